What follows belongs to an exercise in optimizing a design on an open flow for small area; a production flow would make more cautious choices. At most, simulation tests tie the RTL to the original design; equivalence was not proved. Runs are listed by start time; runs that overlapped did not see each other's results, and the first one shown may already differ from the original design. Some runs may be left out. An edit can pass the tests and still lose a function that they never use. Only the layout flow was run in runs 2 to 5; the RTL was not checked for function there. Power figures rest on the tool's default switching activity, not on a simulated workload.

[flow/run.sh]
#!/bin/bash
# synth_recipe.tcl (not shown) runs the flow's synth.tcl, then flattens the netlist and writes it again
# the make line also repeats each setting of config.mk as NAME=value (left out here)
make -C /OpenROAD-flow-scripts/flow DESIGN_CONFIG=/design/flow/config.mk WORK_HOME=/design/flow/orfs CLKGATE_MAP_FILE= SYNTH_SCRIPT=/design/flow/synth_recipe.tcl finish
[flow/constraint.sdc]
create_clock -name core_clock -period 10.0 [get_ports {Clock}]
set_input_delay 2.0000 -clock core_clock [delete_from_list [all_inputs] [get_ports {Clock}]]
set_output_delay 2.0000 -clock core_clock [all_outputs]
set_load 0.01 [all_outputs]
[flow/design.v]
`timescale 1ns/1ps
`default_nettype none
module selectEncode (
        input  logic [26:0]            ir,
        input  logic                   irValid,
        input  logic                   GRA,
        input  logic                   GRB,
        input  logic                   GRC,
        input  logic                   Rin,
        input  logic                   Rout,
        input  logic                   BAout,
        output logic [16-1:0]  rIn,
        output logic [16-1:0]  rOut
);
        logic [3:0]            selField;
        logic                  anyGr;
        logic [16-1:0] selOneHot;
        assign anyGr = GRA | GRB | GRC;
        assign selField = ({4{GRA}} & ir[26:23]) | ({4{GRB}} & ir[22:19]) |
                          ({4{GRC}} & ir[18:15]);
        always_comb begin
                selOneHot = '0;
                selOneHot[selField & {4{irValid}}] = anyGr;
        end
        assign rIn = selOneHot & {16{Rin}};
        always_comb begin
                rOut    = selOneHot & {16{Rout | BAout}};
                rOut[0] = selOneHot[0] & Rout & ~BAout;
        end
endmodule
`default_nettype wire
`timescale 1ns/1ps
`default_nettype none
module registerFile (
        input  logic                                   Clock,
        input  logic                                   arstN,
        input  logic [16-1:0]                  rIn,
        input  logic [32-1:0]                 busData,
        output logic [16-1:0][32-1:0] regWords,
        output logic [16-1:0]                  regValid
);
        logic [16-1:0][32-1:0] regs;
        always_ff @(posedge Clock) begin
                for (int i = 0; i < 16; i++) begin
                        if (rIn[i]) begin
                                regs[i] <= busData;
                        end
                end
        end
        always_ff @(posedge Clock or negedge arstN) begin
                if (!arstN) begin
                        regValid <= '0;
                end else begin
                        regValid <= regValid | rIn;
                end
        end
        assign regWords = regs;
endmodule
`default_nettype wire
`timescale 1ns/1ps
`default_nettype none
module aluUnit (
        input  logic                   Clock,
        input  logic                   arstN,
        input  logic                   Yin,
        input  logic                   Zin,
        input  logic                   IncPC,
        input  logic [4:0]             operation,
        input  logic [32-1:0] busData,
        output logic [32-1:0] zLowWord,
        output logic                   zHighBit,
        output logic                   zValid
);
        logic [32-1:0] yReg;
        logic                   yValid;
        logic [32-1:0] zLowReg;
        logic                   zHighReg;
        logic       useY, invB, carryIn, signHigh;
        logic       selSum, selAnd, selOr, selShr, selShl;
        logic [2:0] op3;
        assign op3      = operation[2:0];
        assign useY     = ~IncPC & ~operation[4];
        assign invB     = ~IncPC & (operation[4] | op3 == 3'b100);
        assign carryIn  = IncPC | (operation[4] ? ~operation[0] : op3 == 3'b100);
        assign signHigh = useY & (op3 == 3'b011 | op3 == 3'b100);
        assign selSum   = ~useY | op3 == 3'b011 | op3 == 3'b100;
        assign selAnd   = useY & op3 == 3'b101;
        assign selOr    = useY & op3 == 3'b110;
        assign selShr   = useY & op3 == 3'b111;
        assign selShl   = useY & op3 == 3'b001;
        logic [32-1:0] aWord, bWord;
        logic [32:0]   sumExt;
        logic [32-1:0] shrWord, shlWord;
        logic [32-1:0] result;
        logic                   signBit;
        assign aWord  = yReg & {32{useY & yValid}};
        assign bWord  = busData ^ {32{invB}};
        assign sumExt = {1'b0, aWord} + {1'b0, bWord} + {{32{1'b0}}, carryIn};
        assign signBit = aWord[32-1] ^ bWord[32-1] ^ sumExt[32];
        assign shrWord = aWord >> busData[4:0];
        assign shlWord = aWord << busData[4:0];
        assign result = ({32{selSum}} & sumExt[32-1:0]) |
                        ({32{selAnd}} & (aWord & busData)) |
                        ({32{selOr}}  & (aWord | busData)) |
                        ({32{selShr}} & shrWord) |
                        ({32{selShl}} & shlWord);
        always_ff @(posedge Clock) begin
                if (Yin) yReg <= busData;
                if (Zin) begin
                        zLowReg  <= result;
                        zHighReg <= signHigh & signBit;
                end
        end
        always_ff @(posedge Clock or negedge arstN) begin
                if (!arstN) begin
                        yValid <= 1'b0;
                        zValid <= 1'b0;
                end else begin
                        if (Yin) yValid <= 1'b1;
                        if (Zin) zValid <= 1'b1;
                end
        end
        assign zLowWord = zLowReg;
        assign zHighBit = zHighReg;
endmodule
`default_nettype wire
`timescale 1ns/1ps
`default_nettype none
module specialRegs (
        input  logic                   Clock,
        input  logic                   arstN,
        input  logic                   PCin,
        input  logic                   IRin,
        input  logic                   MARin,
        input  logic                   MDRin,
        input  logic                   Read,
        input  logic [32-1:0] memDataIn,
        input  logic [32-1:0] busData,
        output logic [26:0]            ir,
        output logic [32-1:0] marData,
        output logic [32-1:0] pcWord,
        output logic [32-1:0] mdrWord,
        output logic                   pcValid,
        output logic                   irValid,
        output logic                   mdrValid
);
        logic [32-1:0] pcReg;
        logic [26:0]            irReg;
        logic [32-1:0] marReg;
        logic [32-1:0] mdrReg;
        always_ff @(posedge Clock) begin
                if (PCin) pcReg <= busData;
                if (IRin) irReg <= busData[26:0];
                if (Read) mdrReg <= memDataIn;
                else if (MDRin) mdrReg <= busData;
        end
        always_ff @(posedge Clock or negedge arstN) begin
                if (!arstN) begin
                        marReg   <= '0;
                        pcValid  <= 1'b0;
                        irValid  <= 1'b0;
                        mdrValid <= 1'b0;
                end else begin
                        if (MARin) marReg <= busData;
                        if (PCin) pcValid <= 1'b1;
                        if (IRin) irValid <= 1'b1;
                        if (Read | MDRin) mdrValid <= 1'b1;
                end
        end
        assign ir      = irReg;
        assign marData = marReg;
        assign pcWord  = pcReg;
        assign mdrWord = mdrReg;
endmodule
`default_nettype wire
`timescale 1ns/1ps
`default_nettype none
module busEncoder (
        input  logic [16-1:0][32-1:0] regWords,
        input  logic [16-1:0]                  rOut,
        input  logic [32-1:0]                 pcWord,
        input  logic [32-1:0]                 mdrWord,
        input  logic [32-1:0]                 zLowWord,
        input  logic                                   zHighBit,
        input  logic [18:0]                            constC,
        input  logic                                   pcSel,
        input  logic                                   mdrSel,
        input  logic                                   zLowSel,
        input  logic                                   zHighSel,
        input  logic                                   cSel,
        output logic [32-1:0]                 busData
);
        logic [32-1:0] cWord;
        assign cWord = {{(32 - 19){constC[18]}}, constC};
        always_comb begin
                busData = ({32{pcSel}} & pcWord) |
                          ({32{mdrSel}} & mdrWord) |
                          ({32{zLowSel}} & zLowWord) |
                          ({32{zHighSel & zHighBit}}) |
                          ({32{cSel}} & cWord);
                for (int i = 0; i < 16; i++) begin
                        busData = busData | ({32{rOut[i]}} & regWords[i]);
                end
        end
endmodule
`default_nettype wire
`timescale 1ns/1ps
`default_nettype none
module datapath (
        input  logic                   Clock,
        input  logic                   arstN,
        input  logic                   PCout,
        input  logic                   Zlowout,
        input  logic                   ZHighout,
        input  logic                   MDRout,
        input  logic                   Cout,
        input  logic                   MARin,
        input  logic                   Zin,
        input  logic                   PCin,
        input  logic                   MDRin,
        input  logic                   IRin,
        input  logic                   Yin,
        input  logic                   IncPC,
        input  logic                   Read,
        input  logic                   GRA,
        input  logic                   GRB,
        input  logic                   GRC,
        input  logic                   Rin,
        input  logic                   Rout,
        input  logic                   BAout,
        input  logic [4:0]             operation,
        input  logic [32-1:0] memDataIn,
        output logic [32-1:0] busData,
        output logic [32-1:0] marData
);
        logic [26:0]                            irWord;
        logic [16-1:0]                  rIn;
        logic [16-1:0]                  rOut;
        logic [16-1:0][32-1:0] regWords;
        logic [16-1:0]                  regValid;
        logic [32-1:0]                 pcWord;
        logic [32-1:0]                 mdrWord;
        logic [32-1:0]                 zLowWord;
        logic                                   zHighBit;
        logic                                   pcValid, irValid, mdrValid, zValid;
        logic [32-1:0]                 busWord;    
        assign busData = busWord;
        selectEncode selectEncode_inst (
                .ir(irWord), .irValid(irValid), .GRA(GRA), .GRB(GRB), .GRC(GRC),
                .Rin(Rin), .Rout(Rout), .BAout(BAout), .rIn(rIn), .rOut(rOut)
        );
        registerFile registerFile_inst (
                .Clock(Clock), .arstN(arstN), .rIn(rIn), .busData(busWord),
                .regWords(regWords), .regValid(regValid)
        );
        aluUnit aluUnit_inst (
                .Clock(Clock), .arstN(arstN), .Yin(Yin), .Zin(Zin), .IncPC(IncPC),
                .operation(operation), .busData(busWord), .zLowWord(zLowWord),
                .zHighBit(zHighBit), .zValid(zValid)
        );
        specialRegs specialRegs_inst (
                .Clock(Clock), .arstN(arstN), .PCin(PCin), .IRin(IRin), .MARin(MARin),
                .MDRin(MDRin), .Read(Read), .memDataIn(memDataIn), .busData(busWord),
                .ir(irWord), .marData(marData), .pcWord(pcWord), .mdrWord(mdrWord),
                .pcValid(pcValid), .irValid(irValid), .mdrValid(mdrValid)
        );
        busEncoder busEncoder_inst (
                .regWords(regWords), .rOut(rOut & regValid), .pcWord(pcWord),
                .mdrWord(mdrWord), .zLowWord(zLowWord), .zHighBit(zHighBit),
                .constC(irWord[18:0]),
                .pcSel(PCout & pcValid), .mdrSel(MDRout & mdrValid),
                .zLowSel(Zlowout & zValid), .zHighSel(ZHighout & zValid),
                .cSel(Cout & irValid), .busData(busWord)
        );
endmodule
`default_nettype wire
[flow/config.mk]
export PLATFORM = sky130hd
export DESIGN_NAME = datapath
export DESIGN_NICKNAME = datapath
export VERILOG_FILES = /design/flow/design.v
export SDC_FILE = /design/flow/constraint.sdc
export NUM_CORES = 4
export LEC_CHECK = 0
export CAP_MARGIN = 20
export CORE_MARGIN = 2
export CORE_UTILIZATION = 40
export SLEW_MARGIN = 20
==> metrics.md, run 1 <==
| Metric | Value |
|---|---|
| Post-synthesis sequential area ratio | `65.1%` |
| PwrDens | `210 nW/um^2` |
| Total negative slack | `0 ns` |
| Non-filler cells in the finished layout | `3906` |
| Syn avg cell area | `13.2 sq um` |
| Drt first pass iters | `6` |
| Commonest non-fill, non-tap cell in the layout | `edfxtp_1` |
| Crit end category | `primary output` |
| Hold Path Depth | `1` |
| Flop pwr share | `43.9%` |
| Syn_nets | `2575` |
| Synth warn | `5` |
| Core area | `81700 sq um` |
| Root Buffer | `clkbuf_16` |
| Crit share post-route | `91.7%` |
| GRT Residual Overflow | `0` |
| Vias in the first global route | `24.3k` |
| Largest net degree at the start of global routing | `56` |
| IO buf count | `120` |
| Row Count | `105` |
| CP arrival | `7.17 ns` |
| Ys async rst share | `7.35%` |
| Area Growth Syn to Fin | `19.8%` |
| DRC | `0` |
| Lkg Pwr | `0.0130 uW` |
| Worst min-delay path category | `reg -> reg` |
| Sw power | `2490 uW` |
| Pint | `5780 uW` |
| Final ANT Viol Nets | `0` |
| Net Sw Frac | `30.1%` |
| DRT iter0 DRCs | `3614` |
| Max Clk Rate | `109 MHz` |
| CTS Hold Bufs | `0` |
| Highest-count cells in the layout ignoring fill and taps | `edfxtp_1 (668), buf_4 (226), nand2_1 (200), a22oi_1 (166), nor2_1 (123)` |
| Post-synth EDFFs | `668` |
| Initial Util | `40.2%` |
| Post-synthesis cell count | `2483` |
| Chip width | `291 microns` |
| Mapped cell area | `32900 sq um` |
| Status | `finished clean` |
| Clock Sinks | `721` |
| Area of the multi-input gates | `10800 sq um` |
| Finish-stage setup viols | `0` |
| Total number of vias | `25.5k` |
| Final hold violations | `0` |
| Placed insts | `3760` |
| Pins Over Slew Limit | `0` |
| Final WL | `138000 microns` |
| CTS-repair resized insts | `0` |
| # H-tree levels | `3` |
| Slew margin rel. | `25.6%` |
| First-pass GRT wire length | `191000 microns` |
| Primary FF master, synth | `edfxtp_1` |
| Clock share of power | `34.7%` |
| Worst-path clk slew | `0.05 ns` |
| Post-CTS Repair Setup Buffers | `0` |
| Synth Register Bits | `721` |
| Total Routing Usage GR | `32.1%` |
| Logic pwr share | `21.4%` |
| Fraction of layout cells with a size suffix above 1 | `17.4%` |
| Routed len/inst | `35.3 microns` |
| Finished Core Util | `48.1%` |
| CP Data Required Time | `8.00 ns` |
| CTS tree | `done` |
| Worst-margin pin slew | `1.12 ns` |
| Worst setup SP type | `input port` |
| Antenna violations before repair | `5` |
| Filler Cell Count | `7186` |
| Via density | `6.53` |
| Layout net count | `2862` |
| Worst reg-to-reg path cell count | `24` |
| Critical Path Fanout Max | `13` |
| Yosys cell types | `99` |
| Worst skew pair latency | `0.66 ns` |
| Crit path time final | `9.17 ns` |
| Peak VDD IR | `0.146 mV` |
| Total die area | `84400 sq um` |
| Ports | `122` |
| Die Y-Extent | `291 microns` |
| HPWL Detailed | `96000 microns` |
| Routability Congestion | `1.02` |
| Register area | `21400 sq um` |
| Clk buf depth | `3` |
| Worst Skew | `0.0526 ns` |
| CTS Buf Count | `77` |
| RSZ-0062 raised after global routing | `false` |
| Crit path kind | `in -> out` |
| Max Cap Viol | `0` |
-- critical path: stages --
cell and delay (ns):
clkdlybuf4s50_1 0.64, a222oi_1 0.16, nor2_1 0.36, inv_1 0.12, ha_1 0.41, o21a_1 0.30
and3_1 0.33, o211a_1 0.38, buf_4 0.28, buf_4 0.22, a221oi_1 0.73, nand4_1 0.59
clkdlybuf4s50_1 0.64
-- sequential cells by signal, summed over array words and instances (netlist names) --
name                        cells
specialRegs_inst.mdrValid       1
aluUnit_inst.zValid             1
specialRegs_inst.irReg         27
specialRegs_inst.irValid        1
aluUnit_inst.yValid             1
aluUnit_inst.zLowReg           32
aluUnit_inst.yReg              32
specialRegs_inst.pcReg         32
specialRegs_inst.mdrReg        32
specialRegs_inst.pcValid        1
registerFile_inst.regs        512
specialRegs_inst.marReg        32
aluUnit_inst.zHighReg           1
registerFile_inst.regValid     16
-- final timing paths --
check / to / start / slack [ns]
worst max register to register: aluUnit_inst.zHighReg / specialRegs_inst.irReg[19] / 2.60
worst max-delay path: busData[23] / GRC / 0.83
min in group asynchronous: specialRegs_inst.marReg[5] / arstN / 1.55
max in group asynchronous: registerFile_inst.regValid[15] / arstN / 7.78
worst min register to register: specialRegs_inst.pcValid / specialRegs_inst.pcValid / 0.46
worst min-delay path: specialRegs_inst.pcValid / specialRegs_inst.pcValid / 0.46
-- Yosys cell counts (26+ instances only) --
cell | n | share of area, %
a21oi_1 | 72 | 1.1
a221oi_1 | 53 | 1.4
a222oi_1 | 38 | 1.2
a22o_1 | 27 | 0.72
a22oi_1 | 166 | 3.8
buf_2 | 26 | 0.40
clkbuf_1 | 96 | 1.1
dfrtp_1 | 53 | 4.0
edfxtp_1 | 668 | 61
ha_1 | 32 | 1.2
inv_1 | 45 | 0.51
mux2_2 | 59 | 2.0
nand2_1 | 200 | 2.3
nand3_1 | 75 | 1.1
nand4_1 | 36 | 0.69
nor2_1 | 138 | 1.6
nor3_1 | 29 | 0.44
o21ai_0 | 80 | 1.2
o22ai_1 | 75 | 1.4
xnor2_1 | 47 | 1.3
-- power by group through the flow --
stage                     clock network (uW)  registers, uW  logic [uW]
after floorplan                            0           3670         859
after global placement                     0           3680        1720
after detailed placement                   0           3690        1730
after CTS                               2890           3630        1730
after global routing                    3020           3640        1840
final                                   2870           3630        1770
-- metal layers --
metal / GRT usage [%] / part of all wire, %
met3: 5.90 / 9.9
met1: 45.1 / 40
met4: 13.3 / 4.5
met2: 49.2 / 45
met5: 0 / 0.019
-- cell type report --
| type | count | share of cell area (%) |
|---|---|---|
| well taps | 1070 | 3.40 |
| flip-flops and latches | 721 | 54.4 |
| inverters | 50 | 0.480 |
| diodes | 3 | 0.0191 |
| multi-input cells | 1565 | 27.5 |
| repair buffers | 355 | 7.76 |
| clock inverters | 37 | 1.28 |
| clock buffers | 105 | 5.19 |
-- stage by stage --
step / setup WS [ns] / area (sq um) / total power [uW] / hold slack (ns)
after floorplan: 0.994 / 32900 / 4530 / 0.425
after global placement: 0.528 / 36800 / 5400 / 0.440
after detailed placement: 0.490 / 36800 / 5410 / 0.447
after CTS: 0.950 / 39300 / 8250 / 0.461
after global routing: 0.790 / 39300 / 8500 / 0.472
final: 0.830 / 39300 / 8270 / 0.460
-- logic make-up (layout without fill, tap and decap cells) --
logic type	count (synthesis)	in the layout	share of synthesized area [%]
other	0	3	0
flip-flops	721	721	65.1
multiplexers	78	78	2.61
buffers and inverters	197	547	2.54
adder cells (fa/ha/maj)	34	34	1.34
AO/OA/AOI/OAI	782	782	17.9
AND/OR/NAND/NOR	615	615	9.05
XOR/XNOR	56	56	1.49
==> inputs of run 2 (changes only) <==
--- a/flow/design.v
+++ b/flow/design.v
@@ -14,12 +14,12 @@
 );
-        logic [3:0]            selField;
-        logic                  anyGr;
-        logic [16-1:0] selOneHot;
-        assign anyGr = GRA | GRB | GRC;
-        assign selField = ({4{GRA}} & ir[26:23]) | ({4{GRB}} & ir[22:19]) |
-                          ({4{GRC}} & ir[18:15]);
-        always_comb begin
-                selOneHot = '0;
-                selOneHot[selField & {4{irValid}}] = anyGr;
-        end
+        logic [16-1:0] decA, decB, decC, selOneHot;
+        always_comb begin
+                for (int i = 0; i < 16; i++) begin
+                        decA[i] = (irValid ? ir[26:23] : 4'd0) == i[3:0];
+                        decB[i] = (irValid ? ir[22:19] : 4'd0) == i[3:0];
+                        decC[i] = (irValid ? ir[18:15] : 4'd0) == i[3:0];
+                end
+        end
+        assign selOneHot = ({16{GRA}} & decA) | ({16{GRB}} & decB) |
+                           ({16{GRC}} & decC);
         assign rIn = selOneHot & {16{Rin}};
@@ -97,6 +97,43 @@
         assign bWord  = busData ^ {32{invB}};
-        assign sumExt = {1'b0, aWord} + {1'b0, bWord} + {{32{1'b0}}, carryIn};
+        localparam int B1 = 11;
+        localparam int B2 = 22;
+        logic [32:0]   rippleCarry;    
+        logic [32-1:0] sum0;           
+        logic [32-1:0] allOnes;        
+        logic                   blockCarry1, blockCarry2, carryOut;
+        always_comb begin
+                for (int i = 0; i < 32; i++) begin
+                        logic cIn;
+                        cIn = (i == 0) ? carryIn : (i == B1 || i == B2) ? 1'b0 : rippleCarry[i];
+                        sum0[i]          = aWord[i] ^ bWord[i] ^ cIn;
+                        rippleCarry[i+1] = (aWord[i] & bWord[i]) | (cIn & (aWord[i] ^ bWord[i]));
+                        allOnes[i]       = (i == 0 || i == B1 || i == B2) ? 1'b1 : allOnes[i-1] & sum0[i-1];
+                end
+        end
+        assign blockCarry1 = rippleCarry[B1];
+        assign blockCarry2 = rippleCarry[B2] | (blockCarry1 & allOnes[B2-1] & sum0[B2-1]);
+        assign carryOut    = rippleCarry[32] |
+                             (blockCarry2 & allOnes[32-1] & sum0[32-1]);
+        always_comb begin
+                for (int i = 0; i < 32; i++) begin
+                        if (i < B1)      sumExt[i] = sum0[i];
+                        else if (i < B2) sumExt[i] = sum0[i] ^ (blockCarry1 & allOnes[i]);
+                        else             sumExt[i] = sum0[i] ^ (blockCarry2 & allOnes[i]);
+                end
+                sumExt[32] = carryOut;
+        end
         assign signBit = aWord[32-1] ^ bWord[32-1] ^ sumExt[32];
-        assign shrWord = aWord >> busData[4:0];
-        assign shlWord = aWord << busData[4:0];
+        logic [32-1:0] shiftIn, shiftOut;
+        always_comb begin
+                for (int i = 0; i < 32; i++) begin
+                        shiftIn[i] = selShl ? aWord[32-1-i] : aWord[i];
+                end
+        end
+        assign shiftOut = shiftIn >> busData[4:0];
+        always_comb begin
+                for (int i = 0; i < 32; i++) begin
+                        shrWord[i] = shiftOut[i];
+                        shlWord[i] = shiftOut[32-1-i];
+                end
+        end
         assign result = ({32{selSum}} & sumExt[32-1:0]) |
==> run 2 against run 1 <==
  * Synthesized cell count down 12%
  * Count of clock-buffer cells in the layout shrank 7
  * First-iteration DRC count down 17%
  * Largest cell class unchanged
  * Worst setup slack got worse by 1.1 ns
  * Fmax down 10%
  * Clock skew fell by 0.0088 ns
  * Sequential power is 3% lower
  * Routed wire length fell by 14%
  * Worst hold slack about the same
  * The layout now fails its checks (negative setup slack)
==> metrics.md, run 2 <==
| Metric | Value |
|---|---|
| Crit end category | `register` |
| Root Buffer | `clkbuf_16` |
| Syn_nets | `2269 (-12%)` |
| Post-synth EDFFs | `668 (unchanged)` |
| Area Growth Syn to Fin | `22.4%` |
| Highest-count cells in the layout ignoring fill and taps | `edfxtp_1 (668), buf_4 (245), nand2_1 (183), a22oi_1 (129), clkdlybuf4s50_1 (112)` |
| CTS Hold Bufs | `0 (unchanged)` |
| Finish-stage setup viols | `9 (+9)` |
| CTS tree | `done` |
| Non-filler cells in the finished layout | `3606 (-7.7%)` |
| PnR worst setup slack | `-0.226 ns (-1.06 ns)` |
| Synth area leader | `edfxtp_1` |
| Total Routing Usage GR | `28.6% (-3.5 points)` |
| Die Y-Extent | `286 microns (-1.7%)` |
| Total die area | `81700 sq um (-3.3%)` |
| Crit path time final | `10.23 ns (+1.06 ns)` |
| Flop pwr share | `46.3% (+2.4 points)` |
| Yosys cell types | `77 (-22%)` |
| Routability Congestion | `1.00 (-1.7%)` |
| Ports | `122 (unchanged)` |
| Slew margin rel. | `29.7% (+4.1 points)` |
| HPWL Detailed | `77600 microns (-19%)` |
| Sw power | `2000 uW (-20%)` |
| SO Faults | `negative setup slack` |
| Crit-path most repeated cell | `fa_2` |
| Logic pwr share | `15.2% (-6.2 points)` |
| CP arrival | `10.61 ns (+3.44 ns)` |
| Vias in the first global route | `21.6k (-11%)` |
| Pint | `5580 uW (-3.5%)` |
| # H-tree levels | `3 (unchanged)` |
| Worst reg-to-reg path cell count | `36 (+50%)` |
| Worst min-delay path category | `reg -> reg` |
| Max Cap Viol | `0 (unchanged)` |
| Post-synthesis cell count | `2174 (-12%)` |
| Clock share of power | `38.5% (+3.8 points)` |
| Final ANT Viol Nets | `0 (unchanged)` |
| Worst setup SP type | `input port` |
| Chip width | `286 microns (-1.7%)` |
| Synth Register Bits | `721 (unchanged)` |
| First-pass GRT wire length | `166000 microns (-13%)` |
| Synth warn | `5 (unchanged)` |
| Post-synthesis sequential area ratio | `67.3% (+2.2 points)` |
| Fraction of layout cells with a size suffix above 1 | `24.5% (+7.1 points)` |
| Lkg Pwr | `0.0128 uW (-1.2%)` |
| GRT Residual Overflow | `0 (unchanged)` |
| Syn avg cell area | `14.6 sq um (+10%)` |
| Max FFs per register | `512 (unchanged)` |
| Peak VDD IR | `0.131 mV (-10%)` |
| Max stage delay on crit path | `0.58 ns (-0.15 ns)` |
| M3 GR Usage | `5.02% (-0.88 points)` |
| Area post-placement | `35800 sq um (-2.5%)` |
| Routed len/inst | `32.8 microns (-7.0%)` |
| CP Data Required Time | `10.38 ns (+2.38 ns)` |
| Row Count | `103 (-1.9%)` |
| Crit share post-route | `102% (+11 points)` |
| Worst-margin pin slew | `1.05 ns (-0.0610 ns)` |
| Synth top area share | `63.2% (+2.1 points)` |
| Worst Skew | `0.0438 ns (-0.00882 ns)` |
| Critical Path Fanout Max | `3 (-10)` |
| Biggest register | `registerFile_inst.regs` |
| Drt first pass iters | `8 (+2)` |
| Ys async rst share | `7.35% (unchanged)` |
| Initial Util | `40.3% (+0.13 points)` |
| Pins Over Slew Limit | `0 (unchanged)` |
| Crit path kind | `in -> reg` |
| Status | `failed layout checks` |
| Busiest layer in global routing | `met2` |
| Max Clk Rate | `97.8 MHz (-10%)` |
| RSZ-0062 raised after global routing | `true` |
| CTS Buf Count | `78 (+1.3%)` |
| Mapped cell area | `31800 sq um (-3.3%)` |
| Via density | `6.22 (-4.9%)` |
| Met2 Use GR | `45.6% (-3.6 points)` |
| PwrDens | `195 nW/um^2 (-7.2%)` |
| Clk buf depth | `3 (unchanged)` |
| IO buf count | `120 (unchanged)` |
| Area contributors post-synth | `edfxtp_1 (63%), dfrtp_1 (4.2%), mux2_2 (3.3%)` |
| DRC | `0 (unchanged)` |
| Final WL | `118000 microns (-14%)` |
| Net Sw Frac | `26.4% (-3.7 points)` |
| Filler Cell Count | `6737 (-6.2%)` |
| Worst-path clk slew | `0.06 ns (about the same)` |
| Primary FF master, synth | `edfxtp_1` |
| Antenna violations before repair | `3 (-2)` |
| DRT iter0 DRCs | `2997 (-17%)` |
| Placed insts | `3445 (-8.4%)` |
| Commonest cells in the netlist | `edfxtp_1 (668), nand2_1 (192), a22oi_1 (133), clkbuf_1 (96), mux2_2 (92)` |
| Grt met1 use | `39.5% (-5.5 points)` |
| Hold Path Depth | `1 (unchanged)` |
| Commonest non-fill, non-tap cell in the layout | `edfxtp_1` |
| Core area | `78700 sq um (-3.6%)` |
| Layout net count | `2586 (-9.6%)` |
| Clock Sinks | `721 (unchanged)` |
| Final Cell Area | `38900 sq um (-1.2%)` |
| Worst skew pair latency | `0.67 ns (about the same)` |
| Largest net degree at the start of global routing | `54 (-3.6%)` |
| Total number of vias | `22.4k (-12%)` |
| Slowest CP cell | `nor4bb_1` |
| Most common cell in the netlist | `edfxtp_1` |
| Final hold violations | `0 (unchanged)` |
run 2: what timing repair did:
action	CTS	global route
endpoints found under the setup margin	11	11
gates resized for setup	44	41
setup buffers	7	9
pin swaps	22	32
endpoints found under the hold margin	0	0
run 2: power groups by stage:
stage               Combinational (uW)  Clock (uW)  Sequential, uW
global placement                  1090           0            3560
detailed placement                1100           0            3570
finish                            1150        2920            3510
floorplan                          563           0            3530
CTS                               1120        2950            3500
global route                      1210        3070            3510
run 2: through the flow:
| stage | TNS, ns | hold WS, ns | utilization, % | power, uW | setup slack [ns] |
|---|---|---|---|---|---|
| 2_1_floorplan | -0.698 | 0.425 | - | 4100 | -0.264 |
| 3_3_place_gp | -15.45 | 0.443 | 45.5 | 4650 | -1.36 |
| 3_5_place_dp | -15.85 | 0.442 | 45.5 | 4660 | -1.35 |
| 4_1_cts | -0.754 | 0.459 | 49.1 | 7570 | -0.195 |
| 5_1_grt | -3.01 | 0.479 | 49.4 | 7790 | -0.429 |
| 6_report | -1.39 | 0.460 | 49.4 | 7580 | -0.226 |
run 2: layout make-up:
class / instances / area, sq um / share of cell area, %
diodes: 2 / 5.00 / 0.0129
repair buffers: 370 / 3090 / 7.95
clock inverters: 45 / 541 / 1.39
well taps: 1050 / 1310 / 3.38
flip-flops and latches: 721 / 21400 / 55.0
inverters: 25 / 108 / 0.277
multi-input cells: 1295 / 10400 / 26.7
clock buffers: 98 / 2070 / 5.32
run 2: worst max-delay path, delay by kind of cell:
kind / cells / cell delay (ns)
adders and majority gates: 12 / 4.16
and+or+nand+nor: 13 / 2.33
AOI/OAI and AO/OA: 5 / 1.14
buffers and inverters: 5 / 0.68
xor gates and xnor gates: 2 / 0.30
run 2: final timing paths:
check	slack [ns]	startpoint	to
worst max-delay path	-0.23	GRA	aluUnit_inst.zLowReg[26]
worst min-delay path	0.46	specialRegs_inst.mdrValid	specialRegs_inst.mdrValid
worst max register to register	0.48	specialRegs_inst.irValid	aluUnit_inst.zLowReg[26]
worst min register to register	0.46	specialRegs_inst.mdrValid	specialRegs_inst.mdrValid
max in group asynchronous	7.86	arstN	registerFile_inst.regValid[4]
min in group asynchronous	1.53	arstN	specialRegs_inst.marReg[27]
run 2: kinds of logic after synthesis:
logic type | synth area share [%]
adder cells (fa/ha/maj) | 2.17
buffers and inverters | 2.09
AND/OR/NAND/NOR | 7.79
multiplexers | 4.79
flip-flops | 67.3
AO/OA/AOI/OAI | 14.5
XOR/XNOR | 1.35
run 2: metal layers:
metal,wire (microns),vias up
met4,4350,0
met3,10300,184
met5,0,-
li1,-,9415
met2,55200,1240
met1,48500,11600
==> inputs of run 3 (changes only) <==
--- a/flow/config.mk
+++ b/flow/config.mk
@@ -7,5 +7,6 @@
 export LEC_CHECK = 0
-export CAP_MARGIN = 20
+export CAP_MARGIN = 0
 export CORE_MARGIN = 2
 export CORE_UTILIZATION = 40
-export SLEW_MARGIN = 20
+export CTS_BUF_LIST = sky130_fd_sc_hd__clkbuf_4 sky130_fd_sc_hd__clkbuf_8
+export SLEW_MARGIN = 0
==> run 3 against run 2 <==
  * The layout still fails its checks (negative setup slack)
  * Die area did not move
  * Clock skew increased by 0.010 ns
  * Synthesized cell count is the same
  * Flip-flop and latch count unchanged
  * Worst setup slack better by 0.086 ns
  * Fmax grew 0.85%
  * Clock power fell by 8.6%
  * Worst hold slack worse by 0.00066 ns
  * Via count up 1.2%
  * Cell count up 2.3%
  * Critical endpoint is now aluUnit_inst.zLowReg[31]
  * Largest cell class unchanged
  * Largest power group unchanged
==> metrics.md, run 3 <==
| Metric | Value |
|---|---|
| Yosys cell types | `77 (unchanged)` |
| Register-to-register setup slack | `0.53 ns (+0.05 ns)` |
| CTS tree | `done` |
| Biggest register | `registerFile_inst.regs` |
| Max stage delay on crit path | `0.40 ns (-0.18 ns)` |
| Syn avg cell area | `14.6 sq um (unchanged)` |
| Drt first pass iters | `10 (+2)` |
| Routability Congestion | `1.00 (unchanged)` |
| Synth Register Bits | `721 (unchanged)` |
| Layout net count | `2626 (+1.5%)` |
| GRT Residual Overflow | `0 (unchanged)` |
| Worst setup SP type | `input port` |
| Synth top area share | `63.2% (unchanged)` |
| Pre-CTS setup slack | `-1.35 ns (unchanged)` |
| Ports | `122 (unchanged)` |
| HPWL Detailed | `77600 microns (unchanged)` |
| Worst skew pair latency | `0.76 ns (+0.09 ns)` |
| Max FFs per register | `512 (unchanged)` |
| Worst-margin pin slew | `1.10 ns (+0.0435 ns)` |
| Most common cell in the netlist | `edfxtp_1` |
| Area contributors post-synth | `edfxtp_1 (63%), dfrtp_1 (4.2%), mux2_2 (3.3%)` |
| Crit end category | `register` |
| Via density | `6.15 (-1.0%)` |
| Post-synthesis cell count | `2174 (unchanged)` |
| CTS Buf Count | `116 (+49%)` |
| Clock Sinks | `721 (unchanged)` |
| Crit share post-route | `101% (-0.86 points)` |
| Final ANT Viol Nets | `0 (unchanged)` |
| Mapped cell area | `31800 sq um (unchanged)` |
| Worst min-delay path category | `reg -> reg` |
| DRT iter0 DRCs | `2930 (-2.2%)` |
| Ys async rst share | `7.35% (unchanged)` |
| Post-synthesis sequential area ratio | `67.3% (unchanged)` |
| Die Y-Extent | `286 microns (unchanged)` |
| Pins Over Slew Limit | `0 (unchanged)` |
| Vias in the first global route | `22.0k (+1.7%)` |
| Area post-placement | `35800 sq um (unchanged)` |
| Slowest CP cell | `fa_2` |
| PwrDens | `190 nW/um^2 (-2.8%)` |
| Post-synth EDFFs | `668 (unchanged)` |
| Crit-path most repeated cell | `fa_2` |
| Routed len/inst | `32.2 microns (-1.8%)` |
| Final hold slack | `0.460 ns (-0.000659 ns)` |
| Core area | `78700 sq um (unchanged)` |
| Clk buf depth | `3 (unchanged)` |
| Area Growth Syn to Fin | `21.8%` |
| Commonest cells in the netlist | `edfxtp_1 (668), nand2_1 (192), a22oi_1 (133), clkbuf_1 (96), mux2_2 (92)` |
| Synth area leader | `edfxtp_1` |
| Total die area | `81700 sq um (unchanged)` |
| First-pass GRT wire length | `167000 microns (+0.65%)` |
| Final hold violations | `0 (unchanged)` |
| Finish-stage setup viols | `8 (-1)` |
| Fraction of layout cells with a size suffix above 1 | `26.3% (+1.9 points)` |
| PnR worst setup slack | `-0.139 ns (+0.0865 ns)` |
| Antenna violations before repair | `5 (+2)` |
| RSZ-0062 raised after global routing | `true` |
| Total Routing Usage GR | `28.8% (+0.14 points)` |
| # H-tree levels | `3 (unchanged)` |
| Filler Cell Count | `6765 (+0.42%)` |
| Critical Path Fanout Max | `4 (+1)` |
| Largest net degree at the start of global routing | `54 (unchanged)` |
| CTS Hold Bufs | `0 (unchanged)` |
| Status | `failed layout checks` |
| Row Count | `103 (unchanged)` |
| IO buf count | `120 (unchanged)` |
| CP arrival | `10.58 ns (-0.03 ns)` |
| Max Clk Rate | `98.6 MHz (+0.85%)` |
| Commonest non-fill, non-tap cell in the layout | `edfxtp_1` |
| Highest-count cells in the layout ignoring fill and taps | `edfxtp_1 (668), buf_4 (248), nand2_1 (186), a22oi_1 (129), clkbuf_8 (125)` |
| Lkg Pwr | `0.0128 uW (+0.23%)` |
| Chip width | `286 microns (unchanged)` |
| Primary FF master, synth | `edfxtp_1` |
| Peak VDD IR | `0.115 mV (-12%)` |
| Synth warn | `5 (unchanged)` |
| Root Buffer | `clkbuf_8` |
| CP Data Required Time | `10.44 ns (+0.06 ns)` |
| Total number of vias | `22.7k (+1.2%)` |
| Final Cell Area | `38700 sq um (-0.49%)` |
| Final WL | `119000 microns (+0.48%)` |
| Crit path kind | `in -> reg` |
| Worst-path clk slew | `0.06 ns (about the same)` |
| Crit path time final | `10.14 ns (-0.0865 ns)` |
| Syn_nets | `2269 (unchanged)` |
| SO Faults | `negative setup slack` |
| Worst Skew | `0.0542 ns (+0.0104 ns)` |
| Initial Util | `40.3% (unchanged)` |
| Slew margin rel. | `26.8% (-2.9 points)` |
| Max Cap Viol | `0 (unchanged)` |
| DRC | `0 (unchanged)` |
run 3: cell count changes in the layout (fill, tap and decap cells not counted), sizes merged:
cell	before	now
buf	258	260
clkdlybuf4s50	112	111
clkinvlp	2	1
inv	25	27
bufinv	8	6
clkbuf	98	165
dlygate4sd2	0	1
clkinv	35	45
diode	2	6
run 3: final timing paths:
path,from,end,cells after the start
setup / recovery,GRC,aluUnit_inst.zLowReg[31],40
hold / removal,specialRegs_inst.mdrValid,specialRegs_inst.mdrValid,1
setup reg to reg,specialRegs_inst.irValid,aluUnit_inst.zLowReg[31],40
hold reg to reg,specialRegs_inst.mdrValid,specialRegs_inst.mdrValid,1
max in group asynchronous,arstN,registerFile_inst.regValid[4],2
min in group asynchronous,arstN,specialRegs_inst.marReg[2],2
run 3: critical path: cells and delay by family:
kind / cells / cell delay, ns
AOI/OAI and AO/OA: 7 / 1.44
xor gates and xnor gates: 1 / 0.08
adders and majority gates: 13 / 4.43
buffers and inverters: 3 / 0.44
and+or+nand+nor: 16 / 2.16
run 3: power by group:
group	switching [uW]	internal, uW	leakage [uW]
sequential	66.1	3440	0.00614
clock	1230	1450	0.00131
combinational	690	461	0.00539
run 3: routing by layer:
| metal | wire (microns) | track usage [%] | vias up | share of wire, % |
|---|---|---|---|---|
| met4 | 3920 | 9.40 | 0 | 3.3 |
| met5 | 0 | 0 | - | 0 |
| met2 | 56000 | 46.3 | 1232 | 47 |
| met3 | 10400 | 5.41 | 192 | 8.7 |
| li1 | - | - | 9533 | - |
| met1 | 48600 | 39.5 | 11700 | 41 |
run 3: kinds of logic after synthesis:
group,share of synthesized area (%)
compound gates,14.5
xor+xnor,1.35
fa+ha+maj,2.17
buf+inv,2.09
flops,67.3
mux,4.79
simple gates,7.79
run 3: repair_timing:
item / CTS / global route
setup endpoints to repair: 11 / 10
hold endpoints to repair: 0 / 0
pin swaps: 19 / 23
setup buffers: 8 / 11
resized for setup: 46 / 20
run 3: area by class of cell:
cell class / instances / area (sq um) / share of cell area [%]
clock buffer: 165 / 2020 / 5.22
sequential: 721 / 21400 / 55.3
antenna: 6 / 15.0 / 0.0388
timing repair buffer: 372 / 3100 / 8.01
tap: 1050 / 1310 / 3.40
multi-input combinational: 1295 / 10300 / 26.6
clock inverter: 54 / 440 / 1.14
inverter: 25 / 108 / 0.278
run 3: stage by stage:
stage / util (%) / power [uW] / cells / TNS [ns]
floorplan: - / 4100 / 2174 / -0.698
global placement: 45.5 / 4650 / 3445 / -15.45
detailed placement: 45.5 / 4660 / 3445 / -15.85
CTS: 48.9 / 7330 / 3671 / -0.00351
global route: 49.1 / 7540 / 3683 / -1.74
finish: 49.1 / 7330 / 3688 / -0.557
==> inputs of run 4 (changes only) <==
--- a/flow/design.v
+++ b/flow/design.v
@@ -97,4 +97,4 @@
         assign bWord  = busData ^ {32{invB}};
-        localparam int B1 = 11;
-        localparam int B2 = 22;
+        localparam int BlockBits = 8;
+        localparam int Blocks    = 32 / BlockBits;
         logic [32:0]   rippleCarry;    
@@ -102,3 +102,3 @@
         logic [32-1:0] allOnes;        
-        logic                   blockCarry1, blockCarry2, carryOut;
+        logic [Blocks:0]        blockCarry;     
         always_comb begin
@@ -106,19 +106,21 @@
                         logic cIn;
-                        cIn = (i == 0) ? carryIn : (i == B1 || i == B2) ? 1'b0 : rippleCarry[i];
+                        if (i == 0)                 cIn = carryIn;
+                        else if (i % BlockBits == 0) cIn = 1'b0;
+                        else                         cIn = rippleCarry[i];
                         sum0[i]          = aWord[i] ^ bWord[i] ^ cIn;
                         rippleCarry[i+1] = (aWord[i] & bWord[i]) | (cIn & (aWord[i] ^ bWord[i]));
-                        allOnes[i]       = (i == 0 || i == B1 || i == B2) ? 1'b1 : allOnes[i-1] & sum0[i-1];
+                        if (i % BlockBits == 0) allOnes[i] = 1'b1;
+                        else                    allOnes[i] = allOnes[i-1] & sum0[i-1];
+                end
+                blockCarry[0] = 1'b0;
+                for (int k = 0; k < Blocks; k++) begin
+                        int top;
+                        top = (k + 1) * BlockBits - 1;
+                        blockCarry[k+1] = rippleCarry[top+1] |
+                                          (blockCarry[k] & allOnes[top] & sum0[top]);
                 end
-        end
-        assign blockCarry1 = rippleCarry[B1];
-        assign blockCarry2 = rippleCarry[B2] | (blockCarry1 & allOnes[B2-1] & sum0[B2-1]);
-        assign carryOut    = rippleCarry[32] |
-                             (blockCarry2 & allOnes[32-1] & sum0[32-1]);
-        always_comb begin
                 for (int i = 0; i < 32; i++) begin
-                        if (i < B1)      sumExt[i] = sum0[i];
-                        else if (i < B2) sumExt[i] = sum0[i] ^ (blockCarry1 & allOnes[i]);
-                        else             sumExt[i] = sum0[i] ^ (blockCarry2 & allOnes[i]);
+                        sumExt[i] = sum0[i] ^ (blockCarry[i / BlockBits] & allOnes[i]);
                 end
-                sumExt[32] = carryOut;
+                sumExt[32] = blockCarry[Blocks];
         end
==> flow/config.mk (replaced) <==
export PLATFORM = sky130hd
export DESIGN_NAME = datapath
export DESIGN_NICKNAME = datapath
export VERILOG_FILES = /design/flow/design.v
export SDC_FILE = /design/flow/constraint.sdc
export NUM_CORES = 4
export LEC_CHECK = 0
export CAP_MARGIN = 20
export CORE_MARGIN = 2
export CORE_UTILIZATION = 60
export CTS_CLUSTER_SIZE = 30
export GPL_TIMING_DRIVEN = 0
export SLEW_MARGIN = 20
==> run 4 against run 3 <==
  * Still fails the layout checks on negative setup slack
  * Critical endpoint unchanged
  * Flip-flop and latch count is the same
  * Critical path depth shrank 9
  * Area after synthesis grew 0.49%
  * Utilization grew 25 points
  * Routed wire length grew 7.9%
  * Global-route usage grew 16 points
  * Clock skew shrank 0.020 ns
  * Non-clock buffer count shrank 16
==> metrics.md, run 4 <==
| Metric | Value |
|---|---|
| Vias in the first global route | `24.3k (+11%)` |
| Layout net count | `2612 (-0.53%)` |
| First-pass GRT wire length | `177000 microns (+6.5%)` |
| CP arrival | `11.33 ns (+0.75 ns)` |
| Antenna violations before repair | `7 (+2)` |
| Worst skew pair latency | `0.65 ns (-0.11 ns)` |
| SO Faults | `negative setup slack` |
| Crit end category | `register` |
| Synth area leader | `edfxtp_1` |
| Biggest register | `registerFile_inst.regs` |
| Yosys cell types | `81 (+5.2%)` |
| Max Clk Rate | `90.9 MHz (-7.8%)` |
| Commonest non-fill, non-tap cell in the layout | `edfxtp_1` |
| Commonest cells in the netlist | `edfxtp_1 (668), nand2_1 (200), a22oi_1 (143), clkbuf_1 (102), a221oi_1 (86)` |
| Worst min-delay path category | `reg -> reg` |
| Crit path max-delay family | `adder cells` |
| Crit path kind | `in -> reg` |
| Filler Cell Count | `3046 (-55%)` |
| # H-tree levels | `3 (unchanged)` |
| Worst path bufs/invs | `3 (unchanged)` |
| Root Buffer | `clkbuf_16` |
| Most common cell in the netlist | `edfxtp_1` |
| Routability Congestion | `1.04 (+4.1%)` |
| Routed len/inst | `39.3 microns (+22%)` |
| Max Cap Viol | `0 (unchanged)` |
| Post-synthesis cell count | `2222 (+2.2%)` |
| Crit share post-route | `110% (+8.6 points)` |
| Max stage delay on crit path | `0.77 ns (+0.37 ns)` |
| Register area | `21400 sq um (unchanged)` |
| Register-to-register setup slack | `-0.54 ns (-1.07 ns)` |
| Clk buf depth | `3 (unchanged)` |
| Critical Path Fanout Max | `10 (+6)` |
| Post-synth EDFFs | `668 (unchanged)` |
| Worst-margin pin slew | `1.23 ns (+0.133 ns)` |
| Total die area | `55000 sq um (-33%)` |
| Clock Sinks | `721 (unchanged)` |
| Area Growth Syn to Fin | `21.5%` |
| Finish-stage setup viols | `5 (-3)` |
| CTS tree | `done` |
| Status | `failed layout checks` |
| Ys async rst share | `7.35% (unchanged)` |
| HPWL Detailed | `78400 microns (+0.96%)` |
| Primary FF master, synth | `edfxtp_1` |
| Final hold violations | `0 (unchanged)` |
| CP Data Required Time | `10.33 ns (-0.11 ns)` |
| Lkg Pwr | `0.0128 uW (-0.15%)` |
| Largest net degree at the start of global routing | `43 (-20%)` |
| Final Cell Area | `38800 sq um (+0.23%)` |
| Crit path time final | `11.00 ns (+0.860 ns)` |
| Area of the multi-input gates | `10600 sq um (+2.4%)` |
| Worst setup SP type | `input port` |
| Design Power | `7570 uW (+3.2%)` |
| Total Routing Usage GR | `45.3% (+16 points)` |
| Min-delay src | `registerFile_inst.regValid[0]` |
| Crit-path most repeated cell | `fa_2` |
| Synth top area share | `62.9% (-0.31 points)` |
| Syn avg cell area | `14.4 sq um (-1.7%)` |
| Slowest CP cell | `a222oi_1` |
| Synth Register Bits | `721 (unchanged)` |
| DRT iter0 DRCs | `5009 (+71%)` |
| Final WL | `128000 microns (+7.9%)` |
| Mapped cell area | `31900 sq um (+0.49%)` |
| Peak VDD IR | `0.151 mV (+31%)` |
| DRC | `0 (unchanged)` |
| PnR worst setup slack | `-0.999 ns (-0.860 ns)` |
| Die Y-Extent | `235 microns (-18%)` |
| PwrDens | `195 nW/um^2 (+3.0%)` |
| CTS Buf Count | `74 (-36%)` |
| Drt first pass iters | `7 (-3)` |
| Worst reg-to-reg path cell count | `33 (-18%)` |
| Finished Core Util | `73.8% (+25 points)` |
| Final ANT Viol Nets | `0 (unchanged)` |
| Synth warn | `5 (unchanged)` |
| Core area | `52600 sq um (-33%)` |
| Area post-placement | `34700 sq um (-3.2%)` |
| Reg2reg start | `specialRegs_inst.irReg[15]` |
| Pins Over Slew Limit | `0 (unchanged)` |
| Max FFs per register | `512 (unchanged)` |
| Fraction of layout cells with a size suffix above 1 | `21.2% (-5.1 points)` |
| Chip width | `235 microns (-18%)` |
| Area contributors post-synth | `edfxtp_1 (63%), dfrtp_1 (4.2%), a22oi_1 (3.4%)` |
| Worst Skew | `0.0341 ns (-0.0201 ns)` |
| Highest-count cells in the layout ignoring fill and taps | `edfxtp_1 (668), nand2_1 (197), a22oi_1 (138), clkdlybuf4s50_1 (107), clkbuf_16 (90)` |
| CTS Hold Bufs | `0 (unchanged)` |
| Hold Path Depth | `1 (unchanged)` |
| FF-to-FF End | `aluUnit_inst.zLowReg[31]` |
| Ports | `122 (unchanged)` |
| IO buf count | `117 (-2.5%)` |
| Syn_nets | `2319 (+2.2%)` |
| Via density | `7.71 (+25%)` |
| Critical path depth | `31 (-23%)` |
| Total number of vias | `25.2k (+11%)` |
| Worst-path clk slew | `0.06 ns (about the same)` |
| Hold path endpoint | `registerFile_inst.regValid[0]` |
| Slew margin rel. | `17.9% (-8.9 points)` |
| Row Count | `84 (-18%)` |
| RSZ-0062 raised after global routing | `true` |
| GRT Residual Overflow | `0 (unchanged)` |
| Post-synthesis sequential area ratio | `67.0% (-0.33 points)` |
| Initial Util | `60.7% (+20 points)` |
run 4: cell count changes in the layout (fill, tap and decap cells not counted), moves of 32 or more:
| cell | before | now |
|---|---|---|
| buf_4 | 248 | 85 |
| clkbuf_4 | 40 | 8 |
| clkbuf_8 | 125 | 9 |
| clkbuf_1 | 0 | 63 |
| clkbuf_16 | 0 | 90 |
run 4: per-stage QoR:
stage          std cells  worst slack [ns]  TNS [ns]  hold WS (ns)
2_1_floorplan       2222           0.00473         0         0.425
5_1_grt             3260             -1.09     -3.09         0.486
4_1_cts             3227            -0.817     -2.42         0.462
3_3_place_gp        3027             -3.45    -39.10         0.444
3_5_place_dp        3045             -3.55    -43.63         0.451
6_report            3266            -0.999     -2.56         0.459
run 4: per-layer routing:
metal | GRT usage [%] | vias to the layer above | part of all wire [%]
met5 | 0 | - | 0.010
met4 | 25.8 | 2 | 6.9
met3 | 14.4 | 620 | 16
met2 | 67.5 | 2894 | 44
met1 | 59.0 | 12000 | 33
li1 | - | 9614 | -
run 4: final cells by class:
type,count,share of cell area (%)
repair buffers,217,5.81
well taps,688,2.22
flip-flops and latches,721,55.2
inverters,24,0.255
plain buffers,139,2.84
multi-input cells,1338,27.2
diodes,6,0.0387
clock buffers,87,5.12
clock inverters,46,1.33
run 4: worst max-delay path by stage:
stage / startpoint / end / slack, ns
detailed placement: GRC / aluUnit_inst.zLowReg[31] / -3.55
floorplan: BAout / aluUnit_inst.zLowReg[31] / 0.005
finish: MDRout / aluUnit_inst.zLowReg[31] / -1.0
CTS: BAout / aluUnit_inst.zLowReg[31] / -0.82
global route: GRC / aluUnit_inst.zLowReg[31] / -1.09
global placement: GRC / aluUnit_inst.zLowReg[31] / -3.45
run 4: cells by family after synthesis:
| group | count (synthesis) | share of synthesized area, % |
|---|---|---|
| simple gates | 506 | 7.91 |
| compound gates | 615 | 15.2 |
| fa+ha+maj | 39 | 2.21 |
| xor+xnor | 50 | 1.37 |
| buf+inv | 167 | 2.09 |
| flops | 721 | 67.0 |
| mux | 124 | 4.21 |
run 4: what timing repair did:
action / in CTS / in global routing
pin swaps: 42 / 41
setup buffers: 46 / 38
cloned: 5 / 3
gates resized for setup: 202 / 90
setup endpoints to repair: 22 / 8
run 4: power by group:
part,switching [uW],internal [uW],total (uW)
logic,723,440,1160
registers,60.7,3440,3500
clock network,1250,1650,2900
run 4: worst reg2reg max path, delay by kind of cell, from the launching register on:
family	cells	cell delay (ns)
and+or+nand+nor	11	2.09
DFF	1	0.37
adders and majority gates	11	3.68
buffers and inverters	4	1.54
AOI/OAI and AO/OA	6	2.44
xor gates and xnor gates	1	0.08
==> inputs of run 5 (changes only) <==
--- a/flow/config.mk
+++ b/flow/config.mk
@@ -9,5 +9,3 @@
 export CORE_MARGIN = 2
-export CORE_UTILIZATION = 60
-export CTS_CLUSTER_SIZE = 30
-export GPL_TIMING_DRIVEN = 0
+export CORE_UTILIZATION = 40
 export SLEW_MARGIN = 20
==> run 5 against run 4 <==
  * The run now finishes clean
  * Worst setup slack better by 1.1 ns
  * Clock power down 3%
  * Sequential share of layout area about the same
  * Routed wire length down 1.9%
  * First-iteration DRC count down 37%
  * Global-route usage down 15 points
  * Critical path depth up 7
  * Non-clock buffer count up 14
  * Synthesized cell count unchanged
  * Via count down 7.3%
  * Cell area about the same
  * Critical endpoint unchanged
==> metrics.md, run 5 <==
| Metric | Value |
|---|---|
| Status | `finished clean` |
| Worst min-delay path category | `reg -> reg` |
| Biggest register | `registerFile_inst.regs` |
| Ys async rst share | `7.35% (unchanged)` |
| Worst-margin pin slew | `1.11 ns (-0.120 ns)` |
| Largest net degree at the start of global routing | `54 (+26%)` |
| Core area | `79000 sq um (+50%)` |
| Commonest cells in the netlist | `edfxtp_1 (668), nand2_1 (200), a22oi_1 (143), clkbuf_1 (102), a221oi_1 (86)` |
| CP Data Required Time | `10.37 ns (+0.04 ns)` |
| # H-tree levels | `3 (unchanged)` |
| Crit path capture | `aluUnit_inst.zLowReg[31]` |
| Ports | `122 (unchanged)` |
| Die Y-Extent | `286 microns (+22%)` |
| Row Count | `103 (+23%)` |
| First-pass GRT wire length | `176000 microns (-0.75%)` |
| IO buf count | `120 (+2.6%)` |
| CTS tree | `done` |
| Max stage delay on crit path | `0.37 ns (-0.40 ns)` |
| Commonest non-fill, non-tap cell in the layout | `edfxtp_1` |
| Busiest layer in global routing | `met2` |
| Max FFs per register | `512 (unchanged)` |
| Post-synthesis sequential area ratio | `67.0% (unchanged)` |
| Design Power | `7560 uW (-0.12%)` |
| Final Cell Area | `38800 sq um (about the same)` |
| DRT iter0 DRCs | `3168 (-37%)` |
| Root Buffer | `clkbuf_16` |
| Mapped cell area | `31900 sq um (unchanged)` |
| Worst-path clk slew | `0.06 ns (about the same)` |
| Finished Core Util | `49.1% (-25 points)` |
| Total negative slack | `0 ns (+2.56 ns)` |
| Chip width | `286 microns (+22%)` |
| Filler Cell Count | `6711 (+120%)` |
| Synth Register Bits | `721 (unchanged)` |
| Highest-count cells in the layout ignoring fill and taps | `edfxtp_1 (668), buf_4 (238), nand2_1 (200), a22oi_1 (140), clkdlybuf4s50_1 (109)` |
| Worst Skew | `0.0438 ns (+0.00971 ns)` |
| Yosys cell types | `81 (unchanged)` |
| Total Routing Usage GR | `30.5% (-15 points)` |
| Final ANT Viol Nets | `0 (unchanged)` |
| Post-synth EDFFs | `668 (unchanged)` |
| Layout net count | `2626 (+0.54%)` |
| M3 GR Usage | `5.16% (-9.2 points)` |
| Crit path kind | `in -> reg` |
| FF-to-FF End | `aluUnit_inst.zLowReg[31]` |
| Routability Congestion | `0.956 (-8.4%)` |
| Area post-placement | `36000 sq um (+3.9%)` |
| Max Clk Rate | `101 MHz (+11%)` |
| Final WL | `126000 microns (-1.9%)` |
| Total die area | `82000 sq um (+49%)` |
| Peak VDD IR | `0.124 mV (-18%)` |
| Critical Path Fanout Max | `4 (-6)` |
| DRC | `0 (unchanged)` |
| Met2 Use GR | `48.2% (-19 points)` |
| Syn avg cell area | `14.4 sq um (unchanged)` |
| HPWL Detailed | `83500 microns (+6.6%)` |
| Slowest CP cell | `fa_2` |
| Initial Util | `40.4% (-20 points)` |
| RSZ-0062 raised after global routing | `true` |
| Vias in the first global route | `22.5k (-7.7%)` |
| Max Cap Viol | `0 (unchanged)` |
| Lkg Pwr | `0.0128 uW (+0.17%)` |
| Grt met1 use | `42.5% (-17 points)` |
| Worst skew pair latency | `0.65 ns (about the same)` |
| Synth warn | `5 (unchanged)` |
| Slew margin rel. | `25.9% (+8.0 points)` |
| CTS Hold Bufs | `0 (unchanged)` |
| Primary FF master, synth | `edfxtp_1` |
| Crit-path most repeated cell | `fa_2` |
| Crit. Startpoint | `GRB` |
| Antenna violations before repair | `5 (-2)` |
| Area contributors post-synth | `edfxtp_1 (63%), dfrtp_1 (4.2%), a22oi_1 (3.4%)` |
| Most common cell in the netlist | `edfxtp_1` |
| Register-to-register setup slack | `0.90 ns (+1.44 ns)` |
| Total number of vias | `23.3k (-7.3%)` |
| Syn_nets | `2319 (unchanged)` |
| Pins Over Slew Limit | `0 (unchanged)` |
| Reg2reg start | `specialRegs_inst.irValid` |
| CTS Buf Count | `76 (+2.7%)` |
| CP arrival | `10.24 ns (-1.09 ns)` |
| Via density | `6.41 (-17%)` |
| Worst setup SP type | `input port` |
| Crit end category | `register` |
| Routed len/inst | `34.5 microns (-12%)` |
| Clock Sinks | `721 (unchanged)` |
| PwrDens | `195 nW/um^2 (-0.16%)` |
| GRT Residual Overflow | `0 (unchanged)` |
| Post-synthesis cell count | `2222 (unchanged)` |
| Synth area leader | `edfxtp_1` |
| Register area | `21400 sq um (unchanged)` |
| Worst reg-to-reg path cell count | `37 (+12%)` |
| Area Growth Syn to Fin | `21.6% (about the same)` |
| Finish-stage setup viols | `0 (-5)` |
| Synth top area share | `62.9% (unchanged)` |
| Area of the multi-input gates | `10300 sq um (-2.0%)` |
| Crit share post-route | `98.7% (-11 points)` |
| Fraction of layout cells with a size suffix above 1 | `21.9% (+0.71 points)` |
| Final hold slack | `0.463 ns (+0.00362 ns)` |
| Final hold violations | `0 (unchanged)` |
| Drt first pass iters | `7 (unchanged)` |
| Crit path time final | `9.87 ns (-1.13 ns)` |
| Clk buf depth | `3 (unchanged)` |
[run 5: cell counts after synthesis]
No cell type changed its count.
[run 5: worst min-delay path by stage]
stage                                    from                        end  slack (ns)  cells past startpoint
floorplan           specialRegs_inst.mdrValid  specialRegs_inst.mdrValid        0.42                      1
global placement    specialRegs_inst.mdrValid  specialRegs_inst.mdrValid        0.44                      1
detailed placement  specialRegs_inst.mdrValid  specialRegs_inst.mdrValid        0.44                      1
CTS                 specialRegs_inst.mdrValid  specialRegs_inst.mdrValid        0.46                      1
global route        specialRegs_inst.mdrValid  specialRegs_inst.mdrValid        0.47                      1
finish               specialRegs_inst.pcValid   specialRegs_inst.pcValid        0.46                      1
[run 5: worst max-delay path: cells and delay by family]
kind	cells	cell delay [ns]
buffers and inverters	3	0.36
adders and majority gates	11	3.51
and+or+nand+nor	17	2.66
AOI/OAI and AO/OA	6	1.57
xor gates and xnor gates	1	0.13
[run 5: layout make-up]
class / count / area share, %
flip-flops and latches: 721 / 55.1
multi-input cells: 1336 / 26.7
repair buffers: 370 / 8.14
clock buffers: 92 / 5.06
well taps: 1050 / 3.39
clock inverters: 46 / 1.36
inverters: 24 / 0.239
diodes: 2 / 0.0129
[run 5: report_power, final]
part | switching [uW] | leakage, uW | internal (uW)
clock | 1230 | 0.00120 | 1580
combinational | 751 | 0.00550 | 481
sequential | 66.3 | 0.00615 | 3440
[run 5: stage by stage]
stage          worst slack, ns  std cells
3_5_place_dp             -1.22       3492
4_1_cts               0.000100       3637
3_3_place_gp             -1.18       3492
6_report                 0.132       3641
5_1_grt                -0.0593       3639
2_1_floorplan          0.00473       2222
[run 5: kinds of logic after synthesis]
family                   count (synthesis)  synth area share (%)
buffers and inverters                  167                  2.09
flip-flops                             721                  67.0
multiplexers                           124                  4.21
AO/OA/AOI/OAI                          615                  15.2
adder cells (fa/ha/maj)                 39                  2.21
AND/OR/NAND/NOR                        506                  7.91
XOR/XNOR                                50                  1.37
[run 5: what timing repair did]
action	in CTS	in global routing
setup buffers	5	2
pin swaps	13	14
setup endpoints to repair	10	6
gates resized for setup	23	36
cloned	2	0
[run 5: per-layer routing]
| layer | up-vias | share of wire [%] | wire (microns) |
|---|---|---|---|
| met5 | - | 0.014 | 17 |
| met4 | 2 | 3.7 | 4650 |
| met3 | 189 | 9.0 | 11300 |
| met2 | 1315 | 46 | 58300 |
| met1 | 12200 | 41 | 51500 |
| li1 | 9655 | - | - |
==> inputs of run 6 (changes only) <==
--- a/flow/design.v
+++ b/flow/design.v
@@ -101,3 +101,5 @@
         logic [32-1:0] sum0;           
-        logic [32-1:0] allOnes;        
+        logic [32-1:0] incMask;        
+        logic [Blocks-1:0]      blockOut;       
+        logic [Blocks-1:0]      blockOnes;      
         logic [Blocks:0]        blockCarry;     
@@ -106,3 +108,3 @@
                         logic cIn;
-                        if (i == 0)                 cIn = carryIn;
+                        if (i == 0)                  cIn = carryIn;
                         else if (i % BlockBits == 0) cIn = 1'b0;
@@ -111,14 +113,23 @@
                         rippleCarry[i+1] = (aWord[i] & bWord[i]) | (cIn & (aWord[i] ^ bWord[i]));
-                        if (i % BlockBits == 0) allOnes[i] = 1'b1;
-                        else                    allOnes[i] = allOnes[i-1] & sum0[i-1];
                 end
-                blockCarry[0] = 1'b0;
+                for (int i = 0; i < 32; i++) begin
+                        incMask[i] = 1'b1;
+                        for (int j = (i / BlockBits) * BlockBits; j < i; j++) begin
+                                incMask[i] = incMask[i] & sum0[j];
+                        end
+                end
                 for (int k = 0; k < Blocks; k++) begin
-                        int top;
-                        top = (k + 1) * BlockBits - 1;
-                        blockCarry[k+1] = rippleCarry[top+1] |
-                                          (blockCarry[k] & allOnes[top] & sum0[top]);
+                        blockOut[k]  = rippleCarry[(k + 1) * BlockBits];
+                        blockOnes[k] = &sum0[k * BlockBits +: BlockBits];
                 end
+                blockCarry[0] = 1'b0;
+                blockCarry[1] = blockOut[0];
+                blockCarry[2] = blockOut[1] | (blockOnes[1] & blockOut[0]);
+                blockCarry[3] = blockOut[2] | (blockOnes[2] & blockOut[1]) |
+                                (blockOnes[2] & blockOnes[1] & blockOut[0]);
+                blockCarry[4] = blockOut[3] | (blockOnes[3] & blockOut[2]) |
+                                (blockOnes[3] & blockOnes[2] & blockOut[1]) |
+                                (blockOnes[3] & blockOnes[2] & blockOnes[1] & blockOut[0]);
                 for (int i = 0; i < 32; i++) begin
-                        sumExt[i] = sum0[i] ^ (blockCarry[i / BlockBits] & allOnes[i]);
+                        sumExt[i] = sum0[i] ^ (blockCarry[i / BlockBits] & incMask[i]);
                 end
==> run 6 against run 5 <==
  * Largest power group unchanged
  * Total power shrank 0.80%
  * Critical endpoint unchanged
  * Clock skew shrank 0.00056 ns
  * Via count shrank 2.8%
  * Register-to-register slack improved by 0.70 ns
==> metrics.md, run 6 <==
| Metric | Value |
|---|---|
| Status | `finished clean` |
| DRT iter0 DRCs | `2936 (-7.3%)` |
| Crit share post-route | `97.1% (-1.6 points)` |
| Clk buf depth | `3 (unchanged)` |
| Initial Util | `40.5% (+0.088 points)` |
| Crit path kind | `in -> reg` |
| Busiest layer in global routing | `met2` |
| Ys async rst share | `7.35% (unchanged)` |
| Area of the multi-input gates | `9860 sq um (-4.7%)` |
| First-pass GRT wire length | `172000 microns (-2.6%)` |
| Worst-margin pin slew | `1.16 ns (+0.0502 ns)` |
| Final hold slack | `0.464 ns (+0.00152 ns)` |
| Routed len/inst | `33.9 microns (-1.8%)` |
| Register-to-register setup slack | `1.60 ns (+0.70 ns)` |
| Lkg Pwr | `0.0124 uW (-3.6%)` |
| Min-delay src | `specialRegs_inst.pcValid` |
| Ports | `122 (unchanged)` |
| Max Cap Viol | `0 (unchanged)` |
| Routability Congestion | `0.982 (+2.7%)` |
| Worst path bufs/invs | `7 (+4)` |
| Worst Skew | `0.0432 ns (-0.000557 ns)` |
| Critical Path Fanout Max | `18 (+14)` |
| Hold Path Depth | `1 (unchanged)` |
| DRC | `0 (unchanged)` |
| Crit path max-delay family | `adder cells` |
| Area Growth Syn to Fin | `21.8%` |
| CTS Hold Bufs | `0 (unchanged)` |
| Worst-path clk slew | `0.06 ns (about the same)` |
| Post-synthesis sequential area ratio | `68.0% (+0.95 points)` |
| Layout net count | `2613 (-0.50%)` |
| Non-filler cells in the finished layout | `3621 (-0.55%)` |
| Vias in the first global route | `22.4k (-0.41%)` |
| Max Clk Rate | `103 MHz (+1.6%)` |
| Synth area leader | `edfxtp_1` |
| Fraction of layout cells with a size suffix above 1 | `20.1% (-1.8 points)` |
| HPWL Detailed | `82800 microns (-0.79%)` |
| Slew margin rel. | `22.3% (-3.6 points)` |
| Total number of vias | `22.7k (-2.8%)` |
| RSZ-0062 raised after global routing | `false` |
| Critical path depth | `28 (-26%)` |
| # H-tree levels | `3 (unchanged)` |
| Mapped cell area | `31500 sq um (-1.4%)` |
| Worst min-delay path category | `reg -> reg` |
| PnR worst setup slack | `0.289 ns (+0.157 ns)` |
| Root Buffer | `clkbuf_16` |
| Grt met1 use | `40.7% (-1.8 points)` |
| Die Y-Extent | `284 microns (-0.69%)` |
| Register area | `21400 sq um (unchanged)` |
| Final ANT Viol Nets | `0 (unchanged)` |
| Clock Sinks | `721 (unchanged)` |
| Commonest cells in the netlist | `edfxtp_1 (668), nand2_1 (208), a22oi_1 (167), nor2_1 (93), clkbuf_1 (92)` |
| CP Data Required Time | `10.35 ns (-0.02 ns)` |
| CTS Buf Count | `77 (+1.3%)` |
| Crit path capture | `aluUnit_inst.zLowReg[31]` |
| Reg2reg start | `specialRegs_inst.irValid` |
| M3 GR Usage | `5.59% (+0.43 points)` |
| Commonest non-fill, non-tap cell in the layout | `edfxtp_1` |
| Synth warn | `5 (unchanged)` |
| Finish-stage setup viols | `0 (unchanged)` |
| Filler Cell Count | `6623 (-1.3%)` |
| PwrDens | `196 nW/um^2 (+0.41%)` |
| IO buf count | `120 (unchanged)` |
| Crit end category | `register` |
| Crit-path most repeated cell | `fa_1` |
| Max FFs per register | `512 (unchanged)` |
| Syn_nets | `2296 (-0.99%)` |
| FF-to-FF End | `aluUnit_inst.zLowReg[31]` |
| Worst reg-to-reg path cell count | `27 (-27%)` |
| Total negative slack | `0 ns (unchanged)` |
| Crit path time final | `9.71 ns (-0.157 ns)` |
| Largest net degree at the start of global routing | `61 (+13%)` |
| Most common cell in the netlist | `edfxtp_1` |
| Peak VDD IR | `0.140 mV (+13%)` |
| Core area | `77700 sq um (-1.6%)` |
| Area contributors post-synth | `edfxtp_1 (64%), dfrtp_1 (4.2%), a22oi_1 (4.0%)` |
| Total Routing Usage GR | `30.0% (-0.45 points)` |
| Post-synthesis cell count | `2202 (-0.90%)` |
| Pre-CTS setup slack | `-0.836 ns (+0.382 ns)` |
| Primary FF master, synth | `edfxtp_1` |
| Finished Core Util | `49.3% (+0.21 points)` |
| Crit. Startpoint | `GRB` |
| GRT Residual Overflow | `0 (unchanged)` |
| Antenna violations before repair | `12 (+7)` |
| Worst setup SP type | `input port` |
| Drt first pass iters | `6 (-1)` |
| Pins Over Slew Limit | `0 (unchanged)` |
| Synth Register Bits | `721 (unchanged)` |
| Highest-count cells in the layout ignoring fill and taps | `edfxtp_1 (668), buf_4 (240), nand2_1 (207), a22oi_1 (167), clkdlybuf4s50_1 (115)` |
| Biggest register | `registerFile_inst.regs` |
| Syn avg cell area | `14.3 sq um (-0.51%)` |
| Placed insts | `3478 (-0.40%)` |
| Total die area | `80900 sq um (-1.4%)` |
| Via density | `6.26 (-2.2%)` |
| Post-synth EDFFs | `668 (unchanged)` |
| Chip width | `284 microns (-0.69%)` |
| Met2 Use GR | `48.4% (+0.23 points)` |
| CP arrival | `10.07 ns (-0.17 ns)` |
| Final hold violations | `0 (unchanged)` |
| Yosys cell types | `82 (+1.2%)` |
| CTS tree | `done` |
| Worst skew pair latency | `0.66 ns (about the same)` |
| Slowest CP cell | `fa_1` |
| Max stage delay on crit path | `0.57 ns (+0.20 ns)` |
| Synth top area share | `63.8% (+0.90 points)` |
| Row Count | `102 (-0.97%)` |
| Final WL | `123000 microns (-2.4%)` |
==> run 6: area by class of cell <==
cell class	instances	area share, %
flip-flops and latches	721	55.8
clock buffers	93	5.32
multi-input cells	1322	25.7
well taps	1040	3.40
inverters	33	0.323
repair buffers	364	8.02
clock inverters	47	1.42
diodes	1	0.00653
==> run 6: kinds of logic (layout without fill, tap and decap cells) <==
| family | Yosys count | count (layout) | share of synthesized area, % |
|---|---|---|---|
| flops | 721 | 721 | 68.0 |
| compound gates | 589 | 589 | 14.2 |
| simple gates | 523 | 523 | 8.02 |
| buf+inv | 159 | 537 | 1.98 |
| mux | 121 | 121 | 4.22 |
| xor+xnor | 53 | 53 | 1.48 |
| fa+ha+maj | 36 | 36 | 2.12 |
| other cells | 0 | 1 | 0 |
==> run 6: power by group <==
group          total (uW)  switching (uW)  internal, uW
clock                2890            1260          1640
sequential           3500            59.0          3440
combinational        1110             694           411
total                7500            2010          5490
==> run 6: worst min-delay path by stage <==
| stage | to |
|---|---|
| after global routing | registerFile_inst.regValid[14] |
| after global placement | specialRegs_inst.pcValid |
| after CTS | specialRegs_inst.pcValid |
| after floorplan | specialRegs_inst.mdrValid |
| after detailed placement | registerFile_inst.regValid[14] |
| final | specialRegs_inst.pcValid |
==> run 6: routing by layer <==
metal,wire length (microns),part of all wire [%]
met3,11500,9.4
met1,49000,40
met5,13,0.011
met2,57700,47
met4,4550,3.7
==> run 6: through the flow <==
| step | instance area [sq um] | power (uW) |
|---|---|---|
| after floorplan | 31500 | 4070 |
| after global placement | 35700 | 4630 |
| after detailed placement | 35700 | 4640 |
| after CTS | 38300 | 7510 |
| after global routing | 38300 | 7700 |
| final | 38300 | 7500 |
==> run 6: worst reg2reg max path, cell delays in order (launching register included) <==
cell and delay, ns:
dfrtp_1 0.64, nor4bb_2 0.42, a222oi_1 0.18, buf_4 0.17, buf_4 0.15, nor2_4 0.12
buf_4 0.14, buf_4 0.27, buf_4 0.40, a22oi_1 0.15, and4_1 0.22, nand3_1 0.23
xnor2_1 0.13, ha_1 0.23, fa_1 0.46, fa_1 0.46, fa_1 0.49, fa_1 0.46
fa_1 0.47, fa_1 0.47, fa_1 0.57, a31o_2 0.17, and3_2 0.24, nand4_1 0.19
buf_4 0.19, nor3_1 0.17, xor2_1 0.19, o221ai_1 0.16
==> run 6: timing repair <==
action                                  4_1_cts  5_1_grt
setup buffers                                 1        1
pin swaps                                     1        1
endpoints found under the setup margin        6       12
resized for setup                             1       10
==> inputs of run 7 (changes only) <==
==> flow/flow/run.sh (new file) <==
#!/bin/bash
# Layout flow: the standard flow with smaller port buffers and a clock
# tree built without dummy loads. Synthesis is the standard one, unchanged.
set -euo pipefail
cd "$(dirname "$0")/.."

# Standard synthesis, unchanged
bash standard.sh synth > flow_synth.log 2>&1

# Floorplan through final layout with the changed placement and CTS options
bash standard.sh \
  'BUFFER_PORTS_ARGS=-buffer_cell sky130_fd_sc_hd__buf_1' \
  'CTS_ARGS=-sink_clustering_enable -repair_clock_nets -dont_use_dummy_load -sink_clustering_size 20 -buf_list {sky130_fd_sc_hd__clkbuf_8 sky130_fd_sc_hd__clkbuf_16}' \
  finish > flow_layout.log 2>&1
==> flow/standard.sh (new file) <==
#!/bin/bash
# synth_recipe.tcl (not shown) runs the flow's synth.tcl, then flattens the netlist and writes it again
# the make line also repeats each setting of config.mk as NAME=value (left out here)
make -C /OpenROAD-flow-scripts/flow DESIGN_CONFIG=/design/flow/config.mk WORK_HOME=/design/flow/orfs CLKGATE_MAP_FILE= SYNTH_SCRIPT=/design/flow/synth_recipe.tcl "${@:-finish}"
removed: flow/run.sh
==> run 7 against run 6 <==
  * Still clean
  * Combinational power decreased by 5%
  * Non-clock buffer count is 27 lower
  * Clock skew rose by 0.043 ns
  * Worst hold slack worse by 0.011 ns
  * Cell area is 4.4% lower
  * Flip-flop and latch count unchanged
  * Sequential share of layout area grew 2.6 points
  * Cell count decreased by 2.5%
  * Total power shrank 7.3%
  * Sequential power hardly changed
  * Die area unchanged
  * Critical path type unchanged
==> metrics.md, run 7 <==
| Metric | Value |
|---|---|
| Status | `finished clean` |
| Layout net count | `2585 (-1.1%)` |
| Drt first pass iters | `6 (unchanged)` |
| Crit path kind | `in -> reg` |
| Total Routing Usage GR | `29.9% (-0.10 points)` |
| Ant. Diodes | `0 (-1)` |
| Slew margin rel. | `27.7% (+5.4 points)` |
| Worst-margin pin slew | `1.08 ns (-0.0761 ns)` |
| RSZ-0062 raised after global routing | `false` |
| First-pass GRT wire length | `170000 microns (-0.69%)` |
| Max FFs per register | `512 (unchanged)` |
| Vias in the first global route | `22.0k (-1.6%)` |
| Synth area leader | `edfxtp_1` |
| Max Clk Rate | `104 MHz (+0.94%)` |
| Via density | `6.44 (+2.9%)` |
| Finish-stage setup viols | `0 (unchanged)` |
| Clock Sinks | `721 (unchanged)` |
| Final WL | `122000 microns (-0.28%)` |
| HPWL Detailed | `82800 microns (about the same)` |
| Final hold violations | `0 (unchanged)` |
| Initial Util | `40.5% (unchanged)` |
| Commonest non-fill, non-tap cell in the layout | `edfxtp_1` |
| IO buf count | `120 (unchanged)` |
| Non-filler cells in the finished layout | `3529 (-2.5%)` |
| Ports | `122 (unchanged)` |
| GRT Residual Overflow | `0 (unchanged)` |
| Finished Core Util | `47.1% (-2.2 points)` |
| Post-synthesis cell count | `2202 (unchanged)` |
| Routability Congestion | `0.976 (-0.62%)` |
| Primary FF master, synth | `edfxtp_1` |
| CP Data Required Time | `10.32 ns (-0.03 ns)` |
| Worst min-delay path category | `reg -> reg` |
| Max stage delay on crit path | `0.81 ns (+0.24 ns)` |
| PwrDens | `190 nW/um^2 (-3.0%)` |
| Total number of vias | `22.7k (+0.25%)` |
| Fraction of layout cells with a size suffix above 1 | `18.2% (-2.0 points)` |
| Post-synthesis sequential area ratio | `68.0% (unchanged)` |
| CTS tree | `done` |
| Crit share post-route | `96.2% (-0.91 points)` |
| Hold Path Depth | `1 (unchanged)` |
| Row Count | `102 (unchanged)` |
| Highest-count cells in the layout ignoring fill and taps | `edfxtp_1 (668), buf_4 (216), nand2_1 (208), a22oi_1 (167), buf_1 (113)` |
| Pins Over Slew Limit | `0 (unchanged)` |
| DRC | `0 (unchanged)` |
| Synth Register Bits | `721 (unchanged)` |
| Crit-path most repeated cell | `fa_1` |
| Antenna violations before repair | `2 (-10)` |
| Peak VDD IR | `0.125 mV (-11%)` |
| Worst skew pair latency | `0.65 ns (about the same)` |
| # H-tree levels | `3 (unchanged)` |
| Critical Path Fanout Max | `6 (-12)` |
| Root Buffer | `clkbuf_16` |
| Max Cap Viol | `0 (unchanged)` |
| CTS Buf Count | `76 (-1.3%)` |
| Synth top area share | `63.8% (unchanged)` |
| Ys async rst share | `7.35% (unchanged)` |
| Slowest CP cell | `a2111oi_0` |
| Post-synth EDFFs | `668 (unchanged)` |
| Core area | `77700 sq um (unchanged)` |
| Synth warn | `5 (unchanged)` |
| Syn avg cell area | `14.3 sq um (unchanged)` |
| Biggest register | `registerFile_inst.regs` |
| Die Y-Extent | `284 microns (unchanged)` |
| Largest net degree at the start of global routing | `55 (-9.8%)` |
| Worst reg-to-reg path cell count | `32 (+19%)` |
| PnR worst setup slack | `0.380 ns (+0.0909 ns)` |
| Worst-path clk slew | `0.06 ns (about the same)` |
| Pre-CTS setup slack | `-0.168 ns (+0.668 ns)` |
| CP arrival | `9.93 ns (-0.14 ns)` |
| Crit path time final | `9.62 ns (-0.0909 ns)` |
| Crit end category | `register` |
| Placed insts | `3452 (-0.75%)` |
| Mapped cell area | `31500 sq um (unchanged)` |
| Area contributors post-synth | `edfxtp_1 (64%), dfrtp_1 (4.2%), a22oi_1 (4.0%)` |
| Syn_nets | `2296 (unchanged)` |
| Worst Skew | `0.0864 ns (+0.0432 ns)` |
| Yosys cell types | `82 (unchanged)` |
| Total die area | `80900 sq um (unchanged)` |
| Commonest cells in the netlist | `edfxtp_1 (668), nand2_1 (208), a22oi_1 (167), nor2_1 (93), clkbuf_1 (92)` |
| Final ANT Viol Nets | `0 (unchanged)` |
| Worst setup SP type | `input port` |
| Chip width | `284 microns (unchanged)` |
| Area Growth Syn to Fin | `16.4%` |
| Routed len/inst | `34.7 microns (+2.3%)` |
| Clk buf depth | `3 (unchanged)` |
| Most common cell in the netlist | `edfxtp_1` |
| DRT iter0 DRCs | `3163 (+7.7%)` |
| Lkg Pwr | `0.0116 uW (-6.3%)` |
==> run 7: cell count changes in the layout (fill, tap and decap cells not counted), moves of 7 or more <==
cell and change:
buf_1 +113, buf_4 -24, clkbuf_1 -11, clkinv_1 -18, clkinv_2 -7, clkdlybuf4s50_1 -115
==> run 7: path summary, 6_finish.rpt <==
kind,from,end,slack [ns]
worst max register to register,specialRegs_inst.irReg[17],aluUnit_inst.zLowReg[27],1.29
worst min-delay path,specialRegs_inst.mdrValid,specialRegs_inst.mdrValid,0.45
worst max-delay path,GRA,aluUnit_inst.zLowReg[27],0.38
worst min register to register,specialRegs_inst.mdrValid,specialRegs_inst.mdrValid,0.45
min in group asynchronous,arstN,specialRegs_inst.marReg[14],1.30
max in group asynchronous,arstN,registerFile_inst.regValid[11],7.47
==> run 7: cells by family (layout without fill, tap and decap cells) <==
logic type / after synthesis / in the layout / synth area share [%]
muxes: 121 / 121 / 4.22
xor gates and xnor gates: 53 / 53 / 1.48
AOI/OAI and AO/OA: 589 / 589 / 14.2
and+or+nand+nor: 523 / 523 / 8.02
adders and majority gates: 36 / 36 / 2.12
buffers and inverters: 159 / 446 / 1.98
DFF: 721 / 721 / 68.0
==> run 7: cell type report <==
| cell class | count | area [sq um] |
|---|---|---|
| fill | 6821 | 41100 |
| timing repair buffer | 337 | 2090 |
| multi-input combinational | 1322 | 9830 |
| tap | 1040 | 1300 |
| inverter | 33 | 124 |
| clock buffer | 76 | 1900 |
| sequential | 721 | 21400 |
==> run 7: worst max-delay path: cells and delay by family <==
| kind | cells | cell delay [ns] |
|---|---|---|
| fa+ha+maj | 6 | 2.53 |
| xor+xnor | 2 | 0.32 |
| simple gates | 7 | 0.97 |
| buf+inv | 8 | 1.30 |
| compound gates | 9 | 2.78 |
==> run 7: power breakdown <==
group | internal, uW | switching (uW)
combinational | 357 | 692
clock | 1330 | 1070
sequential | 3440 | 57.7
==> run 7: routing by layer <==
metal / GRT usage (%) / vias up / part of all wire (%)
met2: 48.5 / 1451 / 47
met3: 6.16 / 204 / 10
li1: - / 9376 / -
met1: 39.9 / 11700 / 39
met4: 10.7 / 0 / 3.6
met5: 0 / - / 0
==> run 7: stage by stage <==
stage	hold slack, ns	area [sq um]	total power [uW]	TNS, ns
floorplan	0.425	31500	4070	0
global placement	0.443	34700	4580	-0.705
detailed placement	0.445	34700	4590	-1.09
CTS	0.458	36600	6950	0
global route	0.476	36600	7140	0
finish	0.454	36600	6950	0
==> run 7: timing repair <==
| action | in CTS | in global routing |
|---|---|---|
| hold buffers | 0 | 0 |
| resized for setup | 0 | 2 |
| setup buffers | 0 | 1 |
| setup endpoints to repair | 0 | 7 |
==> inputs of run 8 (changes only) <==
==> flow/flow/run.sh (replaced) <==
#!/bin/bash
# Layout flow: the standard flow (standard.sh) with two changes after
# synthesis, which is the standard one, unchanged:
#  - port buffers use sky130_fd_sc_hd__buf_1 (every port still gets a buffer)
#  - the clock tree uses clkbuf_8 leaf clusters of up to 16 sinks and no
#    dummy loads
# Each step's output goes to its own log file here; ORFS keeps its own logs
# under orfs/logs.
set -euo pipefail
cd "$(dirname "$0")/.."

bash standard.sh synth > flow_synth.log 2>&1

bash standard.sh \
  'BUFFER_PORTS_ARGS=-buffer_cell sky130_fd_sc_hd__buf_1' \
  'CTS_ARGS=-sink_clustering_enable -repair_clock_nets -dont_use_dummy_load -sink_clustering_size 16 -sink_clustering_max_diameter 100 -buf_list {sky130_fd_sc_hd__clkbuf_8}' \
  finish > flow_layout.log 2>&1
==> run 8 against run 7 <==
  * Still clean
  * Utilization shrank 1.5 points
  * Clock skew shrank 0.033 ns
  * First-iteration DRC count shrank 5.6%
  * Fmax grew 0.41%
  * Via count shrank 0.92%
  * Clock power shrank 42%
  * Critical path depth is the same
  * Cell area shrank 3.3%
  * Synthesized cell count is the same
  * Worst setup slack gained 0.039 ns
  * Area after synthesis is the same
  * Combinational power is essentially flat
==> metrics.md, run 8 <==
| Metric | Value |
|---|---|
| Total number of vias | `22.5k (-0.92%)` |
| PnR worst setup slack | `0.419 ns (+0.0391 ns)` |
| Synth top area share | `63.8% (unchanged)` |
| First-pass GRT wire length | `170000 microns (-0.33%)` |
| Filler Cell Count | `6939 (+1.7%)` |
| Area Growth Syn to Fin | `12.6%` |
| Crit path kind | `in -> reg` |
| Crit. Startpoint | `GRB` |
| CTS Hold Bufs | `0 (unchanged)` |
| Register-to-register setup slack | `1.19 ns (-0.10 ns)` |
| Pins Over Slew Limit | `0 (unchanged)` |
| Worst Skew | `0.0536 ns (-0.0328 ns)` |
| Worst-path clk slew | `0.10 ns (+0.04 ns)` |
| Worst skew pair latency | `0.71 ns (+0.06 ns)` |
| Most common cell in the netlist | `edfxtp_1` |
| Total negative slack | `0 ns (unchanged)` |
| Core area | `77700 sq um (unchanged)` |
| Min-delay src | `specialRegs_inst.mdrValid` |
| Final ANT Viol Nets | `0 (unchanged)` |
| CP arrival | `9.99 ns (+0.06 ns)` |
| Mapped cell area | `31500 sq um (unchanged)` |
| Row Count | `102 (unchanged)` |
| Reg2reg start | `specialRegs_inst.irReg[17]` |
| # H-tree levels | `2 (-1)` |
| Clock Sinks | `721 (unchanged)` |
| FF-to-FF End | `aluUnit_inst.zLowReg[27]` |
| Drt first pass iters | `8 (+2)` |
| Routed len/inst | `34.8 microns (+0.31%)` |
| Primary FF master, synth | `edfxtp_1` |
| Slowest CP cell | `fa_1` |
| Total Routing Usage GR | `29.7% (-0.21 points)` |
| Yosys cell types | `82 (unchanged)` |
| Post-synthesis cell count | `2202 (unchanged)` |
| Worst min-delay path category | `reg -> reg` |
| Final WL | `122000 microns (-0.31%)` |
| Biggest register | `registerFile_inst.regs` |
| Routability Congestion | `0.976 (unchanged)` |
| Area contributors post-synth | `edfxtp_1 (64%), dfrtp_1 (4.2%), a22oi_1 (4.0%)` |
| Via density | `6.42 (-0.30%)` |
| Crit path time final | `9.58 ns (-0.0391 ns)` |
| Antenna violations before repair | `5 (+3)` |
| CTS tree | `done` |
| Highest-count cells in the layout ignoring fill and taps | `edfxtp_1 (668), buf_4 (215), nand2_1 (208), a22oi_1 (167), buf_1 (113)` |
| CTS-repair resized insts | `0 (unchanged)` |
| Worst setup SP type | `input port` |
| Area post-placement | `34700 sq um (unchanged)` |
| Slew margin rel. | `26.5% (-1.2 points)` |
| Post-CTS Repair Setup Buffers | `0 (unchanged)` |
| Max Cap Viol | `0 (unchanged)` |
| DRT iter0 DRCs | `2987 (-5.6%)` |
| Synth area leader | `edfxtp_1` |
| HPWL Detailed | `82800 microns (unchanged)` |
| Total die area | `80900 sq um (unchanged)` |
| Fraction of layout cells with a size suffix above 1 | `17.3% (-0.87 points)` |
| DRC | `0 (unchanged)` |
| Crit share post-route | `95.8% (-0.39 points)` |
| Commonest non-fill, non-tap cell in the layout | `edfxtp_1` |
| Ys async rst share | `7.35% (unchanged)` |
| Layout net count | `2560 (-0.97%)` |
| Crit end category | `register` |
| Hold path endpoint | `specialRegs_inst.mdrValid` |
| Syn_nets | `2296 (unchanged)` |
| Max Clk Rate | `104 MHz (+0.41%)` |
| Status | `finished clean` |
| Worst-margin pin slew | `1.10 ns (+0.0181 ns)` |
| Post-synthesis sequential area ratio | `68.0% (unchanged)` |
| Final Cell Area | `35400 sq um (-3.3%)` |
| Post-synth EDFFs | `668 (unchanged)` |
| Lkg Pwr | `0.0110 uW (-4.9%)` |
| Clk buf depth | `3 (unchanged)` |
| Vias in the first global route | `21.8k (-1.0%)` |
| Max stage delay on crit path | `0.52 ns (-0.29 ns)` |
| Root Buffer | `clkbuf_8` |
| RSZ-0062 raised after global routing | `false` |
| GRT Residual Overflow | `0 (unchanged)` |
| Worst reg-to-reg path cell count | `31 (-3.1%)` |
| Peak VDD IR | `0.119 mV (-4.2%)` |
| Critical Path Fanout Max | `5 (-1)` |
| Final hold violations | `0 (unchanged)` |
| Synth warn | `5 (unchanged)` |
| Commonest cells in the netlist | `edfxtp_1 (668), nand2_1 (208), a22oi_1 (167), nor2_1 (93), clkbuf_1 (92)` |
| Largest net degree at the start of global routing | `55 (unchanged)` |
| Max FFs per register | `512 (unchanged)` |
| Ports | `122 (unchanged)` |
| Finish-stage setup viols | `0 (unchanged)` |
| Chip width | `284 microns (unchanged)` |
| Initial Util | `40.5% (unchanged)` |
| Hold Path Depth | `1 (unchanged)` |
| CP Data Required Time | `10.41 ns (+0.09 ns)` |
| IO buf count | `120 (unchanged)` |
| PwrDens | `167 nW/um^2 (-12%)` |
| Crit-path most repeated cell | `fa_1` |
| Pre-CTS setup slack | `-0.168 ns (unchanged)` |
| Synth Register Bits | `721 (unchanged)` |
| CTS Buf Count | `52 (-32%)` |
| Syn avg cell area | `14.3 sq um (unchanged)` |
| Die Y-Extent | `284 microns (unchanged)` |
## run 8: layout make-up
type                       instances  area (sq um)  share of cell area [%]
tap                             1040          1300                    3.67
clock buffer                      52           716                    2.02
antenna                            3          7.51                  0.0212
multi-input combinational       1322          9820                    27.7
sequential                       721         21400                    60.4
inverter                          33           124                   0.350
timing repair buffer             336          2080                    5.87
## run 8: how the worst max path moves through the flow
stage	end	slack, ns	depth (start not counted)
floorplan	aluUnit_inst.zHighReg	0.02	29
global placement	aluUnit_inst.zLowReg[27]	-0.15	32
detailed placement	aluUnit_inst.zLowReg[31]	-0.17	29
CTS	aluUnit_inst.zLowReg[27]	0.56	32
global route	aluUnit_inst.zLowReg[31]	0.02	29
finish	aluUnit_inst.zLowReg[27]	0.42	32
## run 8: cells by family (layout without fill, tap and decap cells)
logic type                 count (synthesis)  in the layout  share of synthesized area, %
AOI/OAI and AO/OA                        589            589                          14.2
xor gates and xnor gates                  53             53                          1.48
adders and majority gates                 36             36                          2.12
buffers and inverters                    159            421                          1.98
DFF                                      721            721                          68.0
muxes                                    121            121                          4.22
other                                      0              3                             0
and+or+nand+nor                          523            523                          8.02
## run 8: layer usage
metal,part of all wire [%],global-route usage [%],vias up,wire length (microns)
met1,39,40.1,11600,47800
met4,4.0,10.5,0,4880
met5,0,0,-,0
li1,-,-,9298,-
met2,47,48.3,1381,57500
met3,9.7,5.26,230,11900
## run 8: where the power goes
group / total [uW] / switching, uW / leakage, uW / internal (uW)
clock network: 1390 / 924 / 0.000374 / 465
registers: 3490 / 57.4 / 0.00615 / 3440
logic: 1050 / 694 / 0.00451 / 356
## run 8: through the flow
stage	hold WS, ns	cells	power [uW]	util (%)
floorplan	0.425	2202	4070	-
global placement	0.443	3451	4580	44.6
detailed placement	0.445	3452	4590	44.7
CTS	0.471	3504	5930	45.6
global route	0.490	3506	6100	45.6
finish	0.466	3507	5930	45.6
## run 8: critical path, delay by kind of cell
kind / cells / cell delay, ns
adder cells (fa/ha/maj): 8 / 3.57
XOR/XNOR: 2 / 0.31
AND/OR/NAND/NOR: 9 / 1.44
buffers and inverters: 6 / 0.82
AO/OA/AOI/OAI: 7 / 1.85
==> inputs of run 9 (changes only) <==
--- a/flow/design.v
+++ b/flow/design.v
@@ -97,3 +97,3 @@
         assign bWord  = busData ^ {32{invB}};
-        localparam int BlockBits = 8;
+        localparam int BlockBits = 4;
         localparam int Blocks    = 32 / BlockBits;
@@ -102,4 +102,4 @@
         logic [32-1:0] incMask;        
-        logic [Blocks-1:0]      blockOut;       
-        logic [Blocks-1:0]      blockOnes;      
+        logic [Blocks-1:0]      blockGen;       
+        logic [Blocks-1:0]      blockProp;      
         logic [Blocks:0]        blockCarry;     
@@ -121,13 +121,24 @@
                 for (int k = 0; k < Blocks; k++) begin
-                        blockOut[k]  = rippleCarry[(k + 1) * BlockBits];
-                        blockOnes[k] = &sum0[k * BlockBits +: BlockBits];
+                        blockGen[k]  = rippleCarry[(k + 1) * BlockBits];
+                        blockProp[k] = &sum0[k * BlockBits +: BlockBits];
                 end
-                blockCarry[0] = 1'b0;
-                blockCarry[1] = blockOut[0];
-                blockCarry[2] = blockOut[1] | (blockOnes[1] & blockOut[0]);
-                blockCarry[3] = blockOut[2] | (blockOnes[2] & blockOut[1]) |
-                                (blockOnes[2] & blockOnes[1] & blockOut[0]);
-                blockCarry[4] = blockOut[3] | (blockOnes[3] & blockOut[2]) |
-                                (blockOnes[3] & blockOnes[2] & blockOut[1]) |
-                                (blockOnes[3] & blockOnes[2] & blockOnes[1] & blockOut[0]);
+        end
+        localparam int Levels = $clog2(Blocks);
+        logic [Levels:0][Blocks-1:0] prefixGen, prefixProp;
+        always_comb begin
+                prefixGen[0]  = blockGen;
+                prefixProp[0] = blockProp;
+                for (int l = 0; l < Levels; l++) begin
+                        for (int k = 0; k < Blocks; k++) begin
+                                if (k >= (1 << l)) begin
+                                        prefixGen[l+1][k]  = prefixGen[l][k] |
+                                                             (prefixProp[l][k] & prefixGen[l][k - (1 << l)]);
+                                        prefixProp[l+1][k] = prefixProp[l][k] & prefixProp[l][k - (1 << l)];
+                                end else begin
+                                        prefixGen[l+1][k]  = prefixGen[l][k];
+                                        prefixProp[l+1][k] = prefixProp[l][k];
+                                end
+                        end
+                end
+                blockCarry = {prefixGen[Levels], 1'b0};
                 for (int i = 0; i < 32; i++) begin
==> run 9 against run 8 <==
  * Utilization is 0.95 points lower
  * Critical endpoint is now aluUnit_inst.zLowReg[29]
  * Cell count fell by 3.9%
  * Synthesized cell count down 2.2%
  * Die area about the same
  * Non-clock buffer count shrank 91
  * Worst setup slack improved by 0.93 ns
  * Count of clock-buffer cells in the layout stayed put
  * Still clean
  * Largest cell class unchanged
  * Routed wire length down 6.2%
==> metrics.md, run 9 <==
| Metric | Value |
|---|---|
| Critical Path Fanout Max | `7 (+2)` |
| CP arrival | `9.03 ns (-0.96 ns)` |
| Max Clk Rate | `116 MHz (+11%)` |
| Clk buf depth | `3 (unchanged)` |
| Worst min-delay path category | `reg -> reg` |
| Hold Path Depth | `1 (unchanged)` |
| Syn_nets | `2251 (-2.0%)` |
| Finish-stage setup viols | `0 (unchanged)` |
| Hold path endpoint | `specialRegs_inst.mdrValid` |
| Layout net count | `2423 (-5.4%)` |
| Core area | `77700 sq um (unchanged)` |
| Crit share post-route | `86.5% (-9.3 points)` |
| Final hold slack | `0.479 ns (+0.0128 ns)` |
| Routed len/inst | `34.0 microns (-2.3%)` |
| Synth warn | `5 (unchanged)` |
| RSZ-0062 raised after global routing | `false` |
| Clock Sinks | `721 (unchanged)` |
| Post-synthesis sequential area ratio | `68.0% (about the same)` |
| Final Cell Area | `34700 sq um (-2.1%)` |
| Highest-count cells in the layout ignoring fill and taps | `edfxtp_1 (668), nand2_1 (169), a22oi_1 (142), buf_4 (124), buf_1 (113)` |
| Min-delay src | `specialRegs_inst.mdrValid` |
| Synth top area share | `63.8% (about the same)` |
| Total die area | `80900 sq um (about the same)` |
| Total Routing Usage GR | `27.9% (-1.8 points)` |
| Post-CTS Repair Setup Buffers | `0 (unchanged)` |
| # H-tree levels | `2 (unchanged)` |
| Post-synthesis cell count | `2153 (-2.2%)` |
| Commonest non-fill, non-tap cell in the layout | `edfxtp_1` |
| CTS Hold Bufs | `0 (unchanged)` |
| Post-synth EDFFs | `668 (unchanged)` |
| CTS tree | `done` |
| Root Buffer | `clkbuf_8` |
| Via density | `6.42 (-0.12%)` |
| Pins Over Slew Limit | `0 (unchanged)` |
| Worst-margin pin slew | `1.14 ns (+0.0359 ns)` |
| Final WL | `115000 microns (-6.2%)` |
| Mapped cell area | `31500 sq um (about the same)` |
| Final hold violations | `0 (unchanged)` |
| CP Data Required Time | `10.39 ns (-0.02 ns)` |
| Max Cap Viol | `0 (unchanged)` |
| CTS-repair resized insts | `0 (unchanged)` |
| Total number of vias | `21.6k (-4.0%)` |
| Slowest CP cell | `a2111oi_0` |
| DRT iter0 DRCs | `2896 (-3.0%)` |
| DRC | `0 (unchanged)` |
| Antenna violations before repair | `4 (-1)` |
| Worst-path clk slew | `0.10 ns (about the same)` |
| Lkg Pwr | `0.0109 uW (-1.5%)` |
| Reg2reg start | `specialRegs_inst.irValid` |
| Syn avg cell area | `14.6 sq um (+2.3%)` |
| Synth area leader | `edfxtp_1` |
| Drt first pass iters | `8 (unchanged)` |
| IO buf count | `120 (unchanged)` |
| Row Count | `102 (unchanged)` |
| Yosys cell types | `74 (-9.8%)` |
| Crit path time final | `8.65 ns (-0.933 ns)` |
| Fraction of layout cells with a size suffix above 1 | `14.5% (-2.8 points)` |
| Area Growth Syn to Fin | `10.3%` |
| Worst setup SP type | `input port` |
| Worst Skew | `0.0862 ns (+0.0326 ns)` |
| Ys async rst share | `7.35% (unchanged)` |
| Chip width | `284 microns (about the same)` |
| Final ANT Viol Nets | `0 (unchanged)` |
| PwrDens | `169 nW/um^2 (+0.91%)` |
| Crit path kind | `in -> reg` |
| FF-to-FF End | `aluUnit_inst.zLowReg[29]` |
| Area post-placement | `34000 sq um (-2.1%)` |
| Worst reg-to-reg path cell count | `29 (-6.5%)` |
| Area contributors post-synth | `edfxtp_1 (64%), dfrtp_1 (4.2%), a22oi_1 (3.4%)` |
| Primary FF master, synth | `edfxtp_1` |
| HPWL Detailed | `74600 microns (-9.9%)` |
| Die Y-Extent | `284 microns (about the same)` |
| Most common cell in the netlist | `edfxtp_1` |
| Routability Congestion | `0.974 (-0.14%)` |
| Commonest cells in the netlist | `edfxtp_1 (668), nand2_1 (169), a22oi_1 (142), clkbuf_1 (98), a221oi_1 (84)` |
| Max FFs per register | `512 (unchanged)` |
| Largest net degree at the start of global routing | `59 (+7.3%)` |
| Vias in the first global route | `20.9k (-4.0%)` |
| Max stage delay on crit path | `0.62 ns (+0.10 ns)` |
| Synth Register Bits | `721 (unchanged)` |
| Peak VDD IR | `0.117 mV (-1.8%)` |
| Biggest register | `registerFile_inst.regs` |
| Initial Util | `40.5% (about the same)` |
| CTS Buf Count | `52 (unchanged)` |
| Register-to-register setup slack | `2.17 ns (+0.98 ns)` |
| Status | `finished clean` |
| Total negative slack | `0 ns (unchanged)` |
| Crit end category | `register` |
| Worst skew pair latency | `0.72 ns (about the same)` |
| First-pass GRT wire length | `161000 microns (-5.4%)` |
| Ports | `122 (unchanged)` |
| Slew margin rel. | `24.1% (-2.4 points)` |
| GRT Residual Overflow | `0 (unchanged)` |
run 9: cell count changes after synthesis, sizes merged, moves of 14 or more:
cell / change
nand2: -39
a22o: +34
a22oi: -26
nor2: -25
a211o: +24
nand3: -19
a221oi: +16
nand4: +16
a222oi: -15
a31oi: -14
run 9: how the worst max path moves through the flow:
stage | from | end | slack, ns | cells past startpoint
3_3_place_gp | GRA | aluUnit_inst.zLowReg[29] | 0.76 | 30
5_1_grt | GRA | aluUnit_inst.zLowReg[29] | 0.88 | 30
4_1_cts | GRA | aluUnit_inst.zLowReg[29] | 1.40 | 30
3_5_place_dp | GRA | aluUnit_inst.zLowReg[29] | 0.73 | 30
2_1_floorplan | GRA | aluUnit_inst.zLowReg[29] | 1.30 | 31
6_report | GRA | aluUnit_inst.zLowReg[29] | 1.35 | 30
run 9: metal layers:
layer	track usage, %	routed length [microns]
met1	38.6	46500
met2	45.3	54000
met3	4.37	10100
met4	8.76	3840
met5	0	0
run 9: area by class of cell:
| class | count | area (sq um) |
|---|---|---|
| Fill cell | 6974 | 43000 |
| Clock buffer | 52 | 716 |
| Inverter | 28 | 105 |
| Multi-Input combinational cell | 1277 | 9760 |
| Sequential cell | 721 | 21400 |
| Tap cell | 1040 | 1300 |
| Timing Repair Buffer | 245 | 1410 |
| Antenna cell | 6 | 15.0 |
run 9: cell families (layout without fill, tap and decap cells):
| group | Yosys count | in the layout | share of synthesized area, % |
|---|---|---|---|
| other | 0 | 6 | 0 |
| xor gates and xnor gates | 52 | 52 | 1.45 |
| AOI/OAI and AO/OA | 603 | 603 | 14.6 |
| adders and majority gates | 40 | 40 | 2.19 |
| and+or+nand+nor | 455 | 455 | 7.38 |
| DFF | 721 | 721 | 68.0 |
| muxes | 127 | 127 | 4.51 |
| buffers and inverters | 155 | 325 | 1.90 |
run 9: through the flow:
step / cells / worst slack [ns] / util, % / total power, uW
after floorplan: 2153 / 1.30 / - / 4080
after global placement: 3311 / 0.759 / 43.7 / 4520
after detailed placement: 3311 / 0.730 / 43.7 / 4530
after CTS: 3363 / 1.40 / 44.6 / 5870
after global routing: 3364 / 0.876 / 44.6 / 6040
final: 3369 / 1.35 / 44.6 / 5860
run 9: critical path: cells and delay by family:
| kind | cells | cell delay (ns) |
|---|---|---|
| simple gates | 4 | 0.97 |
| compound gates | 13 | 3.02 |
| buf+inv | 6 | 0.89 |
| fa+ha+maj | 5 | 1.85 |
| xor+xnor | 2 | 0.28 |
run 9: where the power goes:
group          total (uW)  internal [uW]  switching, uW
combinational         993            334            659
sequential           3490           3440           52.2
clock                1380            465            915
total                5860           4240           1630
==> inputs of run 10 (changes only) <==
==> flow/flow/run.sh (replaced) <==
#!/bin/bash
# Layout flow: the standard flow (standard.sh) with two changes after
# synthesis, which is the standard one, unchanged:
#  - port buffers use sky130_fd_sc_hd__buf_1 (every port still gets a buffer)
#  - the clock tree uses clkbuf_8 leaf clusters of up to 16 sinks within 60 um and no
#    dummy loads
# Each step's output goes to its own log file here; ORFS keeps its own logs
# under orfs/logs.
set -euo pipefail
cd "$(dirname "$0")/.."

bash standard.sh synth > flow_synth.log 2>&1

bash standard.sh \
  'BUFFER_PORTS_ARGS=-buffer_cell sky130_fd_sc_hd__buf_1' \
  'CTS_ARGS=-sink_clustering_enable -repair_clock_nets -dont_use_dummy_load -sink_clustering_size 16 -sink_clustering_max_diameter 60 -buf_list {sky130_fd_sc_hd__clkbuf_8}' \
  finish > flow_layout.log 2>&1
==> run 10 against run 9 <==
  * Die area did not move
  * Cell count about the same
  * Clock skew grew 0.054 ns
  * Worst setup slack worse by 0.038 ns
  * Sequential power hardly changed
  * Critical path depth unchanged
  * Largest cell class unchanged
==> metrics.md, run 10 <==
| Metric | Value |
|---|---|
| Crit path time final | `8.69 ns (+0.0378 ns)` |
| Mapped cell area | `31500 sq um (unchanged)` |
| Largest net degree at the start of global routing | `59 (unchanged)` |
| Core area | `77700 sq um (unchanged)` |
| Worst setup SP type | `input port` |
| Critical Path Fanout Max | `7 (unchanged)` |
| IO buf count | `120 (unchanged)` |
| Register-to-register setup slack | `2.11 ns (-0.06 ns)` |
| Highest-count cells in the layout ignoring fill and taps | `edfxtp_1 (668), nand2_1 (169), a22oi_1 (142), buf_4 (124), buf_1 (113)` |
| Synth area leader | `edfxtp_1` |
| Max stage delay on crit path | `0.68 ns (+0.06 ns)` |
| CTS Hold Bufs | `0 (unchanged)` |
| Most common cell in the netlist | `edfxtp_1` |
| Vias in the first global route | `20.9k (+0.11%)` |
| Worst reg-to-reg path cell count | `29 (unchanged)` |
| DRC | `0 (unchanged)` |
| First-pass GRT wire length | `161000 microns (+0.14%)` |
| Routability Congestion | `0.974 (unchanged)` |
| Fraction of layout cells with a size suffix above 1 | `14.7% (+0.22 points)` |
| Min-delay src | `registerFile_inst.regValid[8]` |
| Initial Util | `40.5% (unchanged)` |
| Hold Path Depth | `1 (unchanged)` |
| PnR worst setup slack | `1.31 ns (-0.0378 ns)` |
| Slew margin rel. | `26.8% (+2.7 points)` |
| Antenna violations before repair | `7 (+3)` |
| Crit end category | `register` |
| Post-synthesis cell count | `2153 (unchanged)` |
| Total Routing Usage GR | `27.9% (+0.060 points)` |
| Max Cap Viol | `0 (unchanged)` |
| Total die area | `80900 sq um (unchanged)` |
| Commonest cells in the netlist | `edfxtp_1 (668), nand2_1 (169), a22oi_1 (142), clkbuf_1 (98), a221oi_1 (84)` |
| Worst Skew | `0.140 ns (+0.0543 ns)` |
| Filler Cell Count | `6967 (-0.10%)` |
| Synth Register Bits | `721 (unchanged)` |
| Crit path capture | `aluUnit_inst.zLowReg[29]` |
| FF-to-FF End | `aluUnit_inst.zLowReg[29]` |
| Layout net count | `2429 (+0.25%)` |
| Root Buffer | `clkbuf_8` |
| Reg2reg start | `specialRegs_inst.irReg[17]` |
| Chip width | `284 microns (unchanged)` |
| DRT iter0 DRCs | `2875 (-0.73%)` |
| Post-synthesis sequential area ratio | `68.0% (unchanged)` |
| # H-tree levels | `2 (unchanged)` |
| GRT Residual Overflow | `0 (unchanged)` |
| Worst skew pair latency | `0.75 ns (+0.03 ns)` |
| Syn avg cell area | `14.6 sq um (unchanged)` |
| Pins Over Slew Limit | `0 (unchanged)` |
| Clk buf depth | `3 (unchanged)` |
| Crit. Startpoint | `GRA` |
| RSZ-0062 raised after global routing | `false` |
| Pre-CTS setup slack | `0.730 ns (unchanged)` |
| Syn_nets | `2251 (unchanged)` |
| Area Growth Syn to Fin | `10.5%` |
| Max FFs per register | `512 (unchanged)` |
| Ys async rst share | `7.35% (unchanged)` |
| Finish-stage setup viols | `0 (unchanged)` |
| Peak VDD IR | `0.123 mV (+5.1%)` |
| Crit share post-route | `86.9% (+0.38 points)` |
| CTS Buf Count | `58 (+12%)` |
| Total negative slack | `0 ns (unchanged)` |
| Row Count | `102 (unchanged)` |
| Post-synth EDFFs | `668 (unchanged)` |
| Drt first pass iters | `9 (+1)` |
| Post-CTS Repair Setup Buffers | `0 (unchanged)` |
| Slowest CP cell | `a2111oi_0` |
| Via density | `6.42 (about the same)` |
| Lkg Pwr | `0.0109 uW (+0.40%)` |
| Commonest non-fill, non-tap cell in the layout | `edfxtp_1` |
| Total number of vias | `21.6k (+0.11%)` |
| Clock Sinks | `721 (unchanged)` |
| Biggest register | `registerFile_inst.regs` |
| Yosys cell types | `74 (unchanged)` |
| HPWL Detailed | `74600 microns (unchanged)` |
| Max Clk Rate | `115 MHz (-0.43%)` |
| Primary FF master, synth | `edfxtp_1` |
| CP Data Required Time | `10.35 ns (-0.04 ns)` |
| Final hold violations | `0 (unchanged)` |
| Status | `finished clean` |
| Worst-margin pin slew | `1.10 ns (-0.0411 ns)` |
| Area contributors post-synth | `edfxtp_1 (64%), dfrtp_1 (4.2%), a22oi_1 (3.4%)` |
| Synth top area share | `63.8% (unchanged)` |
| Crit path kind | `in -> reg` |
| Die Y-Extent | `284 microns (unchanged)` |
| CTS tree | `done` |
| Synth warn | `5 (unchanged)` |
| Ports | `122 (unchanged)` |
| Final ANT Viol Nets | `0 (unchanged)` |
| Final WL | `115000 microns (about the same)` |
| Routed len/inst | `34.0 microns (about the same)` |
| Worst min-delay path category | `reg -> reg` |
| CTS-repair resized insts | `0 (unchanged)` |
| CP arrival | `9.04 ns (about the same)` |
| Worst-path clk slew | `0.06 ns (-0.04 ns)` |
| PwrDens | `170 nW/um^2 (+0.80%)` |
==> run 10: how the worst min path moves through the flow <==
stage,end,slack (ns)
6_report,registerFile_inst.regValid[8],0.47
2_1_floorplan,specialRegs_inst.mdrValid,0.42
4_1_cts,specialRegs_inst.pcValid,0.47
3_3_place_gp,specialRegs_inst.mdrValid,0.44
5_1_grt,registerFile_inst.regValid[1],0.49
3_5_place_dp,specialRegs_inst.mdrValid,0.46
==> run 10: stage by stage <==
stage	area, sq um	instances	hold WS (ns)	power (uW)	utilization, %
after floorplan	31500	2153	0.425	4080	-
after global placement	34000	3311	0.441	4520	43.7
after detailed placement	34000	3311	0.455	4530	43.7
after CTS	34800	3369	0.473	5930	44.7
after global routing	34800	3370	0.488	6110	44.7
final	34800	3372	0.467	5920	44.7
==> run 10: critical path: cells and delay by family <==
family	cells	cell delay, ns
AND/OR/NAND/NOR	4	0.91
adder cells (fa/ha/maj)	5	1.85
XOR/XNOR	2	0.27
AO/OA/AOI/OAI	13	3.09
buffers and inverters	6	0.90
==> run 10: cell type report <==
cell class / instances / area [sq um] / area share, %
inverters: 28 / 105 / 0.302
flip-flops and latches: 721 / 21400 / 61.5
diodes: 3 / 7.51 / 0.0216
well taps: 1040 / 1300 / 3.74
clock buffers: 58 / 798 / 2.30
multi-input cells: 1277 / 9760 / 28.1
repair buffers: 245 / 1410 / 4.06
==> run 10: where the power goes <==
part           internal (uW)  total [uW]  switching [uW]  leakage (uW)
clock network            514        1440             924      0.000417
logic                    334         993             659       0.00434
registers               3440        3490            52.8       0.00614
==> run 10: cell families (layout without fill, tap and decap cells) <==
family	count (synthesis)	count (layout)	synth area share (%)
muxes	127	127	4.51
DFF	721	721	68.0
buffers and inverters	155	331	1.90
other	0	3	0
adders and majority gates	40	40	2.19
xor gates and xnor gates	52	52	1.45
AOI/OAI and AO/OA	603	603	14.6
and+or+nand+nor	455	455	7.38
==> run 10: routing by layer <==
layer | track usage, % | vias to the layer above | part of all wire [%]
met3 | 4.34 | 171 | 9.0
met5 | 0 | - | 0
met2 | 45.4 | 1197 | 47
li1 | - | 8991 | -
met4 | 8.58 | 0 | 3.3
met1 | 38.8 | 11300 | 40

## afterwards: timing with drivers on the ports
No port has a modelled driver above. Below, the same layouts with a new extraction and two added sets of constraints.
Step 1 sets driving cells, clkbuf_16 on the clock port and buf_2 on the other inputs (assumed; they add their load-dependent delay and slew).
Step 2 adds t to the input delays and takes it off the output delays; t is the mean of the earliest and latest rising clock arrival at the registers after step 1. Input paths then give back, and output paths get back, about the clock's delay inside the block.
Slacks: no drivers / after step 1 / after step 2; pairs: no drivers / after step 1.
run | shift t [ns] | slack for setup (ns) | worst setup path at the end
run 1 | 0.709 | 0.830 / 0.805 / 0.458 | input to register
run 2 | 0.711 | -0.226 / -0.213 / -0.924 | input to register
run 3 | 0.803 | -0.139 / -0.112 / -0.915 | input to register
run 4 | 0.698 | -0.999 / -0.959 / -1.657 | input to register
run 5 | 0.698 | 0.132 / 0.177 / -0.521 | input to register
run 6 | 0.708 | 0.289 / 0.333 / -0.375 | input to register
run 7 | 0.665 | 0.380 / 0.422 / -0.243 | input to register
run 8 | 0.750 | 0.419 / 0.455 / -0.295 | input to register
run 9 | 0.744 | 1.352 / 1.362 / 0.618 | input to register
run 10 | 0.742 | 1.314 / 1.325 / 0.584 | input to register
With both steps, setup timing fails in run 5, run 6, run 7 and run 8, where it was met with ideal ports. The setup slack of run 3, which loses most, moves by +0.027 ns with the drivers and by -0.776 ns with both steps.
